From an optimization exercise on the open Yosys and OpenROAD flow, aimed at small area, a short achievable clock period and few clock cycles per item; shortcuts taken in it are not production practice.
Function was checked by simulation only, so behaviour that the tests miss may differ from the original.
Runs are listed by start time; runs that overlapped did not see each other's results, and the first one shown may already differ from the original design.
The series may have gaps, and a smaller design here may also do less where the tests do not look.
Power figures rest on the tool's default switching activity, not on a simulated workload.

### flow/config.mk
export PLATFORM = sky130hd
export DESIGN_NAME = dcache_top
export DESIGN_NICKNAME = dcache_top
export VERILOG_FILES = /design/flow/design.v
export SDC_FILE = /design/flow/constraint.sdc
export NUM_CORES = 4
export LEC_CHECK = 0
export CAP_MARGIN = 20
export CORE_MARGIN = 2
export CORE_UTILIZATION = 25
export PLACE_DENSITY = 0.35
export SETUP_SLACK_MARGIN = 0.3
export SLEW_MARGIN = 20
### flow/constraint.sdc
create_clock -name core_clock -period 7.5 [get_ports {CLK}]
set_input_delay 1.5000 -clock core_clock [delete_from_list [all_inputs] [get_ports {CLK}]]
set_output_delay 1.5000 -clock core_clock [all_outputs]
set_load 0.01 [all_outputs]
### flow/design.v
package cache_cfg_pkg;
  typedef logic [31:0] word_t;
  typedef logic [25:0] tag_t;
  typedef logic [2:0] set_idx_t;
  typedef logic word_sel_t;
  typedef logic [3:0] frame_t;
  localparam int NUM_FRAMES = 16;
  localparam int BYTE_OFFSET_BITS = 2;
endpackage
package cache_ctrl_pkg;
  typedef enum logic [3:0] {
    IDLE,
    WB0,
    WB1,
    FILL0,
    FILL1,
    FLUSH_SCAN,
    FLUSH_WB0,
    FLUSH_WB1,
    DONE
  } ctrl_state_t;
  typedef enum logic [1:0] {
    MEM_NONE  = 2'b00,
    MEM_READ  = 2'b01,
    MEM_WRITE = 2'b10
  } mem_op_t;
endpackage
`timescale 1ns/1ps
module tag_array (
  input  logic                   CLK,
  input  logic                   nRST,
  input  cache_cfg_pkg::tag_t     req_tag,
  input  cache_cfg_pkg::set_idx_t req_set,
  input  logic                   req_valid,
  input  logic                   write_hit,
  output logic                   hit,
  output cache_cfg_pkg::frame_t   hit_frame,
  input  cache_cfg_pkg::frame_t   actl_frame,
  input  cache_cfg_pkg::tag_t     actl_fill_tag,
  input  logic                   actl_tag_we,
  input  logic                   actl_clean,
  output cache_cfg_pkg::frame_t   actl_victim_frame,
  output logic                   actl_victim_dirty,
  output cache_cfg_pkg::tag_t     actl_victim_tag,
  output logic                   actl_frame_dirty
);
  localparam int NUM_SETS = cache_cfg_pkg::NUM_FRAMES / 2;
  cache_cfg_pkg::tag_t                  tags [cache_cfg_pkg::NUM_FRAMES];
  logic [cache_cfg_pkg::NUM_FRAMES-1:0] valid;
  logic [cache_cfg_pkg::NUM_FRAMES-1:0] dirty;
  logic [NUM_SETS-1:0]   lru;
  cache_cfg_pkg::frame_t way0_frame;
  cache_cfg_pkg::frame_t way1_frame;
  cache_cfg_pkg::frame_t victim;
  logic   hit0;
  logic   hit1;
  assign way0_frame = {req_set, 1'b0};
  assign way1_frame = {req_set, 1'b1};
  assign hit0 = valid[way0_frame] && (tags[way0_frame] == req_tag);
  assign hit1 = valid[way1_frame] && (tags[way1_frame] == req_tag);
  assign hit       = hit0 | hit1;
  assign hit_frame = hit1 ? way1_frame : way0_frame;
  assign victim            = {req_set, lru[req_set]};
  assign actl_victim_frame = victim;
  assign actl_victim_dirty = dirty[victim];
  assign actl_victim_tag  = tags[actl_frame];
  assign actl_frame_dirty = dirty[actl_frame];
  always_ff @(posedge CLK)
  begin
    if (actl_tag_we)
    begin
      tags[actl_frame] <= actl_fill_tag;
    end
  end
  always_ff @(posedge CLK, negedge nRST)
  begin
    if (!nRST)
    begin
      valid <= '0;
      dirty <= '0;
      lru   <= '0;
    end
    else
    begin
      if (hit && req_valid)
      begin
        lru[req_set] <= ~hit_frame[0];
      end
      if (write_hit)
      begin
        dirty[hit_frame] <= 1'b1;
      end
      if (actl_clean)
      begin
        dirty[actl_frame] <= 1'b0;
      end
      if (actl_tag_we)
      begin
        valid[actl_frame] <= 1'b1;
        dirty[actl_frame] <= 1'b0;
      end
    end
  end
endmodule
`timescale 1ns/1ps
module data_array (
  input  logic                    CLK,
  input  logic                    nRST,
  input  cache_cfg_pkg::frame_t    hit_frame,
  input  cache_cfg_pkg::word_sel_t req_word,
  input  logic                    write_hit,
  input  cache_cfg_pkg::word_t     dstore,
  output cache_cfg_pkg::word_t     dload,
  input  cache_cfg_pkg::frame_t    actl_frame,
  input  cache_cfg_pkg::word_sel_t actl_word,
  input  logic                    actl_fill_we,
  input  cache_cfg_pkg::word_t     actl_fill_data,
  output cache_cfg_pkg::word_t     actl_rd_word
);
  localparam int NUM_WORDS = cache_cfg_pkg::NUM_FRAMES * 2;
  cache_cfg_pkg::word_t words [NUM_WORDS];
  logic [4:0] cpu_addr;
  logic [4:0] ctrl_addr;
  assign cpu_addr  = {hit_frame, req_word};
  assign ctrl_addr = {actl_frame, actl_word};
  assign dload = words[cpu_addr];
  assign actl_rd_word = words[ctrl_addr];
  always_ff @(posedge CLK, negedge nRST)
  begin
    if (!nRST)
    begin
      for (int i = 0; i < NUM_WORDS; i++)
      begin
        words[i] <= '0;
      end
    end
    else
    begin
      if (write_hit)
      begin
        words[cpu_addr] <= dstore;
      end
      if (actl_fill_we)
      begin
        words[ctrl_addr] <= actl_fill_data;
      end
    end
  end
endmodule
`timescale 1ns/1ps
module miss_flush_fsm (
  input  logic                    CLK,
  input  logic                    nRST,
  input  logic                    halt,
  input  logic                    req_valid,
  input  logic                    hit,
  input  cache_cfg_pkg::tag_t      req_tag,
  input  cache_cfg_pkg::set_idx_t  req_set,
  output logic                    mem_ren,
  output logic                    mem_wen,
  output cache_cfg_pkg::word_t     mem_addr,
  output cache_cfg_pkg::word_t     mem_store,
  input  cache_cfg_pkg::word_t     mem_load,
  input  logic                    mem_wait,
  output logic                    flushed,
  output cache_cfg_pkg::frame_t    actl_frame,
  output cache_cfg_pkg::word_sel_t actl_word,
  output logic                    actl_fill_we,
  output cache_cfg_pkg::word_t     actl_fill_data,
  output cache_cfg_pkg::tag_t      actl_fill_tag,
  output logic                    actl_tag_we,
  output logic                    actl_clean,
  input  cache_cfg_pkg::frame_t    actl_victim_frame,
  input  logic                    actl_victim_dirty,
  input  cache_cfg_pkg::tag_t      actl_victim_tag,
  input  logic                    actl_frame_dirty,
  input  cache_cfg_pkg::word_t     actl_rd_word
);
    cache_ctrl_pkg::ctrl_state_t state;
  cache_ctrl_pkg::ctrl_state_t next_state;
  cache_cfg_pkg::frame_t victim_q;
  cache_cfg_pkg::frame_t flush_cnt;
  cache_ctrl_pkg::mem_op_t   mem_op;
  cache_cfg_pkg::frame_t    sel_frame;
  cache_cfg_pkg::word_sel_t sel_word;
  cache_cfg_pkg::set_idx_t  sel_set;
  cache_cfg_pkg::word_t     wb_addr;
  cache_cfg_pkg::word_t     fill_addr;
  logic      flush_mode;
  logic      flush_last;
  assign flush_mode = (state == cache_ctrl_pkg::FLUSH_SCAN) || (state == cache_ctrl_pkg::FLUSH_WB0) ||
                      (state == cache_ctrl_pkg::FLUSH_WB1);
  assign flush_last = (flush_cnt == cache_cfg_pkg::frame_t'(cache_cfg_pkg::NUM_FRAMES - 1));
  assign sel_frame = flush_mode ? flush_cnt : victim_q;
  assign sel_word  = (state == cache_ctrl_pkg::WB1) || (state == cache_ctrl_pkg::FILL1) || (state == cache_ctrl_pkg::FLUSH_WB1);
  assign sel_set   = sel_frame[3:1];
  assign wb_addr   = {actl_victim_tag, sel_set, sel_word, {cache_cfg_pkg::BYTE_OFFSET_BITS{1'b0}}};
  assign fill_addr = {req_tag, req_set, sel_word, {cache_cfg_pkg::BYTE_OFFSET_BITS{1'b0}}};
  assign actl_frame     = sel_frame;
  assign actl_word      = sel_word;
  assign actl_fill_data = mem_load;
  assign actl_fill_tag  = req_tag;
  assign actl_fill_we   = ((state == cache_ctrl_pkg::FILL0) || (state == cache_ctrl_pkg::FILL1)) && !mem_wait;
  assign actl_tag_we    = (state == cache_ctrl_pkg::FILL1) && !mem_wait;
  assign actl_clean     = (state == cache_ctrl_pkg::FLUSH_WB1) && !mem_wait;
  always_comb
  begin
    case (state)
      cache_ctrl_pkg::WB0, cache_ctrl_pkg::WB1, cache_ctrl_pkg::FLUSH_WB0, cache_ctrl_pkg::FLUSH_WB1: mem_op = cache_ctrl_pkg::MEM_WRITE;
      cache_ctrl_pkg::FILL0, cache_ctrl_pkg::FILL1:                   mem_op = cache_ctrl_pkg::MEM_READ;
      default:                        mem_op = cache_ctrl_pkg::MEM_NONE;
    endcase
  end
  assign mem_ren   = mem_op[0];
  assign mem_wen   = mem_op[1];
  assign mem_addr  = mem_ren ? fill_addr : (mem_wen ? wb_addr : '0);
  assign mem_store = mem_wen ? actl_rd_word : '0;
  assign flushed = (state == cache_ctrl_pkg::DONE);
  always_comb
  begin
    next_state = state;
    case (state)
      cache_ctrl_pkg::IDLE:
      begin
        if (halt)
        begin
          next_state = cache_ctrl_pkg::FLUSH_SCAN;
        end
        else if (req_valid && !hit)
        begin
          next_state = actl_victim_dirty ? cache_ctrl_pkg::WB0 : cache_ctrl_pkg::FILL0;
        end
      end
      cache_ctrl_pkg::WB0:        if (!mem_wait) next_state = cache_ctrl_pkg::WB1;
      cache_ctrl_pkg::WB1:        if (!mem_wait) next_state = cache_ctrl_pkg::FILL0;
      cache_ctrl_pkg::FILL0:      if (!mem_wait) next_state = cache_ctrl_pkg::FILL1;
      cache_ctrl_pkg::FILL1:      if (!mem_wait) next_state = cache_ctrl_pkg::IDLE;
      cache_ctrl_pkg::FLUSH_SCAN:
      begin
        if (actl_frame_dirty)
        begin
          next_state = cache_ctrl_pkg::FLUSH_WB0;
        end
        else if (flush_last)
        begin
          next_state = cache_ctrl_pkg::DONE;
        end
      end
      cache_ctrl_pkg::FLUSH_WB0:  if (!mem_wait) next_state = cache_ctrl_pkg::FLUSH_WB1;
      cache_ctrl_pkg::FLUSH_WB1:
      begin
        if (!mem_wait)
        begin
          next_state = flush_last ? cache_ctrl_pkg::DONE : cache_ctrl_pkg::FLUSH_SCAN;
        end
      end
      cache_ctrl_pkg::DONE:       next_state = cache_ctrl_pkg::DONE;
      default:    next_state = cache_ctrl_pkg::IDLE;
    endcase
  end
  always_ff @(posedge CLK, negedge nRST)
  begin
    if (!nRST)
    begin
      state     <= cache_ctrl_pkg::IDLE;
      victim_q  <= '0;
      flush_cnt <= '0;
    end
    else
    begin
      state <= next_state;
      if ((state == cache_ctrl_pkg::IDLE) && !halt && req_valid && !hit)
      begin
        victim_q <= actl_victim_frame;
      end
      if ((state == cache_ctrl_pkg::IDLE) && halt)
      begin
        flush_cnt <= '0;
      end
      else if ((state == cache_ctrl_pkg::FLUSH_SCAN) && !actl_frame_dirty && !flush_last)
      begin
        flush_cnt <= flush_cnt + 1'b1;
      end
      else if ((state == cache_ctrl_pkg::FLUSH_WB1) && !mem_wait && !flush_last)
      begin
        flush_cnt <= flush_cnt + 1'b1;
      end
    end
  end
endmodule
`timescale 1ns/1ps
module dcache_top (
  input  logic                CLK,
  input  logic                nRST,
  input  logic                halt,
  input  logic                dren,
  input  logic                dwen,
  input  cache_cfg_pkg::word_t daddr,
  input  cache_cfg_pkg::word_t dstore,
  output logic                dhit,
  output cache_cfg_pkg::word_t dload,
  output logic                mem_ren,
  output logic                mem_wen,
  output cache_cfg_pkg::word_t mem_addr,
  output cache_cfg_pkg::word_t mem_store,
  input  cache_cfg_pkg::word_t mem_load,
  input  logic                mem_wait,
  output logic                flushed
);
  cache_cfg_pkg::tag_t      req_tag;
  cache_cfg_pkg::set_idx_t  req_set;
  cache_cfg_pkg::word_sel_t req_word;
  logic      req_valid;
  logic      hit;
  logic      write_hit;
  cache_cfg_pkg::frame_t    hit_frame;
  cache_cfg_pkg::frame_t    actl_frame;
  cache_cfg_pkg::word_sel_t actl_word;
  logic      actl_fill_we;
  cache_cfg_pkg::word_t     actl_fill_data;
  cache_cfg_pkg::tag_t      actl_fill_tag;
  logic      actl_tag_we;
  logic      actl_clean;
  cache_cfg_pkg::frame_t    actl_victim_frame;
  logic      actl_victim_dirty;
  cache_cfg_pkg::tag_t      actl_victim_tag;
  logic      actl_frame_dirty;
  cache_cfg_pkg::word_t     actl_rd_word;
  assign req_tag  = daddr[31:6];
  assign req_set  = daddr[5:3];
  assign req_word = daddr[2];
  assign req_valid = dren | dwen;
  assign dhit      = hit & req_valid;
  assign write_hit = hit & dwen;
  tag_array u_tags (
    .CLK               (CLK),
    .nRST              (nRST),
    .req_tag           (req_tag),
    .req_set           (req_set),
    .req_valid         (req_valid),
    .write_hit         (write_hit),
    .hit               (hit),
    .hit_frame         (hit_frame),
    .actl_frame        (actl_frame),
    .actl_fill_tag     (actl_fill_tag),
    .actl_tag_we       (actl_tag_we),
    .actl_clean        (actl_clean),
    .actl_victim_frame (actl_victim_frame),
    .actl_victim_dirty (actl_victim_dirty),
    .actl_victim_tag   (actl_victim_tag),
    .actl_frame_dirty  (actl_frame_dirty)
  );
  data_array u_data (
    .CLK            (CLK),
    .nRST           (nRST),
    .hit_frame      (hit_frame),
    .req_word       (req_word),
    .write_hit      (write_hit),
    .dstore         (dstore),
    .dload          (dload),
    .actl_frame     (actl_frame),
    .actl_word      (actl_word),
    .actl_fill_we   (actl_fill_we),
    .actl_fill_data (actl_fill_data),
    .actl_rd_word   (actl_rd_word)
  );
  miss_flush_fsm u_ctrl (
    .CLK               (CLK),
    .nRST              (nRST),
    .halt              (halt),
    .req_valid         (req_valid),
    .hit               (hit),
    .req_tag           (req_tag),
    .req_set           (req_set),
    .mem_ren           (mem_ren),
    .mem_wen           (mem_wen),
    .mem_addr          (mem_addr),
    .mem_store         (mem_store),
    .mem_load          (mem_load),
    .mem_wait          (mem_wait),
    .flushed           (flushed),
    .actl_frame        (actl_frame),
    .actl_word         (actl_word),
    .actl_fill_we      (actl_fill_we),
    .actl_fill_data    (actl_fill_data),
    .actl_fill_tag     (actl_fill_tag),
    .actl_tag_we       (actl_tag_we),
    .actl_clean        (actl_clean),
    .actl_victim_frame (actl_victim_frame),
    .actl_victim_dirty (actl_victim_dirty),
    .actl_victim_tag   (actl_victim_tag),
    .actl_frame_dirty  (actl_frame_dirty),
    .actl_rd_word      (actl_rd_word)
  );
endmodule
### flow/run.sh
#!/bin/bash
# synth_recipe.tcl (not shown) runs the flow's synth.tcl, then flattens the netlist and writes it again
# the make line also repeats each setting of config.mk as NAME=value (left out here)
make -C /OpenROAD-flow-scripts/flow DESIGN_CONFIG=/design/flow/config.mk WORK_HOME=/design/flow/orfs CLKGATE_MAP_FILE= SYNTH_SCRIPT=/design/flow/synth_recipe.tcl finish
==> summary.md, run 1 <==
| Metric | Value |
|---|---|
| IO Pins | `202` |
| # setup viols final | `0` |
| Max FO, Critical Path | `13` |
| CTS HTree Levels | `4` |
| Area grow syn2layout | `20.3%` |
| Remaining antenna violation count | `0` |
| CTS buffer count | `196` |
| Placed cell count | `12600` |
| Worst hold endpoint | `u_tags.valid[12]` |
| Final worst slack | `0.306 ns` |
| Initial Util | `25.2%` |
| Slew @ Worst Pin | `1.30 ns` |
| Worst hold stages | `1` |
| Tmin final | `7.19 ns` |
| CTS Buffer Depth | `4` |
| Post-Route WL | `523000 um` |
| HP Class | `register to register` |
| Layout cell share with drive strength beyond 1 | `13.4%` |
| Yosys cell types | `74` |
| Met3 WL | `49200 um` |
| Clock tree sinks | `1492` |
| Vias in the first global route | `73700` |
| Critical path class | `input port to output pin` |
| Global Route Usage Sum | `29.8%` |
| Maxcap violations | `0` |
| Routability cong. | `0.899` |
| Syn Inst Count | `8448` |
| Async SR Flop Fraction | `72.1%` |
| Synth warnings | `4` |
| #FFs+latches synth | `1492` |
| Die H | `581 um` |
| Crit end category | `output pin` |
| Vias per cell | `6.01` |
| LEAKAGE | `46.6 nW` |
| Layout Nets | `8609` |
| Wirelength per Cell | `40.1 um` |
| Grt total ovfl | `0` |
| Critical path required time | `6.00 ns` |
| Post-Syn Area | `83300 um^2` |
| Core area | `331000 um^2` |
| Final period util | `95.9%` |
| Final Hold Viols | `0` |
| Pins Over Slew Limit | `0` |
| Die Footprint | `338000 um^2` |
| Top_reg_cell synth | `dfrtp_1` |
| CTS tree | `done` |
| RSZ-0062 raised after global routing | `true` |
| Worst slew margin | `13.6%` |
| Die Wd | `581 um` |
| Clock latency on the worst-skew pair | `0.95 ns` |
| Sequential share of the synthesized area | `47.3%` |
| Final core occ | `30.3%` |
| Setup WS pre-CTS | `-0.146 ns` |
| Number of flops mapped to enable cells by yosys | `416` |
| Hold_ws | `0.454 ns` |
| CTS root buf | `clkbuf_16` |
| RR Startpoint | `u_ctrl.state[3]` |
| Site Rows | `211` |
| Largest net degree at the start of global routing | `132` |
| Initial antenna violation count | `31` |
| Status | `complete, no violations` |
| R2R cell count | `11` |
| Peak supply drop | `0.435 mV` |
| Power density over the cells | `361 nW/um^2` |
| First-pass GRT wire length | `694000 um` |
| DR iter-0 viols | `12200` |
| Startpoint types | `input port` |
| Post-DP HPWL | `302000 um` |
| Highest clock rate | `0.139 GHz` |
| WL met2 | `221000 um` |
| IO buf count | `197` |
| Min-delay src | `u_tags.valid[12]` |
| Filler cells | `34100` |
| DRC violations left | `0` |
| Clk_skew | `0.0915 ns` |
| Worst-path clk slew | `0.06 ns` |
| Avg Cell Area, Syn | `9.86 um^2` |
| Top Layer Used | `met5` |
| Flop2flop setup slack | `2.31 ns` |
| Met1 wire length | `226000 um` |
| Vias | `78300` |
| Data arrival, critical path | `5.69 ns` |
| Final non-filler cell total | `13000` |
| Drt pass-1 iters | `10` |
| Worst R2R End | `u_tags.tags[9][11]` |
[state kept, by name (all words and copies together), names as in the netlist]
name,flops
u_tags.tags,416
u_ctrl.victim_q,4
u_data.words,1024
u_ctrl.flush_cnt,4
u_ctrl.state,4
u_tags.lru,8
u_tags.valid,16
u_tags.dirty,16
[critical path, cell delays in order]
cell,delay (ns)
clkbuf_16,0.17
nand2_1,0.33
o22ai_1,0.14
or3_1,0.41
a2111oi_2,0.40
nand4b_1,0.14
or4_4,0.56
buf_4,0.18
nor2_4,0.15
buf_12,0.18
o2111ai_1,0.11
a222oi_1,0.52
o21ai_1,0.14
buf_4,0.20
clkdlybuf4s50_1,0.48
[per-stage QoR]
stage | TNS, ns | area (um^2) | total power (W)
after detailed placement | -0.774 | 92700 | 0.0260
after CTS | 0 | 99700 | 0.0359
after floorplan | 0 | 83300 | 0.0188
after global placement | -1.92 | 92600 | 0.0259
after global routing | 0 | 100000 | 0.0375
final | 0 | 100000 | 0.0362
[final cells by class]
type | instances | area, um^2 | area share (%)
antenna | 16 | 40.0 | 0.0400
clock buffer | 285 | 5620 | 5.61
clock inverter | 71 | 752 | 0.751
inverter | 16 | 67.6 | 0.0674
multi-input combinational | 6045 | 41300 | 41.2
sequential | 1492 | 39400 | 39.4
tap | 4366 | 5460 | 5.45
timing repair buffer | 740 | 7540 | 7.53
[report_power, final]
group	leakage [nW]	internal, W	switching [W]
logic	25.1	0.00472	0.00888
clock network	3.12	0.00560	0.00413
registers	18.3	0.0105	0.00237
total	46.6	0.0208	0.0154
[layer usage]
| metal | global-route usage [%] | up-vias |
|---|---|---|
| li1 | - | 31600 |
| met1 | 41.6 | 40300 |
| met2 | 43.6 | 5156 |
| met4 | 13.1 | 10 |
| met5 | 0 | - |
| met3 | 6.79 | 1186 |
[timing repair]
item / in CTS / in global routing
gates resized for setup: 43 / 50
setup endpoints to repair: 64 / 52
gates cloned: 3 / 3
hold buffers: 0 / 0
pin swaps: 12 / 10
setup buffers: 34 / 13
[synthesized netlist by cell type, types with 10 or more instances]
cell type	instances	area, um^2
dfrtp_1	1076	26900
o22ai_1	21	131
ha_1	16	200
nor4_1	18	113
a22o_1	221	1940
clkbuf_1	695	2610
nand2_4	10	113
a21oi_1	707	3540
nor2b_1	17	106
a21o_1	12	90.1
nand2_1	979	3670
buf_1	68	255
or3_1	10	62.6
nand4_1	127	795
mux2i_1	1123	11200
inv_1	13	48.8
a221o_1	26	260
nor2_1	755	2830
a311oi_1	56	490
nor3_1	64	320
xor2_1	13	114
a221oi_1	228	2000
and2_1	26	163
a222oi_1	110	1100
o21ai_1	62	310
xnor2_1	39	342
a22oi_1	335	2510
mux4_2	84	1890
nand3_1	280	1400
o21ai_0	437	2190
mux2_2	37	417
buf_2	89	445
a31oi_1	58	363
and3_1	62	388
buf_6	37	417
nand2b_1	12	75.1
edfxtp_1	416	12500
[cells by family (layout without fill, tap and decap cells)]
kind of cell,Yosys count,in the layout,synth area share (%)
XOR/XNOR,52,52,0.547
flip-flops,1492,1492,47.3
adder cells (fa/ha/maj),16,16,0.240
other,1,18,0.00450
AO/OA/AOI/OAI,2346,2346,18.7
buffers and inverters,912,1112,4.61
multiplexers,1245,1245,16.3
AND/OR/NAND/NOR,2384,2384,12.3
[cell usage in the layout (no fill, tap or decap), types with 223 or more instances in the layout]
master,n
nand3_1,263
dfrtp_1,1073
a21oi_1,706
nor2_1,713
buf_4,435
nand2_1,949
mux2i_1,1117
edfxtp_1,416
a22oi_1,335
o21ai_0,429
a221oi_1,223
[worst max-delay path by stage]
stage | startpoint | to | slack, ns
2_1_floorplan | daddr[4] | dload[1] | 1.03
3_3_place_gp | daddr[4] | dload[16] | -0.21
3_5_place_dp | daddr[4] | dload[16] | -0.15
4_1_cts | u_ctrl.state[2] | mem_store[24] | 0.30
5_1_grt | daddr[4] | dload[5] | 0.24
6_report | daddr[3] | dload[5] | 0.31
Testbench counts, summed over its fixed seeds: cycles 44,453, accesses 16,000.
==> run 2: changes to the inputs <==
==> flow/design.v (replaced) <==
package cache_cfg_pkg;
  typedef logic [31:0] word_t;
  typedef logic [25:0] tag_t;
  typedef logic [2:0] set_idx_t;
  typedef logic word_sel_t;
  typedef logic [3:0] frame_t;
  localparam int NUM_FRAMES = 16;
  localparam int BYTE_OFFSET_BITS = 2;
endpackage
package cache_ctrl_pkg;
endpackage
`timescale 1ns/1ps
module dcache_top (
  input  logic                CLK,
  input  logic                nRST,
  input  logic                halt,
  input  logic                dren,
  input  logic                dwen,
  input  cache_cfg_pkg::word_t daddr,
  input  cache_cfg_pkg::word_t dstore,
  output logic                dhit,
  output cache_cfg_pkg::word_t dload,
  output logic                mem_ren,
  output logic                mem_wen,
  output cache_cfg_pkg::word_t mem_addr,
  output cache_cfg_pkg::word_t mem_store,
  input  cache_cfg_pkg::word_t mem_load,
  input  logic                mem_wait,
  output logic                flushed
);
  cache_cfg_pkg::word_t data0 [16];
  cache_cfg_pkg::word_t data1 [16];
  cache_cfg_pkg::tag_t  tags  [16];
  logic [15:0] valid;
  logic [15:0] dirty;
  logic [7:0]  lru;
  logic st_wb1;
  logic st_f0;
  logic st_f1;
  logic st_fw1;
  logic st_idle;
  logic        any_dirty;
  logic [3:0]  fl_frame;
  logic [15:0] fl_dec;
  cache_cfg_pkg::tag_t     req_tag;
  cache_cfg_pkg::set_idx_t req_set;
  logic                    req_word;
  logic                    req_valid;
  assign req_tag   = daddr[31:6];
  assign req_set   = daddr[5:3];
  assign req_word  = daddr[2];
  assign req_valid = dren | dwen;
  assign st_idle   = ~(st_wb1 | st_f0 | st_f1 | st_fw1);
  logic [7:0] qdec;
  logic [7:0] sdec;
  always_comb
  begin
    for (int i = 0; i < 8; i++)
    begin
      qdec[i] = (req_set == 3'(i));
      sdec[i] = halt ? (fl_frame[3:1] == 3'(i)) : qdec[i];
    end
    for (int f = 0; f < 16; f++)
    begin
      fl_dec[f] = (fl_frame == 4'(f));
    end
  end
  logic [15:0] vsel;
  logic [15:0] vdf;
  logic        vway;
  logic        vdirty;
  always_comb
  begin
    vway   = 1'b0;
    vdirty = 1'b0;
    for (int f = 0; f < 16; f++)
    begin
      vsel[f] = (f[0] == lru[f/2]);
      vdf[f]  = vsel[f] & dirty[f];
      vdirty  = vdirty | (qdec[f/2] & vdf[f]);
    end
    for (int i = 0; i < 8; i++)
    begin
      vway = vway | (qdec[i] & lru[i]);
    end
  end
  logic [15:0] match;
  logic [15:0] fhit;
  logic hit0;
  logic hit1;
  logic hit_any;
  always_comb
  begin
    hit0 = 1'b0;
    hit1 = 1'b0;
    for (int f = 0; f < 16; f++)
    begin
      match[f] = valid[f] && (tags[f] == req_tag);
      fhit[f]  = qdec[f/2] & match[f];
    end
    for (int i = 0; i < 8; i++)
    begin
      hit0 = hit0 | fhit[2*i];
      hit1 = hit1 | fhit[2*i+1];
    end
  end
  assign hit_any = hit0 | hit1;
  logic miss;
  assign miss = st_idle & req_valid & ~hit_any;
  cache_cfg_pkg::word_t rd00;
  cache_cfg_pkg::word_t rd01;
  cache_cfg_pkg::word_t rd10;
  cache_cfg_pkg::word_t rd11;
  always_comb
  begin
    rd00 = '0;
    rd01 = '0;
    rd10 = '0;
    rd11 = '0;
    for (int i = 0; i < 8; i++)
    begin
      rd00 = rd00 | ({32{sdec[i]}} & data0[2*i]);
      rd01 = rd01 | ({32{sdec[i]}} & data1[2*i]);
      rd10 = rd10 | ({32{sdec[i]}} & data0[2*i+1]);
      rd11 = rd11 | ({32{sdec[i]}} & data1[2*i+1]);
    end
  end
  logic [15:0] tsel;
  logic        use_req;
  cache_cfg_pkg::tag_t addr_tag;
  always_comb
  begin
    use_req  = ~halt & (st_f0 | st_f1 | ~vdirty);
    addr_tag = {26{use_req}} & req_tag;
    for (int f = 0; f < 16; f++)
    begin
      tsel[f]  = halt ? fl_dec[f] : (qdec[f/2] & vdf[f] & ~(st_f0 | st_f1));
      addr_tag = addr_tag | ({26{tsel[f]}} & tags[f]);
    end
  end
  logic wb_way;
  logic wb_word;
  assign wb_way  = halt ? fl_frame[0] : vway;
  assign wb_word = st_wb1 | st_fw1;
  assign mem_wen   = (miss & vdirty) | (st_idle & halt & any_dirty) | st_wb1 | st_fw1;
  assign mem_ren   = (miss & ~vdirty) | st_f0 | st_f1;
  assign mem_addr  = {addr_tag, (halt ? fl_frame[3:1] : req_set), wb_word | st_f1, 2'b00};
  assign mem_store = wb_way ? (wb_word ? rd11 : rd10) : (wb_word ? rd01 : rd00);
  cache_cfg_pkg::word_t dw0;
  cache_cfg_pkg::word_t dw1;
  logic sel0;
  logic sel1;
  logic selm;
  assign dw0  = req_word ? rd01 : rd00;
  assign dw1  = req_word ? rd11 : rd10;
  assign sel0 = hit0 | (st_f1 & ~vway & ~req_word);
  assign sel1 = hit1 | (st_f1 & vway & ~req_word);
  assign selm = st_f1 & req_word;
  assign dload = ({32{sel0}} & dw0) | ({32{sel1}} & dw1) | ({32{selm}} & mem_load);
  logic fill0;
  logic fill0_done;
  logic fill1_done;
  logic wb_done;
  assign fill0      = st_f0 | (miss & ~vdirty);
  assign fill0_done = fill0 & ~mem_wait;
  assign fill1_done = st_f1 & ~mem_wait;
  assign wb_done    = st_fw1 & ~mem_wait;
  assign dhit    = req_valid & (hit_any | fill1_done);
  assign flushed = halt & ~any_dirty;
  logic [15:0] st_f;
  logic [15:0] fill_f;
  logic [15:0] we0;
  logic [15:0] we1;
  cache_cfg_pkg::word_t wdata0;
  cache_cfg_pkg::word_t wdata1;
  always_comb
  begin
    for (int f = 0; f < 16; f++)
    begin
      st_f[f]   = st_idle & dwen & fhit[f];
      fill_f[f] = qdec[f/2] & vsel[f];
      we0[f]    = (st_f[f] & ~req_word) | (fill_f[f] & (fill0_done | (fill1_done & dwen & ~req_word)));
      we1[f]    = (st_f[f] & req_word) | (fill_f[f] & fill1_done);
    end
  end
  assign wdata0 = fill0 ? mem_load : dstore;
  assign wdata1 = (st_f1 & ~(dwen & req_word)) ? mem_load : dstore;
  always_ff @(posedge CLK)
  begin
    for (int f = 0; f < 16; f++)
    begin
      if (we0[f])
      begin
        data0[f] <= wdata0;
      end
      if (we1[f])
      begin
        data1[f] <= wdata1;
      end
      if (fill_f[f] && fill1_done)
      begin
        tags[f] <= req_tag;
      end
    end
  end
  logic [15:0] dirty_n;
  logic [3:0]  fl_next;
  always_comb
  begin
    for (int f = 0; f < 16; f++)
    begin
      dirty_n[f] = (dirty[f] | st_f[f]) & ~(wb_done & fl_dec[f]);
      if (fill_f[f] && fill1_done)
      begin
        dirty_n[f] = dwen;
      end
    end
    fl_next = 4'd0;
    for (int f = 15; f >= 0; f--)
    begin
      if (dirty_n[f])
      begin
        fl_next = 4'(f);
      end
    end
  end
  always_ff @(posedge CLK, negedge nRST)
  begin
    if (!nRST)
    begin
      valid     <= '0;
      dirty     <= '0;
      lru       <= '0;
      any_dirty <= 1'b0;
      fl_frame  <= '0;
      st_wb1    <= 1'b0;
      st_f0     <= 1'b0;
      st_f1     <= 1'b0;
      st_fw1    <= 1'b0;
    end
    else
    begin
      st_wb1 <= (miss & vdirty & ~mem_wait) | (st_wb1 & mem_wait);
      st_f0  <= (st_wb1 & ~mem_wait) | (st_f0 & mem_wait);
      st_f1  <= fill0_done | (st_f1 & mem_wait);
      st_fw1 <= (st_idle & halt & any_dirty & ~mem_wait) | (st_fw1 & mem_wait);
      dirty     <= dirty_n;
      any_dirty <= |dirty_n;
      fl_frame  <= fl_next;
      for (int f = 0; f < 16; f++)
      begin
        if (fill_f[f] && fill1_done)
        begin
          valid[f] <= 1'b1;
        end
      end
      for (int i = 0; i < 8; i++)
      begin
        if (qdec[i] && dhit)
        begin
          lru[i] <= hit_any ? hit0 : ~lru[i];
        end
      end
    end
  end
endmodule
--- a/flow/config.mk
+++ b/flow/config.mk
@@ -7,7 +7,7 @@
 export LEC_CHECK = 0
 export CAP_MARGIN = 20
 export CORE_MARGIN = 2
-export CORE_UTILIZATION = 25
-export PLACE_DENSITY = 0.35
-export SETUP_SLACK_MARGIN = 0.3
+export CORE_UTILIZATION = 50
+export PLACE_DENSITY = 0.6
+export SETUP_SLACK_MARGIN = 1.8
 export SLEW_MARGIN = 20
==> run 2 against run 1 <==
Compared with the run above:
- still clean on timing, DRC and antenna
- cell count is 52% lower
- setup slack better by 1.0 ns
- critical path depth stayed put
- sequential cell count shrank 3
- core utilization up 33 points
- combinational power decreased by 48%
- register-to-register slack gained 0.18 ns
- clock skew fell by 0.060 ns
- synthesized cell count decreased by 54%
- sequential share of layout area up 17 points
- non-clock buffer count shrank 9
- highest routed layer is now met4
==> summary.md, run 2 <==
| Metric | Value |
|---|---|
| Power density over the cells | `317 nW/um^2` |
| R2R cell count | `25` |
| Synth warnings | `4` |
| HP Class | `register to register` |
| Final period util | `82.1%` |
| Critical path required time | `6.00 ns` |
| DR iter-0 viols | `6979` |
| Synth top area cells | `edfxtp_1 (69%), a22oi_1 (6.8%), xnor2_1 (4.4%)` |
| Die Footprint | `127000 um^2` |
| Avg Cell Area, Syn | `15.9 um^2` |
| Async SR Flop Fraction | `3.29%` |
| Critical path class | `input port to output pin` |
| Post-DP Area | `68500 um^2` |
| Clk_skew | `0.0313 ns` |
| Site Rows | `129` |
| Startpoint types | `input port` |
| Yosys cell types | `80` |
| Final Hold Viols | `0` |
| Hold_ws | `0.471 ns` |
| Max stage delay on crit path | `0.61 ns` |
| Compound-gate portion of the synthesized area | `11.7%` |
| Hold_buf cts | `0` |
| Slowest-stage cell, CP | `or4_4` |
| RSZ-0062 raised after global routing | `true` |
| Dominant cell type by area after synthesis | `edfxtp_1` |
| Grt total ovfl | `0` |
| Pins Over Slew Limit | `0` |
| DRC violations left | `0` |
| Largest registers | `data0: 512 flops, data1: 512 flops, tags: 416 flops` |
| Post-synthesis simple-gate area fraction | `6.22%` |
| Tot Pwr | `0.0249 W` |
| Final worst slack | `1.34 ns` |
| Largest net degree at the start of global routing | `87` |
| Peak supply drop | `0.279 mV` |
| Commonest non-fill, non-tap cells in the layout | `edfxtp_1 (1440), a22oi_1 (553), buf_4 (349), xnor2_1 (256), nand4_1 (244)` |
| Number of flops mapped to enable cells by yosys | `1440` |
| Post-Route WL | `246000 um` |
| Setup_tns | `0 ns` |
| Drt pass-1 iters | `8` |
| Slew @ Worst Pin | `1.08 ns` |
| Crit end category | `output pin` |
| Worst hold stages | `1` |
| Tmin final | `6.16 ns` |
| Sequential share of the synthesized area | `71.4%` |
| Highest clock rate | `0.162 GHz` |
| Layout Nets | `4634` |
| Commonest cells in the netlist | `edfxtp_1 (1440), a22oi_1 (564), xnor2_1 (316)` |
| CTS root buf | `clkbuf_16` |
| First-pass GRT wire length | `332000 um` |
| Synthesized-area fraction occupied by adder cells | `0%` |
| Vias per cell | `6.85` |
| Area grow syn2layout | `26.5%` |
| Mux contribution to synthesized area | `2.55%` |
| CTS buffer count | `156` |
| XOR/XNOR Fraction of Synth Area | `5.72%` |
| Setup WS pre-CTS | `0.0519 ns` |
| Initial Util | `50.4%` |
| Die H | `357 um` |
| Vias | `43100` |
| Post-Syn Area | `62300 um^2` |
| Most common cell after layout, fill and taps aside | `edfxtp_1` |
| Maxcap violations | `0` |
| Design Area, Final | `78800 um^2` |
| LEAKAGE | `26.1 nW` |
| IO Pins | `202` |
| #FFs+latches synth | `1489` |
| Vias in the first global route | `41000` |
| Post-DP HPWL | `148000 um` |
| Initial antenna violation count | `3` |
| Worst-path clk slew | `0.06 ns` |
| Yosys top cell area share | `69.4%` |
| Layout cell share with drive strength beyond 1 | `26.3%` |
| CTS HTree Levels | `4` |
| Core area | `124000 um^2` |
| Clock tree sinks | `1489` |
| Clock latency on the worst-skew pair | `0.82 ns` |
| Top_reg_cell synth | `edfxtp_1` |
| Die Wd | `357 um` |
| Data arrival, critical path | `4.66 ns` |
| Crit-path cells | `buf_6 -> buf_12 -> buf_6 -> xnor2_2 -> nand4_1 -> nor4_2 -> nand4_2 -> o2111ai_2 -> or4_4 -> a31oi_4 -> buf_12 -> buf_16 -> nor2b_4 -> o32a_1 -> buf_2` |
| Dominant cell by count in the synthesized netlist | `edfxtp_1` |
| Remaining antenna violation count | `0` |
| # setup viols final | `0` |
| Filler cells | `9003` |
| Syn Inst Count | `3905` |
| Routability cong. | `0.990` |
| Global Route Usage Sum | `37.9%` |
| Main combinational cell family by area after synthesis | `compound AO/OA/AOI/OAI gates` |
| Worst slew margin | `28.1%` |
| Wirelength per Cell | `39.0 um` |
| CTS Buffer Depth | `3` |
| IO buf count | `197` |
| Max FO, Critical Path | `7` |
| Status | `complete, no violations` |
| CTS tree | `done` |
run 2: cell types whose count changed after synthesis, sizes merged, moves of 175 or more:
cell	change
mux2i	-1115
dfrtp	-1027
edfxtp	+1024
nand2	-864
nor2	-708
a21oi	-696
clkbuf	-522
o21ai	-478
xnor2	+277
nand3	-253
a22oi	+229
a221oi	-175
run 2: where the power goes:
group          internal, W  total, W  switching (W)
Clock              0.00417   0.00752        0.00336
Sequential          0.0101    0.0103       0.000262
Combinational      0.00267   0.00711        0.00443
Total               0.0169    0.0249        0.00805
run 2: cell families (layout without fill, tap and decap cells):
logic type | Yosys count | in the layout
other | 1 | 5
muxes | 110 | 110
AOI/OAI and AO/OA | 923 | 926
xor gates and xnor gates | 407 | 407
buffers and inverters | 293 | 1039
and+or+nand+nor | 682 | 682
DFF | 1489 | 1489
run 2: cell type report:
type / count / area, um^2 / share of cell area [%]
well taps: 1637 / 2050 / 2.60
diodes: 3 / 7.51 / 0.00953
multi-input cells: 2127 / 19100 / 24.2
flip-flops and latches: 1489 / 44500 / 56.5
clock inverters: 80 / 776 / 0.985
clock buffers: 201 / 4120 / 5.24
inverters: 27 / 103 / 0.130
repair buffers: 731 / 8170 / 10.4
run 2: repair_timing:
action,CTS,global route
hold endpoints to repair,0,0
gates resized for setup,572,207
gates cloned,37,8
pin swaps,138,99
setup buffers,163,33
setup endpoints to repair,93,125
run 2: worst max-delay path, delay by kind of cell:
kind	cells	cell delay [ns]
AO/OA/AOI/OAI	3	0.81
XOR/XNOR	1	0.13
buffers and inverters	6	0.92
AND/OR/NAND/NOR	5	1.27
run 2: per-stage QoR:
| step | util [%] | cells |
|---|---|---|
| finish | 63.7 | 6295 |
| global route | 63.7 | 6292 |
| CTS | 62.8 | 6249 |
| detailed placement | 55.4 | 5768 |
| global placement | 55.3 | 5767 |
| floorplan | - | 3906 |
run 2: path summary, 6_finish.rpt:
| check | from | to | slack (ns) |
|---|---|---|---|
| max reg2reg | tags[12][6] | data1[12][6] | 2.49 |
| max in group asynchronous | nRST | valid[0] | 5.97 |
| min in group asynchronous | nRST | lru[5] | 0.89 |
| min | valid[8] | valid[8] | 0.47 |
| max | daddr[28] | dload[11] | 1.34 |
| min reg2reg | valid[8] | valid[8] | 0.47 |
run 2: per-layer routing:
layer	wire (um)	vias to the layer above	GRT usage, %
met5	0	-	0
met4	17500	0	22.8
met3	26300	703	7.35
met2	114000	3213	59.3
met1	88300	22000	49.5
li1	-	17200	-
Testbench counts for the RTL of run 2, summed over its fixed seeds: cycles 34,095, accesses 16,000.
==> run 3: changes to the inputs <==
--- a/flow/design.v
+++ b/flow/design.v
@@ -39,6 +39,14 @@
   logic st_f1;
   logic st_fw1;
   logic st_idle;
+  logic st_fill;
+  logic bg;
+  cache_cfg_pkg::tag_t     pend_tag;
+  cache_cfg_pkg::set_idx_t pend_set;
+  logic                    pend_way;
+  logic [15:0]             pend_dec;
+  logic                    skip0;
+  logic                    skip1;
   logic        any_dirty;
   logic [3:0]  fl_frame;
   logic [15:0] fl_dec;
@@ -51,6 +59,7 @@
   assign req_word  = daddr[2];
   assign req_valid = dren | dwen;
   assign st_idle   = ~(st_wb1 | st_f0 | st_f1 | st_fw1);
+  assign st_fill   = st_f0 | st_f1;
   logic [7:0] qdec;
   logic [7:0] sdec;
   always_comb
@@ -62,7 +71,8 @@
     end
     for (int f = 0; f < 16; f++)
     begin
-      fl_dec[f] = (fl_frame == 4'(f));
+      fl_dec[f]   = (fl_frame == 4'(f));
+      pend_dec[f] = ({pend_set, pend_way} == 4'(f));
     end
   end
   logic [15:0] vsel;
@@ -107,6 +117,8 @@
   assign hit_any = hit0 | hit1;
   logic miss;
   assign miss = st_idle & req_valid & ~hit_any;
+  logic blocked;
+  assign blocked = bg & |(fhit & pend_dec);
   cache_cfg_pkg::word_t rd00;
   cache_cfg_pkg::word_t rd01;
   cache_cfg_pkg::word_t rd10;
@@ -127,14 +139,16 @@
   end
   logic [15:0] tsel;
   logic        use_req;
+  logic        fl_mode;
   cache_cfg_pkg::tag_t addr_tag;
   always_comb
   begin
-    use_req  = ~halt & (st_f0 | st_f1 | ~vdirty);
-    addr_tag = {26{use_req}} & req_tag;
-    for (int f = 0; f < 16; f++)
-    begin
-      tsel[f]  = halt ? fl_dec[f] : (qdec[f/2] & vdf[f] & ~(st_f0 | st_f1));
+    fl_mode  = halt & ~st_fill;
+    use_req  = st_idle & ~halt & ~vdirty;
+    addr_tag = ({26{use_req}} & req_tag) | ({26{st_fill}} & pend_tag);
+    for (int f = 0; f < 16; f++)
+    begin
+      tsel[f]  = fl_mode ? fl_dec[f] : (qdec[f/2] & vdf[f] & (st_idle | st_wb1));
       addr_tag = addr_tag | ({26{tsel[f]}} & tags[f]);
     end
   end
@@ -144,47 +158,55 @@
   assign wb_word = st_wb1 | st_fw1;
   assign mem_wen   = (miss & vdirty) | (st_idle & halt & any_dirty) | st_wb1 | st_fw1;
   assign mem_ren   = (miss & ~vdirty) | st_f0 | st_f1;
-  assign mem_addr  = {addr_tag, (halt ? fl_frame[3:1] : req_set), wb_word | st_f1, 2'b00};
+  assign mem_addr  = {addr_tag, (st_fill ? pend_set : (halt ? fl_frame[3:1] : req_set)), wb_word | st_f1, 2'b00};
   assign mem_store = wb_way ? (wb_word ? rd11 : rd10) : (wb_word ? rd01 : rd00);
   cache_cfg_pkg::word_t dw0;
   cache_cfg_pkg::word_t dw1;
-  logic sel0;
-  logic sel1;
-  logic selm;
-  assign dw0  = req_word ? rd01 : rd00;
-  assign dw1  = req_word ? rd11 : rd10;
-  assign sel0 = hit0 | (st_f1 & ~vway & ~req_word);
-  assign sel1 = hit1 | (st_f1 & vway & ~req_word);
-  assign selm = st_f1 & req_word;
-  assign dload = ({32{sel0}} & dw0) | ({32{sel1}} & dw1) | ({32{selm}} & mem_load);
+  assign dw0   = req_word ? rd01 : rd00;
+  assign dw1   = req_word ? rd11 : rd10;
+  assign dload = ({32{hit0}} & dw0) | ({32{hit1}} & dw1) | ({32{~hit_any}} & mem_load);
   logic fill0;
   logic fill0_done;
   logic fill1_done;
   logic wb_done;
+  logic bg_wr;
   assign fill0      = st_f0 | (miss & ~vdirty);
   assign fill0_done = fill0 & ~mem_wait;
   assign fill1_done = st_f1 & ~mem_wait;
   assign wb_done    = st_fw1 & ~mem_wait;
-  assign dhit    = req_valid & (hit_any | fill1_done);
-  assign flushed = halt & ~any_dirty;
+  assign bg_wr      = bg & st_fill & ~mem_wait;
+  logic mdone;
+  assign mdone = (miss & ~vdirty & dwen) |
+                 (miss & ~vdirty & dren & ~req_word & ~mem_wait) |
+                 (st_wb1 & ~mem_wait & dwen) |
+                 (st_f0 & ~bg & ~mem_wait & dren & ~req_word) |
+                 (st_f1 & ~bg & ~mem_wait);
+  logic hit_ok;
+  assign hit_ok  = hit_any & ~blocked & ~(dwen & bg_wr);
+  assign dhit    = req_valid & (hit_ok | mdone);
+  assign flushed = halt & ~any_dirty & st_idle;
   logic [15:0] st_f;
   logic [15:0] fill_f;
   logic [15:0] we0;
   logic [15:0] we1;
+  logic        mem0;
+  logic        mem1;
   cache_cfg_pkg::word_t wdata0;
   cache_cfg_pkg::word_t wdata1;
   always_comb
   begin
     for (int f = 0; f < 16; f++)
     begin
-      st_f[f]   = st_idle & dwen & fhit[f];
-      fill_f[f] = qdec[f/2] & vsel[f];
-      we0[f]    = (st_f[f] & ~req_word) | (fill_f[f] & (fill0_done | (fill1_done & dwen & ~req_word)));
-      we1[f]    = (st_f[f] & req_word) | (fill_f[f] & fill1_done);
-    end
-  end
-  assign wdata0 = fill0 ? mem_load : dstore;
-  assign wdata1 = (st_f1 & ~(dwen & req_word)) ? mem_load : dstore;
+      st_f[f]   = dwen & fhit[f] & ~blocked & ~bg_wr;
+      fill_f[f] = st_idle ? (qdec[f/2] & vsel[f]) : pend_dec[f];
+      we0[f]    = (st_f[f] & ~req_word) | (fill_f[f] & ((fill0_done & ~skip0) | (mdone & dwen & ~req_word)));
+      we1[f]    = (st_f[f] & req_word) | (fill_f[f] & ((fill1_done & ~skip1) | (mdone & dwen & req_word)));
+    end
+  end
+  assign mem0   = fill0_done & ~skip0 & ~(st_idle & dwen & ~req_word);
+  assign mem1   = fill1_done & ~skip1;
+  assign wdata0 = mem0 ? mem_load : dstore;
+  assign wdata1 = mem1 ? mem_load : dstore;
   always_ff @(posedge CLK)
   begin
     for (int f = 0; f < 16; f++)
@@ -197,10 +219,19 @@
       begin
         data1[f] <= wdata1;
       end
-      if (fill_f[f] && fill1_done)
+      if (fill_f[f] && mdone)
       begin
         tags[f] <= req_tag;
       end
+    end
+  end
+  always_ff @(posedge CLK)
+  begin
+    if (miss)
+    begin
+      pend_tag <= req_tag;
+      pend_set <= req_set;
+      pend_way <= vway;
     end
   end
   logic [15:0] dirty_n;
@@ -210,7 +241,7 @@
     for (int f = 0; f < 16; f++)
     begin
       dirty_n[f] = (dirty[f] | st_f[f]) & ~(wb_done & fl_dec[f]);
-      if (fill_f[f] && fill1_done)
+      if (fill_f[f] && mdone)
       begin
         dirty_n[f] = dwen;
       end
@@ -237,19 +268,33 @@
       st_f0     <= 1'b0;
       st_f1     <= 1'b0;
       st_fw1    <= 1'b0;
+      bg        <= 1'b0;
+      skip0     <= 1'b0;
+      skip1     <= 1'b0;
     end
     else
     begin
       st_wb1 <= (miss & vdirty & ~mem_wait) | (st_wb1 & mem_wait);
-      st_f0  <= (st_wb1 & ~mem_wait) | (st_f0 & mem_wait);
+      st_f0  <= (st_wb1 & ~mem_wait) | (st_f0 & mem_wait) | (miss & ~vdirty & dwen & mem_wait);
       st_f1  <= fill0_done | (st_f1 & mem_wait);
       st_fw1 <= (st_idle & halt & any_dirty & ~mem_wait) | (st_fw1 & mem_wait);
+      bg <= (bg & ~fill1_done) | (mdone & ~st_f1);
+      if (mdone && dwen)
+      begin
+        skip0 <= ~req_word;
+        skip1 <= req_word;
+      end
+      else if (fill1_done)
+      begin
+        skip0 <= 1'b0;
+        skip1 <= 1'b0;
+      end
       dirty     <= dirty_n;
       any_dirty <= |dirty_n;
       fl_frame  <= fl_next;
       for (int f = 0; f < 16; f++)
       begin
-        if (fill_f[f] && fill1_done)
+        if (fill_f[f] && mdone)
         begin
           valid[f] <= 1'b1;
         end
==> run 3 against run 2 <==
Compared with the run above:
- still clean on timing, DRC and antenna
- synthesized cell count grew 6.3%
- total power down 6.9%
- final area rose by 2.4%
- cell count is 4.5% higher
- setup slack better by 0.11 ns
- critical endpoint is now dload[12]
- largest power group unchanged
- highest routed layer is now met5
==> summary.md, run 3 <==
| Metric | Value |
|---|---|
| Status | `complete, no violations` |
| Vias in the first global route | `42800` |
| Largest registers | `data0: 512 flops, data1: 512 flops, tags: 416 flops` |
| Crit-path cells | `buf_12 -> buf_12 -> xnor2_2 -> nand4_1 -> or4_4 -> nor3_4 -> or4_4 -> nor2_4 -> inv_2 -> buf_12 -> buf_12 -> buf_6 -> buf_12 -> buf_8 -> nand2_2 -> and3_4 -> a31o_4 -> nand2_2 -> buf_6` |
| Most used cell, CP | `buf_12` |
| R2R cell count | `37` |
| Worst-path clk slew | `0.06 ns` |
| Drt pass-1 iters | `7` |
| Die H | `362 um` |
| Worst slew margin | `16.1%` |
| Design Area, Final | `80700 um^2` |
| Placed cell count | `5994` |
| Initial Util | `50.3%` |
| Maxcap violations | `0` |
| Worst R2R End | `fl_frame[1]` |
| RR Startpoint | `tags[9][18]` |
| Wirelength per Cell | `37.4 um` |
| Post-synthesis simple-gate area fraction | `6.72%` |
| Crit end category | `output pin` |
| LEAKAGE | `26.2 nW` |
| Slowest-stage cell, CP | `or4_4` |
| Grt total ovfl | `0` |
| Most common cell after layout, fill and taps aside | `edfxtp_1` |
| CTS Buffer Depth | `3` |
| #FFs+latches synth | `1522` |
| Filler cells | `9277` |
| Dominant cell type by area after synthesis | `edfxtp_1` |
| Area grow syn2layout | `26.1%` |
| Commonest non-fill, non-tap cells in the layout | `edfxtp_1 (1470), a22oi_1 (576), buf_4 (351), xnor2_1 (284), nand4_1 (250)` |
| Clk_skew | `0.0313 ns` |
| Startpoint types | `input port` |
| CTS buffer count | `160` |
| Number of flops mapped to enable cells by yosys | `1470` |
| HP Class | `register to register` |
| Max stage delay on crit path | `0.67 ns` |
| Area of the multi-input gates | `19800 um^2` |
| Hold_ws | `0.476 ns` |
| Min-delay src | `valid[2]` |
| Commonest cells in the netlist | `edfxtp_1 (1470), a22oi_1 (579), xnor2_1 (335)` |
| Final non-filler cell total | `6577` |
| Clock tree sinks | `1522` |
| Compound-gate portion of the synthesized area | `11.9%` |
| Dominant cell by count in the synthesized netlist | `edfxtp_1` |
| Critical path required time | `6.00 ns` |
| Routability cong. | `1.00` |
| Top_reg_cell synth | `edfxtp_1` |
| Data arrival, critical path | `4.55 ns` |
| RSZ-0062 raised after global routing | `true` |
| Die Footprint | `131000 um^2` |
| Synth warnings | `4` |
| Synthesized-area fraction occupied by adder cells | `0%` |
| Highest clock rate | `0.165 GHz` |
| Post-Route WL | `246000 um` |
| Flop2flop setup slack | `2.26 ns` |
| CTS tree | `done` |
| Final period util | `80.7%` |
| Remaining antenna violation count | `0` |
| First-pass GRT wire length | `336000 um` |
| Layout Nets | `4884` |
| Setup crit end | `dload[12]` |
| Pins Over Slew Limit | `0` |
| Yosys cell types | `85` |
| Core area | `127000 um^2` |
| Async SR Flop Fraction | `3.42%` |
| XOR/XNOR Fraction of Synth Area | `5.69%` |
| Die Wd | `362 um` |
| Setup_tns | `0 ns` |
| DR iter-0 viols | `7251` |
| Peak supply drop | `0.254 mV` |
| Post-DP HPWL | `154000 um` |
| Max FO, Critical Path | `7` |
| IO buf count | `197` |
| Mux contribution to synthesized area | `2.50%` |
| CTS HTree Levels | `4` |
| # setup viols final | `0` |
| Tot Pwr | `0.0232 W` |
| Vias | `45200` |
| Power density over the cells | `288 nW/um^2` |
| Sequential share of the synthesized area | `71.0%` |
| Layout cell share with drive strength beyond 1 | `27.0%` |
| Post-DP Area | `70100 um^2` |
| Critical path class | `input port to output pin` |
| Seq. cell area | `45400 um^2` |
| Site Rows | `131` |
| Initial antenna violation count | `9` |
| CP startpoint | `daddr[29]` |
| Slew @ Worst Pin | `1.25 ns` |
| Syn Inst Count | `4152` |
| CTS root buf | `clkbuf_16` |
| Largest net degree at the start of global routing | `50` |
| Avg Cell Area, Syn | `15.4 um^2` |
| Yosys top cell area share | `69.0%` |
| Main combinational cell family by area after synthesis | `compound AO/OA/AOI/OAI gates` |
| IO Pins | `202` |
| Clock latency on the worst-skew pair | `0.79 ns` |
| Vias per cell | `6.88` |
| Tmin final | `6.05 ns` |
| Final Hold Viols | `0` |
| DRC violations left | `0` |
| Synth top area cells | `edfxtp_1 (69%), a22oi_1 (6.8%), xnor2_1 (4.6%)` |
| Global Route Usage Sum | `36.9%` |
| Post-Syn Area | `64000 um^2` |
[run 3: how the worst min path moves through the flow]
stage / to / cells after the start
6_report: valid[2] / 1
5_1_grt: valid[15] / 1
4_1_cts: valid[15] / 1
3_5_place_dp: valid[2] / 1
3_3_place_gp: valid[15] / 1
2_1_floorplan: valid[0] / 1
[run 3: kinds of logic (layout without fill, tap and decap cells)]
logic type	Yosys count	in the layout
AND/OR/NAND/NOR	790	791
XOR/XNOR	416	416
flip-flops	1522	1522
multiplexers	112	112
AO/OA/AOI/OAI	1002	1003
buffers and inverters	309	1068
other	1	3
[run 3: final cells by class]
cell class / count / area share (%)
multi-input cells: 2324 / 24.5
repair buffers: 751 / 10.2
diodes: 1 / 0.00310
clock inverters: 83 / 0.951
inverters: 23 / 0.107
well taps: 1662 / 2.58
clock buffers: 211 / 5.30
flip-flops and latches: 1522 / 56.3
[run 3: timing repair]
| item | 4_1_cts | 5_1_grt |
|---|---|---|
| setup buffers | 213 | 52 |
| resized for setup | 617 | 216 |
| setup endpoints to repair | 664 | 152 |
| hold buffers | 0 | 0 |
| pin swaps | 153 | 97 |
| gates cloned | 21 | 2 |
[run 3: per-layer routing]
layer | part of all wire, % | global-route usage (%) | up-vias
li1 | - | - | 18200
met1 | 38 | 50.7 | 23200
met2 | 45 | 56.1 | 3200
met3 | 11 | 7.65 | 626
met4 | 6.0 | 18.8 | 6
met5 | 0.016 | 0 | -
[run 3: per-stage QoR]
step | setup slack, ns | utilization (%)
final | 1.45 | 63.4
after global routing | 1.41 | 63.3
after CTS | 1.52 | 62.3
after detailed placement | 0.235 | 55.0
after global placement | 0.257 | 55.0
after floorplan | 1.27 | -
[run 3: power breakdown]
group | switching (W) | total [W] | internal (W)
Combinational | 0.00333 | 0.00525 | 0.00192
Sequential | 0.000276 | 0.0102 | 0.00995
Clock | 0.00335 | 0.00775 | 0.00440
Total | 0.00696 | 0.0232 | 0.0163
[run 3: worst max-delay path, delay by kind of cell]
| kind | cells | cell delay [ns] |
|---|---|---|
| XOR/XNOR | 1 | 0.12 |
| AO/OA/AOI/OAI | 1 | 0.22 |
| AND/OR/NAND/NOR | 8 | 1.67 |
| buffers and inverters | 9 | 1.01 |
Testbench counts for the RTL of run 3, summed over its fixed seeds: cycles 32,878, accesses 16,000.
==> run 4: changes to the inputs <==
--- a/flow/config.mk
+++ b/flow/config.mk
@@ -8,6 +8,8 @@
 export CAP_MARGIN = 20
 export CORE_MARGIN = 2
 export CORE_UTILIZATION = 50
+export CTS_CLUSTER_DIAMETER = 80
+export CTS_CLUSTER_SIZE = 30
 export PLACE_DENSITY = 0.6
 export SETUP_SLACK_MARGIN = 1.8
 export SLEW_MARGIN = 20
==> run 4 against run 3 <==
Compared with the run above:
- final area fell by 2.9%
- setup slack got worse by 0.17 ns
- fmax fell by 2.7%
- routed wire length fell by 0.90%
- combinational power barely moved
- sequential cell count did not move
- via count fell by 1.7%
- non-clock buffer count fell by 8
- register-to-register slack got worse by 0.04 ns
- highest routed layer unchanged
- largest power group unchanged
- synthesized cell count did not move
==> summary.md, run 4 <==
| Metric | Value |
|---|---|
| Status | `complete, no violations` |
| Tmin final | `6.22 ns` |
| Worst-path clk slew | `0.11 ns` |
| Slowest-stage cell, CP | `nand4_1` |
| Hold_ws | `0.487 ns` |
| Remaining antenna violation count | `0` |
| Post-Route WL | `244000 um` |
| Dominant cell type by area after synthesis | `edfxtp_1` |
| Die H | `362 um` |
| Post-Syn Area | `64000 um^2` |
| Vias per cell | `6.95` |
| CTS HTree Levels | `3` |
| Die Wd | `362 um` |
| CP Buf/Inv Count | `9` |
| Commonest non-fill, non-tap cells in the layout | `edfxtp_1 (1470), a22oi_1 (578), buf_4 (336), xnor2_1 (281), nand4_1 (250)` |
| Final Hold Viols | `0` |
| Worst slew margin | `24.4%` |
| Pins Over Slew Limit | `0` |
| Initial Util | `50.3%` |
| Yosys top cell area share | `69.0%` |
| Die Footprint | `131000 um^2` |
| HP Class | `register to register` |
| Tot Pwr | `0.0205 W` |
| Yosys cell types | `85` |
| Drt pass-1 iters | `6` |
| Dominant cell by count in the synthesized netlist | `edfxtp_1` |
| Critical path class | `input port to output pin` |
| Syn Inst Count | `4152` |
| Area grow syn2layout | `22.5%` |
| Site Rows | `131` |
| Number of flops mapped to enable cells by yosys | `1470` |
| Critical path required time | `6.00 ns` |
| Crit-path cells | `buf_16 -> buf_4 -> xnor2_1 -> nand4_1 -> nor2_1 -> nand3_1 -> nand4_1 -> nor2_4 -> inv_2 -> buf_12 -> buf_6 -> buf_6 -> buf_12 -> buf_8 -> nand2_2 -> and3_4 -> a31o_4 -> nand2_2 -> buf_6` |
| Vias in the first global route | `41700` |
| Layout cell share with drive strength beyond 1 | `26.0%` |
| Synth warnings | `4` |
| Maxcap violations | `0` |
| Global Route Usage Sum | `36.4%` |
| Core area | `127000 um^2` |
| Max stage delay on crit path | `0.55 ns` |
| CTS buffer count | `73` |
| Slew @ Worst Pin | `1.12 ns` |
| Commonest cells in the netlist | `edfxtp_1 (1470), a22oi_1 (579), xnor2_1 (335)` |
| Crit end category | `output pin` |
| #FFs+latches synth | `1522` |
| Clock latency on the worst-skew pair | `0.72 ns` |
| Wirelength per Cell | `38.1 um` |
| Highest clock rate | `0.161 GHz` |
| Most common cell after layout, fill and taps aside | `edfxtp_1` |
| # setup viols final | `0` |
| Post-DP HPWL | `154000 um` |
| Largest registers | `data0: 512 flops, data1: 512 flops, tags: 416 flops` |
| CTS root buf | `clkbuf_16` |
| DRC violations left | `0` |
| CTS tree | `done` |
| Largest net degree at the start of global routing | `50` |
| Avg Cell Area, Syn | `15.4 um^2` |
| Setup_tns | `0 ns` |
| Peak supply drop | `0.215 mV` |
| CTS Buffer Depth | `3` |
| DR iter-0 viols | `7288` |
| LEAKAGE | `25.0 nW` |
| Data arrival, critical path | `4.72 ns` |
| IO Pins | `202` |
| Crit path max-delay family | `simple AND/OR/NAND/NOR gates` |
| Clock tree sinks | `1522` |
| Most used cell, CP | `buf_6` |
| Synth top area cells | `edfxtp_1 (69%), a22oi_1 (6.8%), xnor2_1 (4.6%)` |
| Startpoint types | `input port` |
| Initial antenna violation count | `6` |
| Routability cong. | `1.00` |
| Max FO, Critical Path | `7` |
| First-pass GRT wire length | `332000 um` |
| Power density over the cells | `261 nW/um^2` |
| RSZ-0062 raised after global routing | `true` |
| Final period util | `82.9%` |
| Top_reg_cell synth | `edfxtp_1` |
| Vias | `44400` |
| IO buf count | `197` |
| Layout Nets | `4789` |
| Clk_skew | `0.0495 ns` |
| Grt total ovfl | `0` |
| Sequential share of the synthesized area | `71.0%` |
| Async SR Flop Fraction | `3.42%` |
run 4: cell counts after synthesis:
Identical to the previous run, type by type.
run 4: cells by family (layout without fill, tap and decap cells):
kind of cell | Yosys count | after routing | synth area share (%)
compound gates | 1002 | 1003 | 11.9
xor+xnor | 416 | 416 | 5.69
buf+inv | 309 | 886 | 2.20
flops | 1522 | 1522 | 71.0
mux | 112 | 112 | 2.50
other cells | 1 | 3 | 0.00586
simple gates | 790 | 791 | 6.72
run 4: timing repair:
action / in CTS / in global routing
setup buffers: 217 / 34
endpoints found under the setup margin: 843 / 157
gates cloned: 22 / 6
hold buffers: 0 / 0
gates resized for setup: 633 / 228
pin swaps: 151 / 112
run 4: metrics by stage:
stage / cell area [um^2] / instances / util, % / setup WS, ns
3_3_place_gp: 70000 / 5991 / 55.0 / 0.257
5_1_grt: 78400 / 6394 / 61.5 / 1.42
2_1_floorplan: 64100 / 4153 / - / 1.27
4_1_cts: 77000 / 6353 / 60.4 / 1.51
6_report: 78400 / 6395 / 61.5 / 1.28
3_5_place_dp: 70100 / 5994 / 55.0 / 0.235
run 4: metal layers:
| layer | global-route usage [%] | routed length (um) | vias to the layer above |
|---|---|---|---|
| met4 | 17.2 | 14600 | 6 |
| met1 | 50.6 | 92100 | 22800 |
| li1 | - | - | 17900 |
| met2 | 55.4 | 110000 | 3148 |
| met3 | 7.45 | 27300 | 589 |
| met5 | 0 | 31 | - |
run 4: layout make-up:
type                       count  area (um^2)
inverter                      23         86.3
antenna                        1         2.50
fill                        9496        49000
sequential                  1522        45400
clock inverter                36          520
multi-input combinational   2324        19900
clock buffer                  84         1970
timing repair buffer         743         8340
tap                         1662         2080
run 4: report_power, final:
group	switching, W	internal (W)
registers	0.000274	0.00993
clock network	0.00295	0.00207
logic	0.00332	0.00191
run 4: final timing paths:
path | cells past startpoint | slack [ns] | start | endpoint
worst max-delay path | 19 | 1.28 | daddr[24] | dload[12]
worst max register to register | 37 | 2.22 | tags[9][23] | fl_frame[1]
max in group asynchronous | 2 | 5.40 | nRST | dirty[14]
worst min-delay path | 1 | 0.49 | valid[6] | valid[6]
min in group asynchronous | 1 | 0.90 | nRST | valid[12]
worst min register to register | 1 | 0.49 | valid[6] | valid[6]
==> run 5: changes to the inputs <==
--- a/flow/design.v
+++ b/flow/design.v
@@ -47,6 +47,7 @@
   logic [15:0]             pend_dec;
   logic                    skip0;
   logic                    skip1;
+  logic                    f0got;
   logic        any_dirty;
   logic [3:0]  fl_frame;
   logic [15:0] fl_dec;
@@ -117,8 +118,10 @@
   assign hit_any = hit0 | hit1;
   logic miss;
   assign miss = st_idle & req_valid & ~hit_any;
+  logic pend_hit;
   logic blocked;
-  assign blocked = bg & |(fhit & pend_dec);
+  assign pend_hit = |(fhit & pend_dec);
+  assign blocked  = bg & pend_hit & ~(dwen | (req_word ? skip1 : (skip0 | f0got)));
   cache_cfg_pkg::word_t rd00;
   cache_cfg_pkg::word_t rd01;
   cache_cfg_pkg::word_t rd10;
@@ -271,6 +274,7 @@
       bg        <= 1'b0;
       skip0     <= 1'b0;
       skip1     <= 1'b0;
+      f0got     <= 1'b0;
     end
     else
     begin
@@ -289,6 +293,12 @@
         skip0 <= 1'b0;
         skip1 <= 1'b0;
       end
+      else if (bg && |(st_f & pend_dec))
+      begin
+        skip0 <= skip0 | ~req_word;
+        skip1 <= skip1 | req_word;
+      end
+      f0got <= (f0got | fill0_done) & ~fill1_done;
       dirty     <= dirty_n;
       any_dirty <= |dirty_n;
       fl_frame  <= fl_next;
==> run 5 against run 4 <==
Compared with the run above:
- still clean on timing, DRC and antenna
- core utilization increased by 0.79 points
- synthesized area rose by 0.47%
- critical path depth shrank 6
- total power grew 1.7%
- critical path type unchanged
- largest cell class unchanged
- largest power group unchanged
==> summary.md, run 5 <==
| Metric | Value |
|---|---|
| Status | `complete, no violations` |
| Synth warnings | `4` |
| Die Wd | `363 um` |
| Slowest-stage cell, CP | `xnor2_1` |
| #FFs+latches synth | `1523` |
| Commonest non-fill, non-tap cells in the layout | `edfxtp_1 (1470), a22oi_1 (586), buf_4 (332), nand4_1 (326), xnor2_1 (320)` |
| Slew @ Worst Pin | `1.17 ns` |
| Largest registers | `data0: 512 flops, data1: 512 flops, tags: 416 flops` |
| Final period util | `78.3%` |
| Synth top area cells | `edfxtp_1 (69%), a22oi_1 (7.0%), xnor2_1 (5.7%)` |
| Pins Over Slew Limit | `0` |
| Layout cell share with drive strength beyond 1 | `26.3%` |
| Clk_skew | `0.0600 ns` |
| Setup WS pre-CTS | `0.160 ns` |
| Site Rows | `131` |
| R2R cell count | `17` |
| RR Startpoint | `tags[6][19]` |
| Global Route Usage Sum | `38.0%` |
| Crit end category | `output pin` |
| Peak supply drop | `0.281 mV` |
| LEAKAGE | `25.1 nW` |
| Yosys top cell area share | `68.6%` |
| Post-Route WL | `255000 um` |
| RSZ-0062 raised after global routing | `true` |
| Min-delay src | `valid[13]` |
| Worst slew margin | `21.9%` |
| Vias in the first global route | `43400` |
| Vias per cell | `7.12` |
| Dominant cell by count in the synthesized netlist | `edfxtp_1` |
| Dominant cell type by area after synthesis | `edfxtp_1` |
| Top Layer Used | `met5` |
| Met3 WL | `25700 um` |
| Met1 wire length | `90300 um` |
| ANT cells | `0` |
| # setup viols final | `0` |
| Placed cell count | `6047` |
| WL met2 | `117000 um` |
| Initial Util | `50.4%` |
| Crit-path cells | `buf_12 -> xnor2_1 -> nand4_1 -> nor4_2 -> nand2_2 -> nand4_1 -> nor3_4 -> buf_6 -> buf_16 -> buf_6 -> a21o_1 -> a22oi_2 -> buf_2` |
| Data arrival, critical path | `4.37 ns` |
| Tmin final | `5.87 ns` |
| Yosys cell types | `75` |
| Core area | `128000 um^2` |
| Largest net degree at the start of global routing | `54` |
| CTS Buffer Depth | `3` |
| Power density over the cells | `262 nW/um^2` |
| CTS root buf | `clkbuf_16` |
| Worst hold stages | `1` |
| Vias | `45700` |
| Commonest cells in the netlist | `edfxtp_1 (1470), a22oi_1 (600), xnor2_1 (416)` |
| Worst-path clk slew | `0.11 ns` |
| DRC violations left | `0` |
| Async SR Flop Fraction | `3.48%` |
| Layout Nets | `4822` |
| Die H | `363 um` |
| Clock latency on the worst-skew pair | `0.73 ns` |
| Clock tree sinks | `1523` |
| Avg Cell Area, Syn | `15.4 um^2` |
| HP Class | `register to register` |
| Routability cong. | `0.975` |
| Setup_tns | `0 ns` |
| Die Footprint | `131000 um^2` |
| First-pass GRT wire length | `345000 um` |
| Post-Syn Area | `64300 um^2` |
| Number of flops mapped to enable cells by yosys | `1470` |
| Startpoint types | `input port` |
| CTS buffer count | `73` |
| Area grow syn2layout | `23.6%` |
| CP startpoint | `daddr[25]` |
| Drt pass-1 iters | `7` |
| CTS HTree Levels | `3` |
| IO buf count | `197` |
| Highest clock rate | `0.170 GHz` |
| Remaining antenna violation count | `0` |
| DR iter-0 viols | `7229` |
| CTS tree | `done` |
| Grt total ovfl | `0` |
| Top_reg_cell synth | `edfxtp_1` |
| Final core occ | `62.3%` |
| Final Hold Viols | `0` |
| Syn Inst Count | `4187` |
| Initial antenna violation count | `2` |
| Post-DP HPWL | `153000 um` |
| Most common cell after layout, fill and taps aside | `edfxtp_1` |
| Hold_buf cts | `0` |
| Final worst slack | `1.63 ns` |
| Critical path class | `input port to output pin` |
| Max FO, Critical Path | `22` |
| IO Pins | `202` |
| Tot Pwr | `0.0208 W` |
| Maxcap violations | `0` |
| Max stage delay on crit path | `0.49 ns` |
| Final non-filler cell total | `6423` |
| Critical path required time | `6.00 ns` |
| Wirelength per Cell | `39.7 um` |
| Sequential share of the synthesized area | `70.7%` |
[run 5: cell count changes in the layout (fill, tap and decap cells not counted), sizes merged, moves of 22 or more]
| cell | delta |
|---|---|
| nand2 | -85 |
| xor2 | -81 |
| buf | -24 |
| and3 | -36 |
| a221oi | +63 |
| xnor2 | +81 |
| nand4 | +75 |
| o21ai | -38 |
| nor3 | +22 |
| a31o | -32 |
| nand3 | +25 |
[run 5: logic make-up after synthesis]
| logic type | synth area share (%) |
|---|---|
| compound gates | 12.0 |
| xor+xnor | 5.67 |
| buf+inv | 2.27 |
| flops | 70.7 |
| mux | 2.42 |
| other cells | 0.00583 |
| simple gates | 6.89 |
[run 5: metal layers]
metal | vias up | track usage [%]
met5 | - | 0
met3 | 801 | 6.60
met1 | 23300 | 48.5
met4 | 4 | 24.3
li1 | 18300 | -
met2 | 3388 | 60.2
[run 5: layout make-up]
cell class,instances,area [um^2]
clock buffers,80,1870
multi-input cells,2345,20700
flip-flops and latches,1523,45500
clock inverters,36,533
fillers,9501,48000
repair buffers,738,8700
well taps,1662,2080
inverters,39,156
[run 5: worst paths after layout]
check                           slack [ns]        end
min in group asynchronous             0.96   valid[3]
worst max register to register        2.67  any_dirty
worst min-delay path                  0.48  valid[13]
worst min register to register        0.48  valid[13]
worst max-delay path                  1.63       dhit
max in group asynchronous             5.66  async pin
[run 5: power breakdown]
part           switching, W  internal (W)
clock network       0.00289       0.00203
registers          0.000283       0.00990
logic               0.00357       0.00215
[run 5: timing repair]
| item | 4_1_cts | 5_1_grt |
|---|---|---|
| cloned | 34 | 7 |
| gates resized for setup | 676 | 215 |
| setup buffers | 161 | 57 |
| pin swaps | 161 | 62 |
| endpoints found under the setup margin | 1139 | 82 |
[run 5: critical path: cells and delay by family]
family / cells / cell delay, ns
buffers and inverters: 5 / 0.78
AOI/OAI and AO/OA: 2 / 0.41
and+or+nand+nor: 5 / 1.13
xor gates and xnor gates: 1 / 0.49
[run 5: through the flow]
stage                     area (um^2)  hold WS (ns)
after global placement          71000         0.454
after CTS                       77900         0.482
final                           79500         0.483
after detailed placement        71000         0.453
after global routing            79500         0.509
after floorplan                 64300         0.439
Testbench counts for the RTL of run 5, summed over its fixed seeds: cycles 32,041, accesses 16,000.
==> run 6: changes to the inputs <==
--- a/flow/design.v
+++ b/flow/design.v
@@ -177,7 +177,7 @@
   assign fill0_done = fill0 & ~mem_wait;
   assign fill1_done = st_f1 & ~mem_wait;
   assign wb_done    = st_fw1 & ~mem_wait;
-  assign bg_wr      = bg & st_fill & ~mem_wait;
+  assign bg_wr      = bg & ~mem_wait & ((st_f0 & ~skip0 & ~req_word) | (st_f1 & ~skip1 & req_word));
   logic mdone;
   assign mdone = (miss & ~vdirty & dwen) |
                  (miss & ~vdirty & dren & ~req_word & ~mem_wait) |
==> run 6 against run 5 <==
Compared with the run above:
- register-to-register slack improved by 0.09 ns
- die area rose by 0.72%
- routed wire length rose by 7.4%
- combinational power barely moved
- synthesized cell count rose by 0.96%
- fmax fell by 1.2%
- total power rose by 0.59%
- largest cell class unchanged
- highest routed layer unchanged
- final area rose by 1.9%
==> summary.md, run 6 <==
| Metric | Value |
|---|---|
| Status | `complete, no violations` |
| Worst slew margin | `20.1%` |
| Crit end category | `output pin` |
| Tot Pwr | `0.0209 W` |
| Post-synthesis simple-gate area fraction | `7.16%` |
| Startpoint types | `input port` |
| Final non-filler cell total | `6568` |
| Max stage delay on crit path | `0.51 ns` |
| Crit path max-delay family | `buffers and inverters` |
| Site Rows | `132` |
| Initial Util | `50.2%` |
| Remaining antenna violation count | `0` |
| Vias in the first global route | `44100` |
| Data arrival, critical path | `4.44 ns` |
| Post-Route WL | `274000 um` |
| IO buf count | `197` |
| RSZ-0062 raised after global routing | `true` |
| Syn Inst Count | `4227` |
| Die Footprint | `132000 um^2` |
| Async SR Flop Fraction | `3.48%` |
| Main combinational cell family by area after synthesis | `compound AO/OA/AOI/OAI gates` |
| Top_reg_cell synth | `edfxtp_1` |
| Synthesized-area fraction occupied by adder cells | `0%` |
| Final Hold Viols | `0` |
| Post-DP HPWL | `167000 um` |
| Die Wd | `364 um` |
| Post-DP Area | `71500 um^2` |
| Synth top area cells | `edfxtp_1 (68%), a22oi_1 (6.9%), xnor2_1 (5.6%)` |
| Critical path class | `input port to output pin` |
| Synth warnings | `4` |
| Critical path required time | `6.00 ns` |
| Crit-path cells | `clkdlybuf4s15_2 -> nand2_1 -> o21ai_1 -> buf_6 -> o32ai_4 -> buf_12 -> buf_6 -> a22oi_1 -> nand4_1 -> a211o_1 -> clkdlybuf4s50_1` |
| Hold_ws | `0.509 ns` |
| Design Area, Final | `81000 um^2` |
| Area of the multi-input gates | `21600 um^2` |
| HP Class | `register to register` |
| IO Pins | `202` |
| Drt pass-1 iters | `7` |
| DRC violations left | `0` |
| Filler cells | `9462` |
| Core area | `129000 um^2` |
| Grt total ovfl | `0` |
| Maxcap violations | `0` |
| Pins Over Slew Limit | `0` |
| Routability cong. | `1.00` |
| Layout cell share with drive strength beyond 1 | `26.7%` |
| Power density over the cells | `259 nW/um^2` |
| # setup viols final | `0` |
| Initial antenna violation count | `14` |
| First-pass GRT wire length | `367000 um` |
| LEAKAGE | `26.0 nW` |
| Peak supply drop | `0.185 mV` |
| Highest clock rate | `0.168 GHz` |
| Largest registers | `data0: 512 flops, data1: 512 flops, tags: 416 flops` |
| Most common cell after layout, fill and taps aside | `edfxtp_1` |
| CTS Buffer Depth | `3` |
| Placed cell count | `6167` |
| Yosys cell types | `79` |
| Sequential share of the synthesized area | `70.2%` |
| Commonest non-fill, non-tap cells in the layout | `edfxtp_1 (1470), a22oi_1 (575), nand4_1 (355), buf_4 (324), xnor2_1 (284)` |
| Most used cell, CP | `buf_6` |
| Worst-path clk slew | `0.11 ns` |
| Number of flops mapped to enable cells by yosys | `1470` |
| Dominant cell type by area after synthesis | `edfxtp_1` |
| Clock latency on the worst-skew pair | `0.72 ns` |
| CTS root buf | `clkbuf_16` |
| Tmin final | `5.94 ns` |
| Setup_tns | `0 ns` |
| CTS buffer count | `75` |
| Compound-gate portion of the synthesized area | `12.3%` |
| Mux contribution to synthesized area | `2.50%` |
| #FFs+latches synth | `1523` |
| CTS tree | `done` |
| DR iter-0 viols | `7768` |
| Post-Syn Area | `64800 um^2` |
| Clk_skew | `0.0478 ns` |
| Largest net degree at the start of global routing | `55` |
| Layout Nets | `4871` |
| Dominant cell by count in the synthesized netlist | `edfxtp_1` |
| Area grow syn2layout | `25.0%` |
| Yosys top cell area share | `68.1%` |
| Avg Cell Area, Syn | `15.3 um^2` |
| Seq. cell area | `45500 um^2` |
| Wirelength per Cell | `41.7 um` |
| XOR/XNOR Fraction of Synth Area | `5.64%` |
| Final period util | `79.2%` |
| Vias | `47200` |
| CTS HTree Levels | `3` |
| Global Route Usage Sum | `40.5%` |
| Die H | `364 um` |
| Commonest cells in the netlist | `edfxtp_1 (1470), a22oi_1 (594), xnor2_1 (411)` |
| Slowest-stage cell, CP | `clkdlybuf4s50_1` |
| Clock tree sinks | `1523` |
| Vias per cell | `7.18` |
| Slew @ Worst Pin | `1.20 ns` |
| Max FO, Critical Path | `7` |
| CP Buf/Inv Count | `5` |
[run 6: cells by family (layout without fill, tap and decap cells)]
logic type,after synthesis,in the layout
and+or+nand+nor,816,817
other,1,13
buffers and inverters,319,902
xor gates and xnor gates,417,417
AOI/OAI and AO/OA,1038,1041
muxes,113,113
DFF,1523,1523
[run 6: area by class of cell]
cell class / instances / area share [%]
clock inverter: 43 / 0.668
tap: 1742 / 2.69
multi-input combinational: 2390 / 26.6
sequential: 1523 / 56.2
inverter: 31 / 0.145
antenna: 11 / 0.0340
timing repair buffer: 748 / 11.3
clock buffer: 80 / 2.39
[run 6: path summary, 6_finish.rpt]
| kind | startpoint | endpoint | slack, ns | depth (start not counted) |
|---|---|---|---|---|
| max | halt | mem_addr[19] | 1.56 | 11 |
| min in group asynchronous | nRST | valid[6] | 0.73 | 1 |
| min | valid[12] | valid[12] | 0.51 | 1 |
| max reg2reg | tags[6][8] | fl_frame[1] | 2.76 | 19 |
| max in group asynchronous | nRST | async pin | 5.44 | 2 |
| min reg2reg | valid[12] | valid[12] | 0.51 | 1 |
[run 6: through the flow]
| step | worst slack (ns) | utilization, % |
|---|---|---|
| final | 1.56 | 62.8 |
| after global routing | 1.55 | 62.8 |
| after detailed placement | -0.0795 | 55.4 |
| after global placement | -0.0435 | 55.4 |
| after CTS | 1.60 | 61.4 |
| after floorplan | 1.59 | - |
[run 6: repair_timing]
| action | in CTS | in global routing |
|---|---|---|
| pin swaps | 150 | 127 |
| endpoints found under the setup margin | 874 | 84 |
| resized for setup | 680 | 212 |
| hold buffers | 0 | 0 |
| setup buffers | 142 | 78 |
| gates cloned | 37 | 10 |
| endpoints found under the hold margin | 0 | 0 |
[run 6: metal layers]
metal / vias up / wire (um) / global-route usage [%]
li1: 18600 / - / -
met1: 24000 / 95300 / 50.9
met2: 3657 / 124000 / 63.2
met3: 876 / 30700 / 8.75
met4: 6 / 23500 / 27.2
met5: - / 46 / 0
[run 6: power by group]
part	total, W	switching, W	internal, W
Sequential	0.0102	0.000279	0.00992
Clock	0.00502	0.00297	0.00205
Combinational	0.00571	0.00358	0.00213
Testbench counts for the RTL of run 6, summed over its fixed seeds: cycles 31,353, accesses 16,000.
==> run 7: changes to the inputs <==
--- a/flow/design.v
+++ b/flow/design.v
@@ -41,7 +41,6 @@
   logic st_idle;
   logic st_fill;
   logic bg;
-  cache_cfg_pkg::tag_t     pend_tag;
   cache_cfg_pkg::set_idx_t pend_set;
   logic                    pend_way;
   logic [15:0]             pend_dec;
@@ -147,11 +146,11 @@
   always_comb
   begin
     fl_mode  = halt & ~st_fill;
-    use_req  = st_idle & ~halt & ~vdirty;
-    addr_tag = ({26{use_req}} & req_tag) | ({26{st_fill}} & pend_tag);
+    use_req  = ~halt & ((st_idle & ~vdirty) | (st_fill & ~bg));
+    addr_tag = {26{use_req}} & req_tag;
     for (int f = 0; f < 16; f++)
     begin
-      tsel[f]  = fl_mode ? fl_dec[f] : (qdec[f/2] & vdf[f] & (st_idle | st_wb1));
+      tsel[f]  = fl_mode ? fl_dec[f] : (bg ? pend_dec[f] : (qdec[f/2] & vdf[f] & (st_idle | st_wb1)));
       addr_tag = addr_tag | ({26{tsel[f]}} & tags[f]);
     end
   end
@@ -232,7 +231,6 @@
   begin
     if (miss)
     begin
-      pend_tag <= req_tag;
       pend_set <= req_set;
       pend_way <= vway;
     end
==> run 7 against run 6 <==
Compared with the run above:
- still clean
- worst hold slack improved by 0.0097 ns
- via count decreased by 1.5%
- setup slack got worse by 0.029 ns
- critical path type unchanged
- largest cell class unchanged
- highest routed layer unchanged
==> summary.md, run 7 <==
| Metric | Value |
|---|---|
| LEAKAGE | `25.3 nW` |
| IO Pins | `202` |
| Area grow syn2layout | `23.7%` |
| Dominant cell by count in the synthesized netlist | `edfxtp_1` |
| Site Rows | `131` |
| Wirelength per Cell | `39.2 um` |
| CTS root buf | `clkbuf_16` |
| Synth top area cells | `edfxtp_1 (68%), a22oi_1 (7.8%), xnor2_1 (5.1%)` |
| CTS tree | `done` |
| Startpoint types | `input port` |
| Vias in the first global route | `43000` |
| Synth warnings | `4` |
| Status | `complete, no violations` |
| Worst slew margin | `17.8%` |
| Async SR Flop Fraction | `3.54%` |
| Critical path required time | `6.00 ns` |
| Drt pass-1 iters | `6` |
| # setup viols final | `0` |
| Post-synthesis simple-gate area fraction | `7.57%` |
| Die Footprint | `131000 um^2` |
| Max FO, Critical Path | `11` |
| Peak supply drop | `0.218 mV` |
| XOR/XNOR Fraction of Synth Area | `5.71%` |
| CTS HTree Levels | `3` |
| DR iter-0 viols | `7736` |
| Final non-filler cell total | `6553` |
| Setup WS pre-CTS | `0.148 ns` |
| Synthesized-area fraction occupied by adder cells | `0%` |
| Yosys cell types | `84` |
| Clk_skew | `0.0344 ns` |
| Commonest non-fill, non-tap cells in the layout | `edfxtp_1 (1444), a22oi_1 (640), buf_4 (375), nand4_1 (361), xnor2_1 (269)` |
| Initial Util | `50.4%` |
| Global Route Usage Sum | `38.1%` |
| IO buf count | `197` |
| Compound-gate portion of the synthesized area | `12.4%` |
| First-pass GRT wire length | `347000 um` |
| Layout cell share with drive strength beyond 1 | `26.6%` |
| Pins Over Slew Limit | `0` |
| Avg Cell Area, Syn | `15.1 um^2` |
| Crit end category | `output pin` |
| Commonest cells in the netlist | `edfxtp_1 (1444), a22oi_1 (667), xnor2_1 (372)` |
| Post-DP HPWL | `163000 um` |
| Post-Syn Area | `64200 um^2` |
| Tot Pwr | `0.0205 W` |
| Mux contribution to synthesized area | `2.47%` |
| Vias per cell | `7.09` |
| Critical path class | `input port to output pin` |
| Placed cell count | `6148` |
| Initial antenna violation count | `21` |
| Largest net degree at the start of global routing | `60` |
| Number of flops mapped to enable cells by yosys | `1444` |
| Tmin final | `5.97 ns` |
| Largest registers | `data0: 512 flops, data1: 512 flops, tags: 416 flops` |
| Highest clock rate | `0.168 GHz` |
| Syn Inst Count | `4265` |
| Core area | `128000 um^2` |
| Final Hold Viols | `0` |
| Power density over the cells | `258 nW/um^2` |
| Setup_tns | `0 ns` |
| Dominant cell type by area after synthesis | `edfxtp_1` |
| Worst-path clk slew | `0.10 ns` |
| Post-Route WL | `257000 um` |
| Top_reg_cell synth | `edfxtp_1` |
| Slowest-stage cell, CP | `nor4_2` |
| Grt total ovfl | `0` |
| Slew @ Worst Pin | `1.23 ns` |
| Routability cong. | `1.01` |
| CTS Buffer Depth | `3` |
| Most common cell after layout, fill and taps aside | `edfxtp_1` |
| Clock latency on the worst-skew pair | `0.72 ns` |
| CTS buffer count | `73` |
| Sequential share of the synthesized area | `69.6%` |
| Clock tree sinks | `1497` |
| Max stage delay on crit path | `0.35 ns` |
| Main combinational cell family by area after synthesis | `compound AO/OA/AOI/OAI gates` |
| #FFs+latches synth | `1497` |
| Most used cell, CP | `buf_6` |
| Crit-path cells | `buf_6 -> buf_12 -> buf_4 -> xnor2_2 -> nand2_1 -> nor4_2 -> buf_4 -> a22oi_2 -> nand4_1 -> buf_12 -> buf_8 -> buf_12 -> buf_6 -> a221oi_4 -> o21ai_2 -> buf_6 -> buf_6` |
| Yosys top cell area share | `67.5%` |
| Die Wd | `362 um` |
| Layout Nets | `4931` |
| Remaining antenna violation count | `0` |
| DRC violations left | `0` |
| Die H | `362 um` |
| Maxcap violations | `0` |
| Data arrival, critical path | `4.47 ns` |
| HP Class | `register to register` |
| Final worst slack | `1.53 ns` |
| RSZ-0062 raised after global routing | `true` |
| Final period util | `79.6%` |
| Vias | `46400` |
==> run 7: repair_timing <==
action                                  CTS  global route
endpoints found under the setup margin  493           278
cloned                                   21             9
resized for setup                       730           215
endpoints found under the hold margin     0             0
setup buffers                           179            59
hold buffers                              0             0
pin swaps                               131            96
==> run 7: logic make-up (layout without fill, tap and decap cells) <==
group	Yosys count	count (layout)
xor gates and xnor gates	419	419
other	1	15
and+or+nand+nor	840	843
muxes	110	110
AOI/OAI and AO/OA	1073	1073
DFF	1497	1497
buffers and inverters	325	934
==> run 7: critical path: cells and delay by family <==
family	cells	cell delay [ns]
compound gates	3	0.41
xor+xnor	1	0.32
buf+inv	10	1.51
simple gates	3	0.69
==> run 7: area by class of cell <==
class	count	area, um^2
fill	9447	48100
timing repair buffer	778	8560
clock buffer	84	1930
sequential	1497	44700
multi-input combinational	2447	21400
tap	1662	2080
antenna	13	32.5
inverter	32	121
clock inverter	40	601
==> run 7: per-stage QoR <==
stage	area [um^2]	hold slack [ns]	utilization (%)
floorplan	64200	0.454	-
global placement	71000	0.483	55.7
detailed placement	71000	0.486	55.7
CTS	77900	0.511	61.1
global route	79400	0.537	62.3
finish	79500	0.518	62.3
==> run 7: metal layers <==
layer	vias up	routed length [um]	GRT usage, %
li1	18700	-	-
met1	23500	94300	51.6
met2	3627	115000	58.4
met3	666	29300	7.07
met4	16	17700	21.1
met5	-	113	0
==> run 7: where the power goes <==
group          total, W  internal [W]  leakage, nW  switching (W)
registers        0.0100       0.00969         13.6       0.000321
clock network   0.00501       0.00207         1.21        0.00294
logic           0.00548       0.00199         10.4        0.00349
total            0.0205        0.0138         25.3        0.00675
==> run 7: final timing paths <==
| kind | endpoint | slack, ns | start | depth (start not counted) |
|---|---|---|---|---|
| max | dload[13] | 1.53 | daddr[24] | 17 |
| min | valid[2] | 0.52 | valid[2] | 1 |
| max reg2reg | data0[1][23] | 2.37 | tags[1][10] | 29 |
| min reg2reg | valid[2] | 0.52 | valid[2] | 1 |
| max in group asynchronous | bg | 5.45 | nRST | 2 |
| min in group asynchronous | valid[12] | 0.81 | nRST | 1 |
Testbench counts for the RTL of run 7, summed over its fixed seeds: cycles 31,353, accesses 16,000.
==> run 8: changes to the inputs <==
--- a/flow/design.v
+++ b/flow/design.v
@@ -176,7 +176,7 @@
   assign fill0_done = fill0 & ~mem_wait;
   assign fill1_done = st_f1 & ~mem_wait;
   assign wb_done    = st_fw1 & ~mem_wait;
-  assign bg_wr      = bg & ~mem_wait & ((st_f0 & ~skip0 & ~req_word) | (st_f1 & ~skip1 & req_word));
+  assign bg_wr      = bg & ~mem_wait & ((st_f0 & ~skip0 & ~req_word) | (st_f1 & ~skip1 & req_word)) & ~pend_hit;
   logic mdone;
   assign mdone = (miss & ~vdirty & dwen) |
                  (miss & ~vdirty & dren & ~req_word & ~mem_wait) |
@@ -205,8 +205,8 @@
       we1[f]    = (st_f[f] & req_word) | (fill_f[f] & ((fill1_done & ~skip1) | (mdone & dwen & req_word)));
     end
   end
-  assign mem0   = fill0_done & ~skip0 & ~(st_idle & dwen & ~req_word);
-  assign mem1   = fill1_done & ~skip1;
+  assign mem0   = fill0_done & ~skip0 & ~(st_idle & dwen & ~req_word) & ~(bg & dwen & pend_hit & ~req_word);
+  assign mem1   = fill1_done & ~skip1 & ~(bg & dwen & pend_hit & req_word);
   assign wdata0 = mem0 ? mem_load : dstore;
   assign wdata1 = mem1 ? mem_load : dstore;
   always_ff @(posedge CLK)
==> run 8 against run 7 <==
Compared with the run above:
- via count down 1.1%
- critical path type unchanged
- sequential cell count unchanged
- synthesized cell count up 0.89%
- critical path depth down 6
- non-clock buffer count down 70
==> summary.md, run 8 <==
| Metric | Value |
|---|---|
| Most common cell after layout, fill and taps aside | `edfxtp_1` |
| Area grow syn2layout | `23.2%` |
| Layout cell share with drive strength beyond 1 | `25.0%` |
| Syn Inst Count | `4303` |
| CTS HTree Levels | `3` |
| Post-Route WL | `256000 um` |
| Wirelength per Cell | `39.2 um` |
| Worst-path clk slew | `0.10 ns` |
| Top_reg_cell synth | `edfxtp_1` |
| Dominant cell by count in the synthesized netlist | `edfxtp_1` |
| Worst hold endpoint | `valid[8]` |
| Worst hold stages | `1` |
| XOR/XNOR Fraction of Synth Area | `5.54%` |
| Status | `complete, no violations` |
| HP Class | `register to register` |
| Slew @ Worst Pin | `1.22 ns` |
| Async SR Flop Fraction | `3.54%` |
| Flop2flop setup slack | `2.39 ns` |
| Grt total ovfl | `0` |
| Critical path class | `input port to output pin` |
| Final worst slack | `1.48 ns` |
| Vias per cell | `7.04` |
| Final Hold Viols | `0` |
| Site Rows | `131` |
| Drt pass-1 iters | `10` |
| Startpoint types | `input port` |
| Number of flops mapped to enable cells by yosys | `1444` |
| Yosys cell types | `83` |
| Compound-gate portion of the synthesized area | `11.9%` |
| # setup viols final | `0` |
| DRC violations left | `0` |
| Vias | `45900` |
| Clock latency on the worst-skew pair | `0.72 ns` |
| Initial antenna violation count | `15` |
| Clock tree sinks | `1497` |
| Peak supply drop | `0.180 mV` |
| Data arrival, critical path | `4.52 ns` |
| Worst slew margin | `18.9%` |
| Mux contribution to synthesized area | `2.54%` |
| Main combinational cell family by area after synthesis | `compound AO/OA/AOI/OAI gates` |
| Max FO, Critical Path | `19` |
| Largest net degree at the start of global routing | `45` |
| Avg Cell Area, Syn | `14.8 um^2` |
| Core area | `127000 um^2` |
| IO Pins | `202` |
| Initial Util | `50.2%` |
| Setup_tns | `0 ns` |
| Vias in the first global route | `42600` |
| Dominant cell type by area after synthesis | `edfxtp_1` |
| Final period util | `80.2%` |
| DR iter-0 viols | `7763` |
| Routability cong. | `1.02` |
| Min-delay src | `valid[8]` |
| CTS buffer count | `73` |
| Remaining antenna violation count | `0` |
| Worst R2R End | `data0[3][12]` |
| Layout Nets | `4902` |
| RR Startpoint | `pend_set[2]` |
| Die Wd | `361 um` |
| Hold_buf cts | `0` |
| Clk_skew | `0.0629 ns` |
| Die Footprint | `131000 um^2` |
| Highest clock rate | `0.166 GHz` |
| Post-synthesis simple-gate area fraction | `7.84%` |
| Yosys top cell area share | `67.9%` |
| Post-DP HPWL | `160000 um` |
| R2R cell count | `12` |
| #FFs+latches synth | `1497` |
| Synth top area cells | `edfxtp_1 (68%), a22oi_1 (7.2%), xnor2_1 (4.9%)` |
| Die H | `361 um` |
| CTS root buf | `clkbuf_16` |
| Maxcap violations | `0` |
| Global Route Usage Sum | `38.3%` |
| Post-Syn Area | `63900 um^2` |
| Synth warnings | `4` |
| Sequential share of the synthesized area | `70.0%` |
| CTS tree | `done` |
| RSZ-0062 raised after global routing | `true` |
| Pins Over Slew Limit | `0` |
| CTS Buffer Depth | `3` |
| Tmin final | `6.02 ns` |
| Synthesized-area fraction occupied by adder cells | `0%` |
| Power density over the cells | `272 nW/um^2` |
| Setup WS pre-CTS | `0.0611 ns` |
| Critical path required time | `6.00 ns` |
| Commonest non-fill, non-tap cells in the layout | `edfxtp_1 (1444), a22oi_1 (610), buf_4 (288), nand4_1 (283), xnor2_1 (272)` |
| IO buf count | `197` |
| First-pass GRT wire length | `346000 um` |
| Crit end category | `output pin` |
| LEAKAGE | `25.2 nW` |
| Largest registers | `data0: 512 flops, data1: 512 flops, tags: 416 flops` |
| Commonest cells in the netlist | `edfxtp_1 (1444), a22oi_1 (615), xnor2_1 (359)` |
==> run 8: changes by cell type after synthesis, sizes merged, moves of 21 or more <==
cell / change
a221oi: -81
a222oi: +54
a22oi: -52
a31o: +26
nand2: +133
nand3: +35
nand4: -79
o21ai: +57
o22ai: -21
==> run 8: layout make-up <==
class	count	area, um^2
Antenna cell	11	27.5
Clock buffer	83	1970
Clock inverter	41	488
Fill cell	9562	48500
Inverter	28	118
Multi-Input combinational cell	2492	20900
Sequential cell	1497	44700
Tap cell	1662	2080
Timing Repair Buffer	708	8450
==> run 8: what timing repair did <==
action | 4_1_cts | 5_1_grt
setup buffers | 145 | 46
pin swaps | 164 | 99
gates cloned | 37 | 7
endpoints found under the setup margin | 1159 | 78
resized for setup | 685 | 270
==> run 8: per-layer routing <==
layer,vias to the layer above,track usage (%),wire [um],share of wire (%)
li1,18400,-,-,-
met1,23500,53.0,95900,37
met2,3452,58.4,115000,45
met3,587,7.03,29400,12
met4,6,19.5,15100,5.9
met5,-,0,39,0.015
==> run 8: cells by family (layout without fill, tap and decap cells) <==
kind of cell / Yosys count / in the layout
other: 1 / 13
and+or+nand+nor: 940 / 940
muxes: 114 / 114
buffers and inverters: 316 / 860
DFF: 1497 / 1497
AOI/OAI and AO/OA: 1031 / 1032
xor gates and xnor gates: 404 / 404
==> run 8: metrics by stage <==
step	power (W)	hold WS (ns)	cell area [um^2]	cells	util [%]
after detailed placement	0.0159	0.453	70200	6152	55.2
after global routing	0.0219	0.505	78700	6520	61.9
final	0.0214	0.480	78700	6522	61.9
after global placement	0.0159	0.451	70100	6151	55.1
after floorplan	0.0129	0.439	63900	4304	-
after CTS	0.0212	0.480	77100	6458	60.6
==> run 8: where the power goes <==
group	total, W	internal [W]	switching [W]
clock network	0.00496	0.00208	0.00288
registers	0.0101	0.00981	0.000323
logic	0.00632	0.00229	0.00403
total	0.0214	0.0142	0.00724
==> run 8: worst max-delay path by stage <==
stage | start | endpoint | slack, ns | depth (start not counted)
floorplan | daddr[21] | data0[11][0] | 0.99 | 13
global route | daddr[23] | dload[14] | 1.55 | 15
global placement | daddr[3] | dload[8] | 0.07 | 15
detailed placement | daddr[3] | dload[31] | 0.06 | 16
CTS | daddr[8] | dload[21] | 1.56 | 17
finish | daddr[19] | dhit | 1.48 | 11
==> run 8: critical path, cell delays in order <==
cell	delay [ns]
buf_8	0.15
xnor2_1	0.58
nand4_1	0.32
nor3_4	0.35
buf_4	0.16
nand4_1	0.30
a41o_1	0.40
o31a_1	0.33
o21ai_4	0.21
inv_1	0.06
buf_2	0.14
Testbench counts for the RTL of run 8, summed over its fixed seeds: cycles 31,201, accesses 16,000.
==> run 9: changes to the inputs <==
--- a/flow/config.mk
+++ b/flow/config.mk
@@ -8,8 +8,8 @@
 export CAP_MARGIN = 20
 export CORE_MARGIN = 2
 export CORE_UTILIZATION = 50
-export CTS_CLUSTER_DIAMETER = 80
-export CTS_CLUSTER_SIZE = 30
+export CTS_CLUSTER_DIAMETER = 70
+export CTS_CLUSTER_SIZE = 25
 export PLACE_DENSITY = 0.6
 export SETUP_SLACK_MARGIN = 1.8
 export SLEW_MARGIN = 20
==> run 9 against run 8 <==
Compared with the run above:
- final area up 1.9%
- total power rose by 5.3%
- largest power group unchanged
- first-iteration DRC count increased by 3.8%
- clock-buffer cell count rose by 21
- largest cell class unchanged
- routed wire length increased by 0.52%
- synthesized cell count unchanged
- still clean on timing, DRC and antenna
==> summary.md, run 9 <==
| Metric | Value |
|---|---|
| Status | `complete, no violations` |
| CTS root buf | `clkbuf_16` |
| Vias in the first global route | `43100` |
| Commonest cells in the netlist | `edfxtp_1 (1444), a22oi_1 (615), xnor2_1 (359)` |
| Startpoint types | `input port` |
| Largest net degree at the start of global routing | `45` |
| Data arrival, critical path | `4.48 ns` |
| Initial Util | `50.2%` |
| Synth top area cells | `edfxtp_1 (68%), a22oi_1 (7.2%), xnor2_1 (4.9%)` |
| Clock latency on the worst-skew pair | `0.75 ns` |
| Final worst slack | `1.52 ns` |
| Setup WS pre-CTS | `0.0611 ns` |
| Crit end category | `output pin` |
| Yosys cell types | `83` |
| CTS HTree Levels | `3` |
| Layout cell share with drive strength beyond 1 | `26.5%` |
| Avg Cell Area, Syn | `14.8 um^2` |
| Highest clock rate | `0.167 GHz` |
| DR iter-0 viols | `8059` |
| Worst hold endpoint | `valid[8]` |
| Final Hold Viols | `0` |
| Core area | `127000 um^2` |
| Critical path required time | `6.00 ns` |
| Worst slew margin | `18.4%` |
| CTS buffer count | `99` |
| Commonest non-fill, non-tap cells in the layout | `edfxtp_1 (1444), a22oi_1 (609), buf_4 (301), xnor2_1 (290), nand4_1 (283)` |
| Global Route Usage Sum | `38.5%` |
| Vias per cell | `7.00` |
| Tmin final | `5.98 ns` |
| Critical path class | `input port to output pin` |
| Largest registers | `data0: 512 flops, data1: 512 flops, tags: 416 flops` |
| Top_reg_cell synth | `edfxtp_1` |
| Initial antenna violation count | `13` |
| RR Startpoint | `tags[14][8]` |
| LEAKAGE | `26.1 nW` |
| Power density over the cells | `281 nW/um^2` |
| Final period util | `79.8%` |
| Max FO, Critical Path | `8` |
| RSZ-0062 raised after global routing | `true` |
| Max stage delay on crit path | `0.57 ns` |
| First-pass GRT wire length | `349000 um` |
| Min-delay src | `valid[8]` |
| CTS tree | `done` |
| Worst-path clk slew | `0.07 ns` |
| Post-Syn Area | `63900 um^2` |
| Vias | `46500` |
| Wirelength per Cell | `38.7 um` |
| DRC violations left | `0` |
| Crit-path cells | `buf_16 -> buf_12 -> xor2_2 -> or4_4 -> nor3_2 -> nand4_1 -> buf_4 -> nand4_1 -> buf_6 -> buf_12 -> nor4_4 -> buf_4 -> buf_6 -> buf_4 -> a31oi_2 -> o21ai_2 -> o21ai_4 -> inv_1 -> clkbuf_2` |
| Dominant cell by count in the synthesized netlist | `edfxtp_1` |
| Final non-filler cell total | `6642` |
| Routability cong. | `1.02` |
| Die Wd | `361 um` |
| IO buf count | `197` |
| Die H | `361 um` |
| Clock tree sinks | `1497` |
| HP Class | `register to register` |
| Clk_skew | `0.0500 ns` |
| Number of flops mapped to enable cells by yosys | `1444` |
| Flop2flop setup slack | `2.20 ns` |
| Post-DP HPWL | `160000 um` |
| Slowest-stage cell, CP | `or4_4` |
| Worst hold stages | `1` |
| Drt pass-1 iters | `9` |
| Post-Route WL | `257000 um` |
| Pins Over Slew Limit | `0` |
| Placed cell count | `6152` |
| #FFs+latches synth | `1497` |
| Hold_ws | `0.472 ns` |
| # setup viols final | `0` |
| Dominant cell type by area after synthesis | `edfxtp_1` |
| R2R cell count | `34` |
| Layout Nets | `4993` |
| Yosys top cell area share | `67.9%` |
| Peak supply drop | `0.246 mV` |
| Site Rows | `131` |
| Synth warnings | `4` |
| IO Pins | `202` |
| Slew @ Worst Pin | `1.21 ns` |
| Die Footprint | `131000 um^2` |
| Setup_tns | `0 ns` |
| Maxcap violations | `0` |
| Most common cell after layout, fill and taps aside | `edfxtp_1` |
| Async SR Flop Fraction | `3.54%` |
| Remaining antenna violation count | `0` |
| Area grow syn2layout | `25.5%` |
| Grt total ovfl | `0` |
| Syn Inst Count | `4303` |
| Sequential share of the synthesized area | `70.0%` |
| Worst R2R End | `data1[14][0]` |
| Most used cell, CP | `buf_4` |
| CTS Buffer Depth | `3` |
-- run 9: cell count changes in the layout (fill, tap and decap cells not counted), moves of 13 or more --
cell       before  now
xnor2_1       272  290
inv_6           6   19
buf_4         288  301
clkbuf_16      85  105
buf_6          83  143
o21ai_0        68   82
-- run 9: layer usage --
layer,global-route usage [%],part of all wire (%)
met2,58.7,45
met3,7.42,12
met5,0,0.010
met4,19.2,6.1
met1,53.3,37
-- run 9: where the power goes --
part           leakage (nW)  switching (W)  internal, W
Combinational          10.7        0.00406      0.00234
Sequential             13.6       0.000317      0.00981
Clock                  1.69        0.00328      0.00273
Total                  26.1        0.00766       0.0149
-- run 9: cell families after synthesis --
logic type      after synthesis  share of synthesized area [%]
flops                      1497                           70.0
compound gates             1031                           11.9
simple gates                940                           7.84
xor+xnor                    404                           5.54
buf+inv                     316                           2.16
mux                         114                           2.54
other cells                   1                        0.00587
-- run 9: through the flow --
| stage | area, um^2 | total power, W | utilization (%) |
|---|---|---|---|
| 4_1_cts | 78500 | 0.0222 | 61.7 |
| 2_1_floorplan | 63900 | 0.0129 | - |
| 3_5_place_dp | 70200 | 0.0159 | 55.2 |
| 3_3_place_gp | 70100 | 0.0159 | 55.1 |
| 5_1_grt | 80100 | 0.0231 | 63.0 |
| 6_report | 80200 | 0.0225 | 63.0 |
-- run 9: how the worst max path moves through the flow --
stage                     depth (start not counted)  slack, ns            to      start
after global placement                           15       0.07      dload[8]   daddr[3]
after floorplan                                  13       0.99  data0[11][0]  daddr[21]
after CTS                                        15       1.48          dhit  daddr[23]
after detailed placement                         16       0.06     dload[31]   daddr[3]
after global routing                             19       1.47          dhit  daddr[18]
final                                            19       1.52          dhit  daddr[18]
-- run 9: final cells by class --
| class | count | area [um^2] |
|---|---|---|
| antenna | 10 | 25.0 |
| sequential | 1497 | 44700 |
| clock inverter | 76 | 965 |
| inverter | 28 | 110 |
| multi-input combinational | 2492 | 20500 |
| tap | 1662 | 2080 |
| timing repair buffer | 773 | 9210 |
| clock buffer | 104 | 2530 |
| fill | 9368 | 47000 |
-- run 9: timing repair --
action	in CTS	in global routing
cloned	40	5
endpoints found under the setup margin	950	140
hold buffers	0	0
gates resized for setup	662	280
pin swaps	140	121
setup buffers	183	72
-- run 9: worst max-delay path, delay by kind of cell --
family	cells	cell delay (ns)
buffers and inverters	10	1.32
AOI/OAI and AO/OA	3	0.40
xor gates and xnor gates	1	0.14
and+or+nand+nor	5	1.09

## port drivers added, routing unchanged
How much do the figures lean on ideal ports? The routed layouts below were timed once more, with nothing changed but the port constraints. Step 1 (the two cells are an assumption about what drives the block):
set clk [get_ports {CLK}]
set_driving_cell -lib_cell sky130_fd_sc_hd__clkbuf_16 $clk
set_driving_cell -lib_cell sky130_fd_sc_hd__buf_2 [delete_from_list [all_inputs] $clk]
Step 2 also shifts input and output timing later by t, the mid clock arrival at the registers, as if the neighbouring blocks saw the same clock. Slacks: ideal / step 1 / step 2; pairs: ideal / step 1.
run	shift t [ns]	setup WS [ns]	worst hold slack (ns)	latest minus earliest clock arrival (ns)	worst slew at a driven data input, ns
run 1	0.995	0.306 / 0.261 / 0.261	0.454 / 0.454 / 0.454	0.091 / 0.091	0.19
run 2	0.882	1.342 / 1.311 / 1.147	0.471 / 0.471 / 0.471	0.032 / 0.032	0.18
run 3	0.847	1.451 / 1.319 / 0.897	0.476 / 0.476 / 0.476	0.032 / 0.031	0.20
run 4	0.772	1.284 / 1.224 / 1.008	0.487 / 0.487 / 0.487	0.049 / 0.049	0.17
run 5	0.771	1.631 / 1.584 / 1.352	0.483 / 0.483 / 0.483	0.060 / 0.060	0.08
run 6	0.783	1.562 / 1.530 / 1.369	0.509 / 0.509 / 0.509	0.050 / 0.050	0.22
run 7	0.784	1.533 / 1.496 / 1.060	0.518 / 0.518 / 0.518	0.034 / 0.034	0.25
run 8	0.774	1.483 / 1.417 / 1.226	0.480 / 0.480 / 0.480	0.063 / 0.063	0.28
run 9	0.811	1.516 / 1.417 / 0.841	0.472 / 0.472 / 0.472	0.050 / 0.050	0.19
After both steps every run listed still meets setup and hold. For run 9, which loses most, drivers alone change the setup slack by -0.099 ns; drivers and shift together by -0.675 ns.
